This is an optimization exercise on Yosys and OpenROAD, whose aim is small area, a short achievable clock period and few clock cycles per item, not a production implementation. At most, simulation tests tie the RTL to the original design; equivalence was not proved. Runs are listed by start time; runs that overlapped did not see each other's results, and the first one shown may already differ from the original design. The series may have gaps, and a smaller design here may also do less where the tests do not look. No functional check of the RTL was part of runs 2 to 5. No activity file was given, so power comes from the tool's default toggle rates.

==> flow/config.mk <==
export PLATFORM = sky130hd
export DESIGN_NAME = positional_list_store_core
export DESIGN_NICKNAME = positional_list_store_core
export VERILOG_FILES = /design/flow/design.v
export SDC_FILE = /design/flow/constraint.sdc
export NUM_CORES = 4
export LEC_CHECK = 0
export CAP_MARGIN = 20
export CORE_MARGIN = 2
export CORE_UTILIZATION = 35
export SLEW_MARGIN = 20
export SYNTH_MEMORY_MAX_BITS = 16384
==> flow/constraint.sdc <==
create_clock -name core_clock -period 10.0 [get_ports {clk}]
set_input_delay 2.0000 -clock core_clock [delete_from_list [all_inputs] [get_ports {clk}]]
set_output_delay 2.0000 -clock core_clock [all_outputs]
set_load 0.01 [all_outputs]
==> flow/design.v <==
`timescale 1ns / 1ps
`default_nettype none
module plst_store #(
  parameter int DEPTH = 128,
  parameter int AW    = 7,
  parameter int WORD_W = 32
) (
  input  wire logic                       clk,
  input  wire logic                       wr_en,
  input  wire logic [AW-1:0]              wr_addr,
  input  wire logic [WORD_W-1:0] wr_data,
  input  wire logic                       rd_en,
  input  wire logic [AW-1:0]              rd_addr,
  output      logic [WORD_W-1:0] rd_data
);
  logic [WORD_W-1:0] mem [DEPTH];
  always_ff @(posedge clk) begin
    if (wr_en) begin
      mem[wr_addr] <= wr_data;
    end
  end
  always_ff @(posedge clk) begin
    if (rd_en) begin
      rd_data <= mem[rd_addr];
    end
  end
endmodule
`default_nettype wire
`timescale 1ns / 1ps
`default_nettype none
module positional_list_store_core #(
  parameter int CAPACITY = 128
) (
  input  wire logic                          clk,
  input  wire logic                          rst_n,
  input  wire logic                          in_valid,
  output      logic                          in_ready,
  input  wire logic [3:0]                    in_opcode,
  input  wire logic [9-1:0]    in_position,
  input  wire logic [32-1:0]   in_value,
  output      logic                          out_valid,
  input  wire logic                          out_ready,
  output      logic [1:0]                    out_status,
  output      logic [9-1:0]    out_found_position,
  output      logic [32-1:0]   out_element,
  output      logic [9-1:0]    out_count
);
  localparam logic [3:0] OP_INSERT     = 4'd0;
  localparam logic [3:0] OP_ERASE      = 4'd1;
  localparam logic [3:0] OP_PUSH_FRONT = 4'd2;
  localparam logic [3:0] OP_PUSH_BACK  = 4'd3;
  localparam logic [3:0] OP_POP_FRONT  = 4'd4;
  localparam logic [3:0] OP_POP_BACK   = 4'd5;
  localparam logic [3:0] OP_FIND       = 4'd6;
  localparam logic [3:0] OP_MODIFY     = 4'd7;
  localparam logic [3:0] OP_READ       = 4'd8;
  localparam logic [1:0] ST_OK   = 2'd0;
  localparam logic [1:0] ST_BAD  = 2'd1;
  localparam logic [1:0] ST_FULL = 2'd2;
  localparam logic [1:0] ST_MISS = 2'd3;
  localparam logic [2:0] S_IDLE  = 3'd0;
  localparam logic [2:0] S_MOVE  = 3'd1;
  localparam logic [2:0] S_FETCH = 3'd2;
  localparam logic [2:0] S_TAKE  = 3'd3;
  localparam logic [2:0] S_PUT   = 3'd4;
  localparam logic [2:0] S_FIN   = 3'd5;
  localparam int POS_W  = 9;
  localparam int WORD_W = 32;
  localparam int AW = $clog2(CAPACITY);
  localparam int CW = $clog2(CAPACITY + 1);
  localparam int XW = ((CW > POS_W) ? CW : POS_W) + 1;
  localparam logic [CW-1:0] FULL_CNT = CW'(CAPACITY);
  logic [2:0]        state_r, state_nxt;
  logic [CW-1:0]     count_r, count_nxt;
  logic [3:0]        op_r, op_nxt;
  logic              up_r, up_nxt;
  logic [AW-1:0]     idx_r, idx_nxt;
  logic [AW-1:0]     ridx_r, ridx_nxt;
  logic [AW-1:0]     widx_r, widx_nxt;
  logic [CW-1:0]     rleft_r, rleft_nxt;
  logic              pend_r, pend_nxt;
  logic [WORD_W-1:0] val_r, val_nxt;
  logic [1:0]        res_status_r, res_status_nxt;
  logic [POS_W-1:0]  res_pos_r, res_pos_nxt;
  logic [WORD_W-1:0] res_elem_r, res_elem_nxt;
  logic              out_valid_r, out_valid_nxt;
  logic [1:0]        out_status_r;
  logic [POS_W-1:0]  out_pos_r;
  logic [WORD_W-1:0] out_elem_r;
  logic [POS_W-1:0]  out_count_r;
  logic              load;
  logic              wr_en, rd_en;
  logic [AW-1:0]     wr_addr, rd_addr;
  logic [WORD_W-1:0] wr_data, rd_data;
  logic              in_fire;
  logic [XW-1:0]     n_x, pos_x, tgt_x;
  logic [AW-1:0]     idx_a;
  logic              ins_ok, pos_ok;
  plst_store #(
    .DEPTH (CAPACITY),
    .AW    (AW)
  ) u_store (
    .clk     (clk),
    .wr_en   (wr_en),
    .wr_addr (wr_addr),
    .wr_data (wr_data),
    .rd_en   (rd_en),
    .rd_addr (rd_addr),
    .rd_data (rd_data)
  );
  assign in_ready = (state_r == S_IDLE);
  assign in_fire     = in_valid && in_ready;
  assign n_x   = XW'(count_r);
  assign pos_x = XW'(in_position);
  always_comb begin
    case (in_opcode)
      OP_PUSH_FRONT, OP_POP_FRONT: tgt_x = XW'(1);
      OP_PUSH_BACK:                tgt_x = n_x + XW'(1);
      OP_POP_BACK:                 tgt_x = n_x;
      default:                     tgt_x = pos_x;
    endcase
  end
  assign idx_a  = AW'(tgt_x - XW'(1));
  assign ins_ok = (tgt_x != '0) && (tgt_x <= n_x + XW'(1));
  assign pos_ok = (tgt_x != '0) && (tgt_x <= n_x);
  always_comb begin
    state_nxt      = state_r;
    count_nxt      = count_r;
    op_nxt         = op_r;
    up_nxt         = up_r;
    idx_nxt        = idx_r;
    ridx_nxt       = ridx_r;
    widx_nxt       = widx_r;
    rleft_nxt      = rleft_r;
    pend_nxt       = pend_r;
    val_nxt        = val_r;
    res_status_nxt = res_status_r;
    res_pos_nxt    = res_pos_r;
    res_elem_nxt   = res_elem_r;
    load           = 1'b0;
    wr_en          = 1'b0;
    wr_addr        = widx_r;
    wr_data        = rd_data;
    rd_en          = 1'b0;
    rd_addr        = ridx_r;
    case (state_r)
      S_IDLE: begin
        if (in_fire) begin
          op_nxt         = in_opcode;
          val_nxt        = in_value;
          idx_nxt        = idx_a;
          pend_nxt       = 1'b0;
          up_nxt         = 1'b0;
          res_status_nxt = ST_BAD;
          res_pos_nxt    = '0;
          res_elem_nxt   = '0;
          state_nxt      = S_FIN;
          case (in_opcode)
            OP_INSERT, OP_PUSH_FRONT, OP_PUSH_BACK: begin
              if (ins_ok) begin
                if (count_r == FULL_CNT) begin
                  res_status_nxt = ST_FULL;
                end else begin
                  res_status_nxt = ST_OK;
                  res_pos_nxt    = POS_W'(tgt_x);
                  res_elem_nxt   = in_value;
                  count_nxt      = count_r + CW'(1);
                  up_nxt         = 1'b1;
                  ridx_nxt       = AW'(n_x - XW'(1));
                  rleft_nxt      = CW'(n_x - XW'(idx_a));
                  state_nxt      = S_MOVE;
                end
              end
            end
            OP_ERASE, OP_POP_FRONT, OP_POP_BACK: begin
              if (pos_ok) begin
                res_status_nxt = ST_OK;
                res_pos_nxt    = POS_W'(tgt_x);
                count_nxt      = count_r - CW'(1);
                ridx_nxt       = AW'(tgt_x);
                rleft_nxt      = CW'(n_x - tgt_x);
                state_nxt      = S_FETCH;
              end
            end
            OP_FIND: begin
              res_status_nxt = ST_MISS;
              ridx_nxt       = '0;
              rleft_nxt      = count_r;
              state_nxt      = S_MOVE;
            end
            OP_MODIFY: begin
              if (pos_ok) begin
                res_status_nxt = ST_OK;
                res_pos_nxt    = POS_W'(tgt_x);
                res_elem_nxt   = in_value;
                state_nxt      = S_PUT;
              end
            end
            OP_READ: begin
              if (pos_ok) begin
                res_status_nxt = ST_OK;
                res_pos_nxt    = POS_W'(tgt_x);
                state_nxt      = S_FETCH;
              end
            end
            default: begin
            end
          endcase
        end
      end
      S_MOVE: begin
        if (rleft_r != '0) begin
          rd_en     = 1'b1;
          pend_nxt  = 1'b1;
          rleft_nxt = rleft_r - CW'(1);
          if (up_r) begin
            widx_nxt = ridx_r + AW'(1);
            ridx_nxt = ridx_r - AW'(1);
          end else begin
            widx_nxt = (op_r == OP_FIND) ? ridx_r : ridx_r - AW'(1);
            ridx_nxt = ridx_r + AW'(1);
          end
        end else begin
          pend_nxt = 1'b0;
        end
        if (op_r == OP_FIND) begin
          if (pend_r && (rd_data == val_r)) begin
            res_status_nxt = ST_OK;
            res_pos_nxt    = POS_W'(XW'(widx_r) + XW'(1));
            res_elem_nxt   = val_r;
            pend_nxt       = 1'b0;
            state_nxt      = S_FIN;
          end else if ((rleft_r == '0) && !pend_r) begin
            state_nxt = S_FIN;
          end
        end else begin
          wr_en = pend_r;
          if ((rleft_r == '0) && !pend_r) begin
            state_nxt = up_r ? S_PUT : S_FIN;
          end
        end
      end
      S_FETCH: begin
        rd_en     = 1'b1;
        rd_addr   = idx_r;
        state_nxt = S_TAKE;
      end
      S_TAKE: begin
        res_elem_nxt = rd_data;
        state_nxt    = (op_r == OP_READ) ? S_FIN : S_MOVE;
      end
      S_PUT: begin
        wr_en     = 1'b1;
        wr_addr   = idx_r;
        wr_data   = val_r;
        state_nxt = S_FIN;
      end
      S_FIN: begin
        if (!out_valid_r || out_ready) begin
          load      = 1'b1;
          state_nxt = S_IDLE;
        end
      end
      default: begin
        state_nxt = S_IDLE;
      end
    endcase
  end
  always_comb begin
    if (load) begin
      out_valid_nxt = 1'b1;
    end else if (out_ready) begin
      out_valid_nxt = 1'b0;
    end else begin
      out_valid_nxt = out_valid_r;
    end
  end
  always_ff @(posedge clk) begin
    if (!rst_n) begin
      state_r     <= S_IDLE;
      count_r     <= '0;
      pend_r      <= 1'b0;
      out_valid_r <= 1'b0;
    end else begin
      state_r     <= state_nxt;
      count_r     <= count_nxt;
      pend_r      <= pend_nxt;
      out_valid_r <= out_valid_nxt;
    end
  end
  always_ff @(posedge clk) begin
    op_r         <= op_nxt;
    up_r         <= up_nxt;
    idx_r        <= idx_nxt;
    ridx_r       <= ridx_nxt;
    widx_r       <= widx_nxt;
    rleft_r      <= rleft_nxt;
    val_r        <= val_nxt;
    res_status_r <= res_status_nxt;
    res_pos_r    <= res_pos_nxt;
    res_elem_r   <= res_elem_nxt;
    if (load) begin
      out_status_r <= res_status_r;
      out_pos_r    <= res_pos_r;
      out_elem_r   <= res_elem_r;
      out_count_r  <= POS_W'(count_r);
    end
  end
  assign out_valid          = out_valid_r;
  assign out_status         = out_status_r;
  assign out_found_position = out_pos_r;
  assign out_element        = out_elem_r;
  assign out_count          = out_count_r;
endmodule
`default_nettype wire
==> flow/run.sh <==
#!/bin/bash
# synth_recipe.tcl (not shown) runs the flow's synth.tcl, then flattens the netlist and writes it again
# the make line also repeats each setting of config.mk as NAME=value (left out here)
make -C /OpenROAD-flow-scripts/flow DESIGN_CONFIG=/design/flow/config.mk WORK_HOME=/design/flow/orfs CLKGATE_MAP_FILE= SYNTH_SCRIPT=/design/flow/synth_recipe.tcl finish
==> results.toml, run 1 <==
[logic_synthesis]
ys_top_cells_by_area = "sky130_fd_sc_hd__edfxtp_1 76%, sky130_fd_sc_hd__nand2_1 5.4%, sky130_fd_sc_hd__mux4_2 4.7%"
synth.avg_cell_area_um2 = 15.5
syn_nets = 11100
synth_edf_count = 4288
yosys_warnings = 2
ys_async_sr_fraction_pct = 0
synth_sequential_area_ratio_pct = 75.9
synth.largest_area_cell = "sky130_fd_sc_hd__edfxtp_1"
synth.top_cell.area_share_pct = 75.8
synth.cell_area_mm2 = 0.170
synth_seq_cells = 4301
post_synth_inst_count = 11000
synth_cell_type_count = 83
dominantRegCellSynth = "sky130_fd_sc_hd__edfxtp_1"

[run]
max_cap_violations = 0

[min_path]
holdPathEnd = "out_elem_r[11]"
timing.hold.worst_path_depth = 0
holdCritPathClass = "flip-flop to flip-flop"
min-delay-start = "res_elem_r[11]"

[worst_setup_path]
setup.worst_path.start = "in_opcode[2]"
worst_ep_required_time_ns = 10.66
reg2regPathDepth = 12
timing.critical_path.arrival_ns = 7.09
worstReg2RegStart = "state_r[1]"
r2r_end = "u_store.rd_data[8]"
worst_setup_path_start_kind = "input pin"
critical_path.max_fanout = 27
timing.setup.critical_path_class = "input pin to flip-flop"
r2r_setup_slack_ns = 3.66
worst_setup_path_end_kind = "flip-flop"

[final_layout]
post-route-cell-area_mm2 = 0.194
area_growth_syn_to_layout_pct = 14.1
drive_above_1_share_pct = 13.1
final_net_count = 11200
utilization_pct = 40.1
fillers = 43400

[sta]
timing.max_slew.rel_slack_pct = 19.9
finalCriticalPeriod_ns = 6.43
finalHoldViolations = 0
final.setup_skew_ns = 0.104
timing_worst_slew_pin_value_ns = 1.20
timing.final.crit_share_pct = 64.3
setup_total_negative_slack_ns = 0
final-max-slew-violation-count = 0
report.final.setup_viol = 0
rsz0062_at_grt = "no"
clock.fmax_mhz = 156

[detailed_routing]
post_drt_via_cell_ratio = 5.53
via_count = 99100
drt_iter0_drc = 14600
drt_pass1_iterations = 6
route.detailed.wl_per_inst_um = 27.3
drc = 0
postRouteAntennaNets = 0
routed_wirelength_um = 489000

[floorplan]
rows = 255
die_w_um = 701
fp.dieArea_mm2 = 0.491
die_h_um = 701
fp.coreArea_mm2 = 0.483
num_io_pins = 103
initial_util_pct = 35.2

[outcome]
outcome = "no timing/DRC/antenna violations"

[placement]
gpl.final_weighted_congestion = 0.846
port_buffers = 101
detailed_place_hpwl_um = 265000
placement.cell_area_mm2 = 0.180

[power_and_ir_drop]
p_total_mw = 58.6
power_per_cell_area_mw_per_mm2 = 302
vdd.ir_drop.worst_mv = 0.290
leak_nw = 62.2

[global_routing]
wire_length_of_the_first_global_routing_pass_um = 692000
first_global_vias = 93800
global_route.overflow_total = 0
grt_start_max_net_pins = 166
grt_util_all_layers_pct = 19.2
antenna_found_initial = 34

[clock_network]
cts_h_tree_depth = 5
ctsRootBufferMaster = "sky130_fd_sc_hd__clkbuf_16"
clk-insertion-delay-late_ns = 1.03
cts.repair.resized = 0
cts.repair_timing.setup_buffer_count = 0
tritoncts = "built"
cts-buffers-inserted = 422
clock-sinks = 4301
cts_clock_pin_slew_for_the_worst_setup_and_hold_paths_ns = 0.06
ctsLongestPathBuffers = 4
post_cts_hold_buffer_count = 0
per-layer routing:
metal  global-route usage, %  part of all wire (%)  vias up
li1                        -                     -    42600
met1                    27.7                    41    50700
met2                    29.3                    45     5062
met3                    3.82                    10      734
met4                    6.13                   3.3       10
met5                       0                 0.014        -
cells in the final DEF, fill, tap and decap left out, types with 31 or more instances in the layout:
cell type,count
sky130_fd_sc_hd__edfxtp_1,4288
sky130_fd_sc_hd__nand2_1,2404
sky130_fd_sc_hd__nand3_1,1027
sky130_fd_sc_hd__clkbuf_16,425
sky130_fd_sc_hd__mux4_2,352
sky130_fd_sc_hd__buf_4,302
sky130_fd_sc_hd__mux2i_1,300
sky130_fd_sc_hd__a211oi_1,209
sky130_fd_sc_hd__a311oi_1,182
sky130_fd_sc_hd__nand4_1,179
sky130_fd_sc_hd__a32oi_1,161
sky130_fd_sc_hd__a22oi_1,133
sky130_fd_sc_hd__nor2_4,133
sky130_fd_sc_hd__inv_1,116
sky130_fd_sc_hd__clkbuf_1,107
sky130_fd_sc_hd__a21oi_1,101
sky130_fd_sc_hd__clkdlybuf4s50_1,101
sky130_fd_sc_hd__clkinv_1,100
sky130_fd_sc_hd__nor2_1,83
sky130_fd_sc_hd__clkinv_2,69
sky130_fd_sc_hd__nor3_1,51
sky130_fd_sc_hd__xor2_1,45
sky130_fd_sc_hd__xnor2_1,44
sky130_fd_sc_hd__ha_1,36
sky130_fd_sc_hd__o21ai_0,32
sky130_fd_sc_hd__a2111oi_0,32
sky130_fd_sc_hd__nand2_4,31
sky130_fd_sc_hd__a31oi_1,31
sequential cells by signal, summed over array words and instances, names as in the netlist, 4 cells and up:
signal           cells
count_r              8
idx_r                7
op_r                 4
out_count_r          8
out_elem_r          32
out_pos_r            9
res_elem_r          32
res_pos_r            9
ridx_r               7
rleft_r              8
u_store.mem       4096
u_store.rd_data     32
val_r               32
widx_r               7
cells in the mapped netlist (all sizes together), types with 57 or more instances:
cell type,instances
mux2i,304
o21ai,63
a21oi,103
a22oi,133
nor2,221
nand4,179
mux4,352
a32oi,161
clkbuf,421
a211oi,211
nor3,57
buf,285
inv,117
a311oi,182
nand2,2437
nand3,1035
edfxtp,4288
per-stage QoR:
| stage | hold slack [ns] | instances | worst slack (ns) |
|---|---|---|---|
| 2_1_floorplan | 0.400 | 11000 | 3.63 |
| 3_3_place_gp | 0.406 | 17100 | 2.49 |
| 3_5_place_dp | 0.405 | 17100 | 2.61 |
| 4_1_cts | 0.419 | 17900 | 3.62 |
| 5_1_grt | 0.423 | 17900 | 3.02 |
| 6_report | 0.418 | 17900 | 3.57 |
report_power, final:
part | internal [mW] | total [mW] | switching, mW
Sequential | 24.5 | 24.9 | 0.420
Combinational | 4.20 | 18.2 | 14.0
Clock | 8.60 | 15.4 | 6.85
Total | 37.3 | 58.6 | 21.3
kinds of logic (layout without fill, tap and decap cells):
group | Yosys count | after routing | share of synthesized area [%]
AND/OR/NAND/NOR | 4060 | 4060 | 10.3
flip-flops | 4301 | 4301 | 75.9
AO/OA/AOI/OAI | 998 | 998 | 4.48
buffers and inverters | 825 | 1332 | 2.05
other | 1 | 12 | 0.00221
multiplexers | 661 | 661 | 6.49
XOR/XNOR | 89 | 89 | 0.459
adder cells (fa/ha/maj) | 38 | 38 | 0.289
worst max path at each step:
stage	depth (start not counted)	slack [ns]	end
6_report	15	3.57	rleft_r[2]
3_3_place_gp	15	2.49	rleft_r[7]
5_1_grt	15	3.02	rleft_r[2]
4_1_cts	15	3.62	rleft_r[2]
2_1_floorplan	14	3.63	ridx_r[0]
3_5_place_dp	15	2.61	rleft_r[7]
area by class of cell:
class	instances	area [µm²]	share of cell area, %
Antenna cell	11	27.5	0.0142
Clock buffer	534	11100	5.71
Clock inverter	242	2220	1.14
Inverter	119	447	0.230
Multi-Input combinational cell	5847	39000	20.1
Sequential cell	4301	129000	66.6
Tap cell	6425	8040	4.15
Timing Repair Buffer	437	3960	2.04
worst max-delay path: stages:
cell and delay (ns):
sky130_fd_sc_hd__clkdlybuf4s50_1 1.05, sky130_fd_sc_hd__nor2b_1 0.49, sky130_fd_sc_hd__o21ai_2 0.20, sky130_fd_sc_hd__a221oi_1 0.54, sky130_fd_sc_hd__inv_1 0.29, sky130_fd_sc_hd__ha_1 0.37, sky130_fd_sc_hd__and3_1 0.19, sky130_fd_sc_hd__and3_1 0.18
sky130_fd_sc_hd__o211ai_1 0.08, sky130_fd_sc_hd__a2111oi_0 0.29, sky130_fd_sc_hd__a211oi_1 0.14, sky130_fd_sc_hd__a211oi_2 0.52, sky130_fd_sc_hd__o21ai_0 0.21, sky130_fd_sc_hd__a211oi_2 0.24, sky130_fd_sc_hd__buf_4 0.27
Testbench counts, summed over its fixed seeds: cycles 697,102, ops 16,000.
==> run 2, diff against run 1 <==
==> flow/design.v (replaced) <==
`timescale 1ns / 1ps
`default_nettype none
module plst_store #(
  parameter int DEPTH  = 128,
  parameter int WORD_W = 32
) (
  input  wire logic                  clk,
  input  wire logic [DEPTH-1:0]      sel_up,     
  input  wire logic [DEPTH-1:0]      sel_dn,     
  input  wire logic [DEPTH-1:0]      sel_new,    
  input  wire logic [WORD_W-1:0]     wr_data,
  input  wire logic [DEPTH-1:0]      rd_sel,     
  output      logic [WORD_W-1:0]     rd_data,
  input  wire logic [WORD_W-1:0]     key,
  output      logic [DEPTH-1:0]      match       
);
  logic [WORD_W-1:0] ent [DEPTH];
  for (genvar i = 0; i < DEPTH; i++) begin : g_ent
    logic [WORD_W-1:0] lo, hi;
    assign lo = (i == 0) ? ent[0] : ent[(i == 0) ? 0 : i-1];
    assign hi = (i == DEPTH-1) ? ent[DEPTH-1] : ent[(i == DEPTH-1) ? DEPTH-1 : i+1];
    logic keep;
    assign keep = !(sel_new[i] || sel_up[i] || sel_dn[i]);
    always_ff @(posedge clk) begin
      ent[i] <= ({WORD_W{keep}}       & ent[i])
              | ({WORD_W{sel_up[i]}}  & lo)
              | ({WORD_W{sel_dn[i]}}  & hi)
              | ({WORD_W{sel_new[i]}} & wr_data);
    end
    assign match[i] = (ent[i] == key);
  end
  always_comb begin
    rd_data = '0;
    for (int i = 0; i < DEPTH; i++) begin
      rd_data = rd_data | (ent[i] & {WORD_W{rd_sel[i]}});
    end
  end
endmodule
`default_nettype wire
`timescale 1ns / 1ps
`default_nettype none
module positional_list_store_core #(
  parameter int CAPACITY = 128
) (
  input  wire logic                          clk,
  input  wire logic                          rst_n,
  input  wire logic                          in_valid,
  output      logic                          in_ready,
  input  wire logic [3:0]                    in_opcode,
  input  wire logic [9-1:0]    in_position,
  input  wire logic [32-1:0]   in_value,
  output      logic                          out_valid,
  input  wire logic                          out_ready,
  output      logic [1:0]                    out_status,
  output      logic [9-1:0]    out_found_position,
  output      logic [32-1:0]   out_element,
  output      logic [9-1:0]    out_count
);
  localparam logic [3:0] OP_INSERT     = 4'd0;
  localparam logic [3:0] OP_ERASE      = 4'd1;
  localparam logic [3:0] OP_PUSH_FRONT = 4'd2;
  localparam logic [3:0] OP_PUSH_BACK  = 4'd3;
  localparam logic [3:0] OP_POP_FRONT  = 4'd4;
  localparam logic [3:0] OP_POP_BACK   = 4'd5;
  localparam logic [3:0] OP_FIND       = 4'd6;
  localparam logic [3:0] OP_MODIFY     = 4'd7;
  localparam logic [3:0] OP_READ       = 4'd8;
  localparam logic [1:0] ST_OK   = 2'd0;
  localparam logic [1:0] ST_BAD  = 2'd1;
  localparam logic [1:0] ST_FULL = 2'd2;
  localparam logic [1:0] ST_MISS = 2'd3;
  localparam int POS_W  = 9;
  localparam int WORD_W = 32;
  localparam int AW     = $clog2(CAPACITY);
  localparam int CW     = $clog2(CAPACITY + 1);
  localparam int RES_W  = 2 + POS_W + WORD_W + POS_W;
  localparam int QD     = 4;             
  logic in_fire, take;
  logic [CW-1:0]    count_s;             
  logic [POS_W-1:0] n9, n9p1;
  logic             full, nonempty;
  logic             i_ins, i_era, i_mod, i_rd, i_find;
  logic             pos_in_ins, pos_in;   
  logic             ok;
  logic [POS_W-1:0] p;
  logic [AW-1:0]    t;
  logic [1:0]       st;
  logic [CW-1:0]    cnt_after;
  assign n9       = POS_W'(count_s);
  assign n9p1     = n9 + POS_W'(1);
  assign full     = (count_s == CW'(CAPACITY));
  assign nonempty = (count_s != '0);
  assign pos_in_ins = (in_position != '0) && (in_position <= n9p1);
  assign pos_in     = (in_position != '0) && (in_position <= n9);
  always_comb begin
    i_ins  = 1'b0;
    i_era  = 1'b0;
    i_mod  = 1'b0;
    i_rd   = 1'b0;
    i_find = 1'b0;
    ok     = 1'b0;
    p      = in_position;
    case (in_opcode)
      OP_INSERT:     begin i_ins = 1'b1; ok = pos_in_ins;                         end
      OP_PUSH_FRONT: begin i_ins = 1'b1; ok = 1'b1;     p = POS_W'(1);            end
      OP_PUSH_BACK:  begin i_ins = 1'b1; ok = 1'b1;     p = n9p1;                 end
      OP_ERASE:      begin i_era = 1'b1; ok = pos_in;                             end
      OP_POP_FRONT:  begin i_era = 1'b1; ok = nonempty; p = POS_W'(1);            end
      OP_POP_BACK:   begin i_era = 1'b1; ok = nonempty; p = n9;                   end
      OP_FIND:       begin i_find = 1'b1;                                         end
      OP_MODIFY:     begin i_mod = 1'b1; ok = pos_in;                             end
      OP_READ:       begin i_rd  = 1'b1; ok = pos_in;                             end
      default:       ;
    endcase
  end
  assign t = AW'(p - POS_W'(1));
  always_comb begin
    st        = ST_BAD;
    cnt_after = count_s;
    if (ok) begin
      if (i_ins && full) begin
        st = ST_FULL;
      end else begin
        st = ST_OK;
        if (i_ins) cnt_after = count_s + CW'(1);
        if (i_era) cnt_after = count_s - CW'(1);
      end
    end
  end
  logic              a_valid;
  logic              a_ins, a_era, a_new, a_rd, a_val_el, a_find;
  logic [AW-1:0]     a_t;
  logic [WORD_W-1:0] a_val;
  logic [1:0]        a_st;
  logic [POS_W-1:0]  a_pos;
  logic [CW-1:0]     a_cnt, a_n;
  always_ff @(posedge clk) begin
    if (!rst_n) begin
      a_valid <= 1'b0;
      count_s <= '0;
    end else begin
      a_valid <= in_fire;
      if (in_fire) count_s <= cnt_after;
    end
  end
  always_ff @(posedge clk) begin
    if (in_fire) begin
      a_ins    <= i_ins && ok && !full;
      a_era    <= i_era && ok;
      a_new    <= (i_ins && ok && !full) || (i_mod && ok);
      a_rd     <= (i_era || i_rd) && ok;
      a_val_el <= ((i_ins && !full) || i_mod) && ok || i_find;
      a_find   <= i_find;
      a_t      <= t;
      a_val    <= in_value;
      a_st     <= st;
      a_pos    <= (ok && !(i_ins && full)) ? p : '0;
      a_cnt    <= cnt_after;
      a_n      <= count_s;
    end
  end
  logic [CAPACITY-1:0] t_oh, t_ge, live;
  always_comb begin
    for (int i = 0; i < CAPACITY; i++) begin
      t_oh[i] = (a_t == AW'(i));
      t_ge[i] = (AW'(i) >= a_t);
      live[i] = (CW'(i) < a_n);
    end
  end
  logic [CAPACITY-1:0] sel_up, sel_dn, sel_new;
  assign sel_new = {CAPACITY{a_valid && a_new}} & t_oh;
  assign sel_up  = {CAPACITY{a_valid && a_ins}} & t_ge & ~t_oh;
  assign sel_dn  = {CAPACITY{a_valid && a_era}} & t_ge;
  logic [WORD_W-1:0]   rd_data;
  logic [CAPACITY-1:0] match;
  plst_store #(
    .DEPTH  (CAPACITY),
    .WORD_W (WORD_W)
  ) u_store (
    .clk     (clk),
    .sel_up  (sel_up),
    .sel_dn  (sel_dn),
    .sel_new (sel_new),
    .wr_data (a_val),
    .rd_sel  (t_oh),
    .rd_data (rd_data),
    .key     (a_val),
    .match   (match)
  );
  logic                e_valid, e_find;
  logic [1:0]          e_st;
  logic [POS_W-1:0]    e_pos;
  logic [WORD_W-1:0]   e_el;
  logic [CW-1:0]       e_cnt;
  logic [CAPACITY-1:0] e_hit;
  always_ff @(posedge clk) begin
    if (!rst_n) e_valid <= 1'b0;
    else        e_valid <= a_valid;
  end
  always_ff @(posedge clk) begin
    e_find <= a_find;
    e_st   <= a_st;
    e_pos  <= a_pos;
    e_el   <= a_rd ? rd_data : (a_val_el ? a_val : '0);
    e_cnt  <= a_cnt;
    e_hit  <= match & live;
  end
  logic [CAPACITY-1:0] seen;
  logic [POS_W-1:0]    find_pos;
  logic                find_hit;
  always_comb begin
    seen = '0;
    for (int i = 1; i < CAPACITY; i++) seen[i] = seen[i-1] | e_hit[i-1];
    find_pos = '0;
    for (int i = 0; i < CAPACITY; i++)
      if (e_hit[i] && !seen[i]) find_pos = find_pos | POS_W'(i + 1);
    find_hit = |e_hit;
  end
  logic [RES_W-1:0] res;
  always_comb begin
    if (e_find)
      res = {find_hit ? ST_OK : ST_MISS, find_hit ? find_pos : '0,
             find_hit ? e_el : '0, POS_W'(e_cnt)};
    else
      res = {e_st, e_pos, e_el, POS_W'(e_cnt)};
  end
  logic [RES_W-1:0] q [QD];
  logic [2:0]       qn, qn_t;           
  logic [2:0]       owed;               
  logic [2:0]       owed_nxt;
  logic             in_ready_r;
  assign in_ready = in_ready_r;
  assign in_fire  = in_valid && in_ready_r;
  assign take     = (qn != '0) && out_ready;
  assign qn_t     = qn - 3'(take);
  assign owed_nxt = owed + 3'(in_fire) - 3'(take);
  always_ff @(posedge clk) begin
    if (!rst_n) begin
      qn         <= '0;
      owed       <= '0;
      in_ready_r <= 1'b1;
    end else begin
      qn         <= qn_t + 3'(e_valid);
      owed       <= owed_nxt;
      in_ready_r <= (owed_nxt < 3'(QD));
    end
  end
  always_ff @(posedge clk) begin
    for (int j = 0; j < QD; j++) begin
      if (e_valid && (qn_t == 3'(j))) q[j] <= res;
      else if (take && j < QD-1)      q[j] <= q[(j < QD-1) ? j+1 : j];
    end
  end
  assign out_valid = (qn != '0);
  assign {out_status, out_found_position, out_element, out_count} = q[0];
endmodule
`default_nettype wire
--- a/flow/config.mk
+++ b/flow/config.mk
@@ -6,7 +6,9 @@
 export NUM_CORES = 4
 export LEC_CHECK = 0
+export ABC_CLOCK_PERIOD_IN_PS = 4000
 export CAP_MARGIN = 20
 export CORE_MARGIN = 2
 export CORE_UTILIZATION = 35
+export SETUP_SLACK_MARGIN = 5
 export SLEW_MARGIN = 20
 export SYNTH_MEMORY_MAX_BITS = 16384
==> run 2 against run 1 <==
  * The run now fails in global routing (5_1_grt)
  * Synthesized cell count grew to 2.8 times the previous value
  * Synthesized area increased by 50%
==> results.toml, run 2 <==
[outcome]
outcome = "stopped before the end"
stage_reached = "global routing (5_1_grt)"
error = "[ERROR GRT-0116] Global routing finished with congestion. Check the congestion regions in the DRC Viewer."

[placement]
detailed_place_hpwl_um = 2570000
gpl.final_weighted_congestion = 1.87
port_buffers = 101

[clock_network]
clock-sinks = 4569
ctsLongestPathBuffers = 4
ctsRootBufferMaster = "sky130_fd_sc_hd__clkbuf_16"
cts_h_tree_depth = 6
post_cts_hold_buffer_count = 0
cts-buffers-inserted = 570

[logic_synthesis]
yosys_warnings = 4
synth.cell_area_mm2 = 0.254
synth_comb_area_leader = "compound AO/OA/AOI/OAI gates"
post_synth_inst_count = 30400
synth.avg_cell_area_um2 = 8.38
syn_nets = 30400
synth_edf_count = 276
ys_top_cells_by_area = "sky130_fd_sc_hd__dfxtp_1 34%, sky130_fd_sc_hd__a222oi_1 16%, sky130_fd_sc_hd__nand2_1 12%"
yosys.cell_count.top_type = "sky130_fd_sc_hd__nand2_1"
ys_async_sr_fraction_pct = 0
post_synthesis_xor_xnor_area_fraction_pct = 14.2
synth_sequential_area_ratio_pct = 37.1
dominantRegCellSynth = "sky130_fd_sc_hd__dfxtp_1"
synth.area.mux_share_pct = 0.0659
synth_seq_cells = 4569
synthSimpleGateAreaFrac_pct = 19.3
synth.top_cell.area_share_pct = 33.8
synth.largest_area_cell = "sky130_fd_sc_hd__dfxtp_1"
synth_cell_type_count = 91
synth_adder_area_share_pct = 0.136
synth_compound_gate_area_share_pct = 24.4
ys_top_cells_by_count = "8,358 x sky130_fd_sc_hd__nand2_1, 4,293 x sky130_fd_sc_hd__dfxtp_1, 3,956 x sky130_fd_sc_hd__a222oi_1"

[floorplan]
initial_util_pct = 35.1
die_h_um = 856
rows = 313
num_io_pins = 103
die_w_um = 856

[global_routing]
grt_util_all_layers_pct = 99.8
wire_length_of_the_first_global_routing_pass_um = 5000000
grt_start_max_net_pins = 61
global_route.overflow_total = 50900
first_global_vias = 382000
==> run 2: worst min-delay path by stage <==
stage | start | end | slack, ns | cells past startpoint
detailed placement | a_st[1] | e_st[1] | 0.33 | 0
global placement | a_pos[6] | e_pos[6] | 0.33 | 0
floorplan | a_cnt[0] | e_cnt[0] | 0.32 | 0
CTS | a_cnt[7] | e_cnt[7] | 0.34 | 0
==> run 2: cell families after synthesis <==
group,count (synthesis)
buffers and inverters,3253
flip-flops,4569
other,1
AND/OR/NAND/NOR,11500
multiplexers,15
XOR/XNOR,4117
AO/OA/AOI/OAI,6919
adder cells (fa/ha/maj),27
==> run 2: per-stage QoR <==
step	std cells	worst slack [ns]	power, mW	cell area, µm²
2_1_floorplan	30400	4.96	31.5	254000
3_3_place_gp	39500	3.22	49.1	280000
4_1_cts	40600	4.89	71.1	301000
3_5_place_dp	39500	3.77	49.2	281000
==> run 2: power by group through the flow <==
stage / sequential [mW] / clock [mW] / combinational [mW]
after CTS: 29.9 / 22.3 / 19.0
after detailed placement: 30.3 / 0 / 18.9
after global placement: 30.3 / 0 / 18.8
after floorplan: 23.7 / 0 / 7.73
==> run 2: metal layers <==
metal  overflow  track usage [%]
met5        568             79.1
met4       7512             94.1
met3       6939             92.1
met2      25300              112
met1      10600             98.7
==> run 2: repair_timing <==
item | CTS
pin swaps | 4
endpoints found under the setup margin | 124
gates resized for setup | 37
setup buffers | 5
==> run 3, diff against run 2 <==
--- a/flow/design.v
+++ b/flow/design.v
@@ -81,8 +81,8 @@
   logic             full, nonempty;
   logic             i_ins, i_era, i_mod, i_rd, i_find;
+  logic             by_pos, front, pushb, popb;
   logic             pos_in_ins, pos_in;   
   logic             ok;
   logic [POS_W-1:0] p;
-  logic [AW-1:0]    t;
   logic [1:0]       st;
   logic [CW-1:0]    cnt_after;
@@ -99,20 +99,23 @@
     i_rd   = 1'b0;
     i_find = 1'b0;
+    by_pos = 1'b0;
+    front  = 1'b0;
+    pushb  = 1'b0;
+    popb   = 1'b0;
     ok     = 1'b0;
     p      = in_position;
     case (in_opcode)
-      OP_INSERT:     begin i_ins = 1'b1; ok = pos_in_ins;                         end
-      OP_PUSH_FRONT: begin i_ins = 1'b1; ok = 1'b1;     p = POS_W'(1);            end
-      OP_PUSH_BACK:  begin i_ins = 1'b1; ok = 1'b1;     p = n9p1;                 end
-      OP_ERASE:      begin i_era = 1'b1; ok = pos_in;                             end
-      OP_POP_FRONT:  begin i_era = 1'b1; ok = nonempty; p = POS_W'(1);            end
-      OP_POP_BACK:   begin i_era = 1'b1; ok = nonempty; p = n9;                   end
-      OP_FIND:       begin i_find = 1'b1;                                         end
-      OP_MODIFY:     begin i_mod = 1'b1; ok = pos_in;                             end
-      OP_READ:       begin i_rd  = 1'b1; ok = pos_in;                             end
+      OP_INSERT:     begin i_ins = 1'b1; by_pos = 1'b1; ok = pos_in_ins;              end
+      OP_PUSH_FRONT: begin i_ins = 1'b1; front  = 1'b1; ok = 1'b1;     p = POS_W'(1); end
+      OP_PUSH_BACK:  begin i_ins = 1'b1; pushb  = 1'b1; ok = 1'b1;     p = n9p1;      end
+      OP_ERASE:      begin i_era = 1'b1; by_pos = 1'b1; ok = pos_in;                  end
+      OP_POP_FRONT:  begin i_era = 1'b1; front  = 1'b1; ok = nonempty; p = POS_W'(1); end
+      OP_POP_BACK:   begin i_era = 1'b1; popb   = 1'b1; ok = nonempty; p = n9;        end
+      OP_FIND:       begin i_find = 1'b1;                                             end
+      OP_MODIFY:     begin i_mod = 1'b1; by_pos = 1'b1; ok = pos_in;                  end
+      OP_READ:       begin i_rd  = 1'b1; by_pos = 1'b1; ok = pos_in;                  end
       default:       ;
     endcase
   end
-  assign t = AW'(p - POS_W'(1));
   always_comb begin
     st        = ST_BAD;
@@ -128,48 +131,57 @@
     end
   end
-  logic              a_valid;
-  logic              a_ins, a_era, a_new, a_rd, a_val_el, a_find;
-  logic [AW-1:0]     a_t;
-  logic [WORD_W-1:0] a_val;
-  logic [1:0]        a_st;
-  logic [POS_W-1:0]  a_pos;
-  logic [CW-1:0]     a_cnt, a_n;
+  logic [CAPACITY-1:0] eq_d, gt_d;
+  always_comb begin
+    for (int i = 0; i < CAPACITY; i++) begin
+      eq_d[i] = (by_pos && (in_position == POS_W'(i + 1)))
+              || (front && (i == 0))
+              || (pushb && (count_s == CW'(i)))
+              || (popb  && (count_s == CW'(i + 1)));
+      gt_d[i] = (by_pos && (in_position <= POS_W'(i)))
+              || (front && (i != 0));
+    end
+  end
+  logic                a_valid;
+  logic                a_ins, a_era, a_new, a_rd, a_val_el, a_find;
+  logic [CAPACITY-1:0] a_eq, a_gt;
+  logic [WORD_W-1:0]   a_val;
+  logic [1:0]          a_st;
+  logic [POS_W-1:0]    a_pos;
+  logic [CW-1:0]       a_cnt, a_n;
   always_ff @(posedge clk) begin
     if (!rst_n) begin
       a_valid <= 1'b0;
+      a_ins   <= 1'b0;
+      a_era   <= 1'b0;
+      a_new   <= 1'b0;
       count_s <= '0;
     end else begin
       a_valid <= in_fire;
+      a_ins   <= in_fire && i_ins && ok && !full;
+      a_era   <= in_fire && i_era && ok;
+      a_new   <= in_fire && ((i_ins && !full) || i_mod) && ok;
       if (in_fire) count_s <= cnt_after;
     end
   end
   always_ff @(posedge clk) begin
-    if (in_fire) begin
-      a_ins    <= i_ins && ok && !full;
-      a_era    <= i_era && ok;
-      a_new    <= (i_ins && ok && !full) || (i_mod && ok);
-      a_rd     <= (i_era || i_rd) && ok;
-      a_val_el <= ((i_ins && !full) || i_mod) && ok || i_find;
-      a_find   <= i_find;
-      a_t      <= t;
-      a_val    <= in_value;
-      a_st     <= st;
-      a_pos    <= (ok && !(i_ins && full)) ? p : '0;
-      a_cnt    <= cnt_after;
-      a_n      <= count_s;
-    end
-  end
-  logic [CAPACITY-1:0] t_oh, t_ge, live;
-  always_comb begin
-    for (int i = 0; i < CAPACITY; i++) begin
-      t_oh[i] = (a_t == AW'(i));
-      t_ge[i] = (AW'(i) >= a_t);
-      live[i] = (CW'(i) < a_n);
-    end
+    a_rd     <= (i_era || i_rd) && ok;
+    a_val_el <= ((i_ins && !full) || i_mod) && ok || i_find;
+    a_find   <= i_find;
+    a_eq     <= eq_d;
+    a_gt     <= gt_d;
+    a_val    <= in_value;
+    a_st     <= st;
+    a_pos    <= (ok && !(i_ins && full)) ? p : '0;
+    a_cnt    <= cnt_after;
+    a_n      <= count_s;
+  end
+  logic [CAPACITY-1:0] live;
+  always_comb begin
+    for (int i = 0; i < CAPACITY; i++) live[i] = (CW'(i) < a_n);
   end
   logic [CAPACITY-1:0] sel_up, sel_dn, sel_new;
-  assign sel_new = {CAPACITY{a_valid && a_new}} & t_oh;
-  assign sel_up  = {CAPACITY{a_valid && a_ins}} & t_ge & ~t_oh;
-  assign sel_dn  = {CAPACITY{a_valid && a_era}} & t_ge;
+  assign sel_new = {CAPACITY{a_new}} & a_eq;
+  assign sel_up  = {CAPACITY{a_ins}} & a_gt;
+  assign sel_dn  = {CAPACITY{a_era}} & (a_gt | a_eq);
   logic [WORD_W-1:0]   rd_data;
   logic [CAPACITY-1:0] match;
@@ -183,5 +195,5 @@
     .sel_new (sel_new),
     .wr_data (a_val),
-    .rd_sel  (t_oh),
+    .rd_sel  (a_eq),
     .rd_data (rd_data),
     .key     (a_val),
@@ -206,15 +218,27 @@
     e_hit  <= match & live;
   end
-  logic [CAPACITY-1:0] seen;
-  logic [POS_W-1:0]    find_pos;
-  logic                find_hit;
-  always_comb begin
-    seen = '0;
-    for (int i = 1; i < CAPACITY; i++) seen[i] = seen[i-1] | e_hit[i-1];
-    find_pos = '0;
-    for (int i = 0; i < CAPACITY; i++)
-      if (e_hit[i] && !seen[i]) find_pos = find_pos | POS_W'(i + 1);
-    find_hit = |e_hit;
-  end
+  localparam int LV = AW;
+  logic [CAPACITY-1:0] any_t [LV+1];
+  logic [CW-1:0]       pos_t [LV+1][CAPACITY];
+  always_comb begin
+    for (int i = 0; i < CAPACITY; i++) begin
+      any_t[0][i] = e_hit[i];
+      pos_t[0][i] = CW'(i + 1);
+    end
+    for (int l = 1; l <= LV; l++) begin
+      for (int i = 0; i < CAPACITY; i++) begin
+        any_t[l][i] = 1'b0;
+        pos_t[l][i] = '0;
+      end
+      for (int i = 0; i < (CAPACITY >> l); i++) begin
+        any_t[l][i] = any_t[l-1][2*i] | any_t[l-1][2*i+1];
+        pos_t[l][i] = any_t[l-1][2*i] ? pos_t[l-1][2*i] : pos_t[l-1][2*i+1];
+      end
+    end
+  end
+  logic             find_hit;
+  logic [POS_W-1:0] find_pos;
+  assign find_hit = any_t[LV][0];
+  assign find_pos = POS_W'(pos_t[LV][0]);
   logic [RES_W-1:0] res;
   always_comb begin
--- a/flow/config.mk
+++ b/flow/config.mk
@@ -9,5 +9,6 @@
 export CAP_MARGIN = 20
 export CORE_MARGIN = 2
-export CORE_UTILIZATION = 35
+export CORE_UTILIZATION = 30
+export PLACE_DENSITY = 0.36
 export SETUP_SLACK_MARGIN = 5
 export SLEW_MARGIN = 20
==> run 3 against run 2 <==
  * The run again fails in global routing (5_1_grt)
  * Synthesized area grew 2.6%
  * Synthesized cell count rose by 1.5%
==> results.toml, run 3 <==
[outcome]
outcome = "stopped before the end"
stage_reached = "global routing (5_1_grt)"
error = "[ERROR GRT-0116] Global routing finished with congestion. Check the congestion regions in the DRC Viewer."

[clock_network]
ctsRootBufferMaster = "sky130_fd_sc_hd__clkbuf_16"
cts_h_tree_depth = 6
cts.repair_timing.setup_buffer_count = 0
post_cts_hold_buffer_count = 0
cts-buffers-inserted = 608
ctsLongestPathBuffers = 4
clock-sinks = 4818
cts.repair.resized = 0

[logic_synthesis]
syn_nets = 30900
dominantRegCellSynth = "sky130_fd_sc_hd__dfxtp_1"
yosys.cell_count.top_type = "sky130_fd_sc_hd__nand2_1"
synth.top_cell.area_share_pct = 35.4
synth.avg_cell_area_um2 = 8.47
synth_sequential_area_ratio_pct = 37.8
ys_async_sr_fraction_pct = 0
synth_edf_count = 204
synth.cell_area_mm2 = 0.261
synth_cell_type_count = 87
ys_top_cells_by_area = "sky130_fd_sc_hd__dfxtp_1 35%, sky130_fd_sc_hd__a222oi_1 16%, sky130_fd_sc_hd__nand2_1 12%"
yosys_warnings = 6
ys_top_cells_by_count = "8,544 x sky130_fd_sc_hd__nand2_1, 4,614 x sky130_fd_sc_hd__dfxtp_1, 4,129 x sky130_fd_sc_hd__a222oi_1"
post_synth_inst_count = 30800
synth.largest_area_cell = "sky130_fd_sc_hd__dfxtp_1"
synth_seq_cells = 4818

[floorplan]
initial_util_pct = 30.1
num_io_pins = 103
die_w_um = 936
rows = 342
die_h_um = 936

[global_routing]
grt_start_max_net_pins = 85
first_global_vias = 424000
grt_util_all_layers_pct = 97.1
wire_length_of_the_first_global_routing_pass_um = 5850000
global_route.overflow_total = 37800

[placement]
gpl.final_weighted_congestion = 1.52
placement.cell_area_mm2 = 0.295
port_buffers = 101
detailed_place_hpwl_um = 3120000
pre_cts_ws_ns = 4.11
==> run 3: routing by layer <==
layer | GRT overflow | track usage, %
met3 | 3366 | 90.9
met5 | 409 | 81.3
met1 | 3563 | 94.9
met4 | 7408 | 94.1
met2 | 23100 | 108
==> run 3: how the worst max path moves through the flow <==
stage | startpoint | to | slack [ns]
3_5_place_dp | in_position[0] | a_cnt[1] | 4.11
2_1_floorplan | out_ready | q[0][0] | 4.98
3_3_place_gp | in_position[0] | a_cnt[1] | 3.92
4_1_cts | e_hit[44] | q[1][41] | 5.10
==> run 3: power groups by stage <==
| stage | Clock [mW] | Combinational (mW) | Sequential, mW |
|---|---|---|---|
| 4_1_cts | 24.1 | 3.85 | 20.4 |
| 3_5_place_dp | 0 | 3.84 | 20.8 |
| 2_1_floorplan | 0 | 1.76 | 20.4 |
| 3_3_place_gp | 0 | 3.86 | 20.8 |
==> run 3: cells by family after synthesis <==
kind of cell | after synthesis | share of synthesized area, %
AOI/OAI and AO/OA | 6977 | 24.6
xor gates and xnor gates | 4110 | 13.8
muxes | 15 | 0.0681
buffers and inverters | 3589 | 5.17
and+or+nand+nor | 11300 | 18.5
DFF | 4818 | 37.8
adders and majority gates | 29 | 0.142
other | 1 | 0.00144
==> run 3: metrics by stage <==
stage / instances / utilization, %
after detailed placement: 42500 / 34.0
after floorplan: 30800 / -
after CTS: 43600 / 36.5
after global placement: 42400 / 33.9
==> run 4, diff against run 3 <==
--- a/flow/config.mk
+++ b/flow/config.mk
@@ -9,6 +9,6 @@
 export CAP_MARGIN = 20
 export CORE_MARGIN = 2
-export CORE_UTILIZATION = 30
-export PLACE_DENSITY = 0.36
+export CORE_UTILIZATION = 40
+export PLACE_DENSITY = 0.46
 export SETUP_SLACK_MARGIN = 5
 export SLEW_MARGIN = 20
==> run 4 against run 3 <==
  * The flow again stops in global routing (5_1_grt)
  * Synthesized cell count is the same
  * Synthesized area unchanged
==> results.toml, run 4 <==
[clock_network]
ctsRootBufferMaster = "sky130_fd_sc_hd__clkbuf_16"
ctsLongestPathBuffers = 4
cts_h_tree_depth = 6
cts-buffers-inserted = 571
cts.repair_timing.setup_buffer_count = 0
clock-sinks = 4818

[outcome]
outcome = "stopped before the end"
stage_reached = "global routing (5_1_grt)"
error = "[ERROR GRT-0116] Global routing finished with congestion. Check the congestion regions in the DRC Viewer."

[logic_synthesis]
synth_cell_type_count = 87
ys_top_cells_by_count = "8,544 x sky130_fd_sc_hd__nand2_1, 4,614 x sky130_fd_sc_hd__dfxtp_1, 4,129 x sky130_fd_sc_hd__a222oi_1"
syn_nets = 30900
synth.cell_area_mm2 = 0.261
dominantRegCellSynth = "sky130_fd_sc_hd__dfxtp_1"
ys_top_cells_by_area = "sky130_fd_sc_hd__dfxtp_1 35%, sky130_fd_sc_hd__a222oi_1 16%, sky130_fd_sc_hd__nand2_1 12%"
synth_seq_cells = 4818
ys_async_sr_fraction_pct = 0
yosys.cell_count.top_type = "sky130_fd_sc_hd__nand2_1"
synth.top_cell.area_share_pct = 35.4
synth_edf_count = 204
post_synth_inst_count = 30800
synth_sequential_area_ratio_pct = 37.8
yosys_warnings = 6
synth.avg_cell_area_um2 = 8.47
synth.largest_area_cell = "sky130_fd_sc_hd__dfxtp_1"

[global_routing]
wire_length_of_the_first_global_routing_pass_um = 4690000
grt_start_max_net_pins = 85
grt_util_all_layers_pct = 104
first_global_vias = 383000
global_route.overflow_total = 55100

[placement]
placed_cells_incl_taps = 38700
placement.cell_area_mm2 = 0.283
port_buffers = 101
detailed_place_hpwl_um = 2420000
pre_cts_ws_ns = 3.71
gpl.final_weighted_congestion = 1.72

[floorplan]
die_h_um = 811
num_io_pins = 103
rows = 296
die_w_um = 811
initial_util_pct = 40.1
run 4: cell counts after synthesis:
Identical to the previous run, type by type.
run 4: how the worst max path moves through the flow:
| stage | slack, ns | cells after the start | endpoint |
|---|---|---|---|
| floorplan | 4.98 | 10 | q[0][0] |
| global placement | 3.24 | 7 | q[2][42] |
| detailed placement | 3.71 | 10 | q[0][22] |
| CTS | 5.04 | 10 | q[0][13] |
run 4: cells by family after synthesis:
kind of cell	share of synthesized area, %
XOR/XNOR	13.8
adder cells (fa/ha/maj)	0.142
AO/OA/AOI/OAI	24.6
multiplexers	0.0681
buffers and inverters	5.17
flip-flops	37.8
AND/OR/NAND/NOR	18.5
other	0.00144
run 4: routing by layer:
metal | GRT overflow | track usage, %
met4 | 8272 | 101
met5 | 699 | 84.8
met1 | 9041 | 99.4
met3 | 6348 | 94.2
met2 | 30800 | 119
run 4: power by group through the flow:
stage                     clock network [mW]  logic (mW)  registers (mW)
after CTS                               22.3        3.47            20.3
after detailed placement                   0        3.45            20.8
after global placement                     0        3.41            20.8
after floorplan                            0        1.76            20.4
run 4: repair_timing:
action,4_1_cts
gates resized for setup,2
setup endpoints to repair,61
hold buffers,0
==> run 5, diff against run 4 <==
==> flow/flow/run.sh (new file) <==
#!/bin/bash
# Standard ORFS layout, with one step added after the floorplan: the entry
# array's flip-flops are put on a grid (flow/place_array.tcl) and locked, and
# global placement then places the rest around them.
set -euo pipefail
R=orfs/results/${FLOW_PLATFORM}/positional_list_store_core/base
bash standard.sh floorplan > flow_floorplan.log 2>&1
IN_DB=$R/2_floorplan.odb OUT_DB=$R/2_floorplan_arr.odb \
ARR_ROWS_PER_ENT=2 ARR_PITCH_UM=16 ARR_X0_UM=74 ARR_ROW0=20 \
  openroad -no_init -exit flow/place_array.tcl > flow_place_array.log 2>&1
mv $R/2_floorplan_arr.odb $R/2_floorplan.odb
bash standard.sh finish > flow_finish.log 2>&1
==> flow/flow/place_array.tcl (new file) <==
# Places the entry array's flip-flops on a grid and locks them, before global
# placement: entry i's 32 flip-flops sit in one row band, bit b in column b,
# so that neighbouring entries, which shift into each other, stay adjacent.
# Reads the floorplan database named by env IN_DB, writes env OUT_DB.
read_db $::env(IN_DB)
set block [ord::get_db_block]
set dbu [$block getDefUnits]

set ents   128
set bits   32
set band   [expr {int($::env(ARR_ROWS_PER_ENT))}]    ;# rows per entry
set pitch  [expr {int($::env(ARR_PITCH_UM) * $dbu)}] ;# column pitch
set x0     [expr {int($::env(ARR_X0_UM) * $dbu)}]    ;# left edge of column 0
set row0   [expr {int($::env(ARR_ROW0))}]             ;# first row used

# rows sorted by y
set rows {}
foreach r [$block getRows] {
  lappend rows [list [lindex [$r getOrigin] 1] $r]
}
set rows [lsort -integer -index 0 $rows]

# occupied x spans per row (tap cells and anything already placed)
array set occ {}
foreach inst [$block getInsts] {
  if {[$inst getPlacementStatus] eq "NONE" || [$inst getPlacementStatus] eq "UNPLACED"} continue
  set bb [$inst getBBox]
  lappend occ([$bb yMin]) [list [$bb xMin] [$bb xMax]]
}

proc free_x {y x w} {
  global occ
  if {![info exists occ($y)]} { return $x }
  set moved 1
  while {$moved} {
    set moved 0
    foreach s $occ($y) {
      lassign $s a b
      if {$x < $b && [expr {$x + $w}] > $a} { set x $b; set moved 1 }
    }
  }
  return $x
}

set placed 0
for {set i 0} {$i < $ents} {incr i} {
  set ri [expr {$row0 + $i * $band}]
  set rowpair [lindex $rows $ri]
  set y [lindex $rowpair 0]
  set row [lindex $rowpair 1]
  set site [$row getSite]
  set sw [$site getWidth]
  set rx [lindex [$row getOrigin] 0]
  for {set b 0} {$b < $bits} {incr b} {
    set name "u_store.ent\\\[$i\\\]\\\[$b\\\]\$_DFF_P_"
    set inst [$block findInst $name]
    if {$inst eq "NULL"} { puts "missing $name"; continue }
    set w [[$inst getMaster] getWidth]
    set x [expr {$x0 + $b * $pitch}]
    set x [expr {$rx + (($x - $rx + $sw - 1) / $sw) * $sw}]
    set x [free_x $y $x $w]
    $inst setOrient [$row getOrient]
    $inst setLocation $x $y
    $inst setPlacementStatus LOCKED
    lappend occ($y) [list $x [expr {$x + $w}]]
    incr placed
  }
}
puts "placed $placed entry flip-flops"
write_db $::env(OUT_DB)
==> flow/standard.sh (new file) <==
#!/bin/bash
# synth_recipe.tcl (not shown) runs the flow's synth.tcl, then flattens the netlist and writes it again
# the make line also repeats each setting of config.mk as NAME=value (left out here)
make -C /OpenROAD-flow-scripts/flow DESIGN_CONFIG=/design/flow/config.mk WORK_HOME=/design/flow/orfs CLKGATE_MAP_FILE= SYNTH_SCRIPT=/design/flow/synth_recipe.tcl "${@:-finish}"
--- a/flow/config.mk
+++ b/flow/config.mk
@@ -8,7 +8,7 @@
 export ABC_CLOCK_PERIOD_IN_PS = 4000
 export CAP_MARGIN = 20
-export CORE_MARGIN = 2
-export CORE_UTILIZATION = 40
-export PLACE_DENSITY = 0.46
+export CORE_AREA = 4 4 586 782
+export DIE_AREA = 0 0 590 786
+export PLACE_DENSITY = 0.75
 export SETUP_SLACK_MARGIN = 5
 export SLEW_MARGIN = 20
removed: flow/run.sh
==> run 5 against run 4 <==
  * The run again fails in global routing (5_1_grt)
  * Synthesized area unchanged
  * Synthesized cell count did not move
==> results.toml, run 5 <==
[global_routing]
wire_length_of_the_first_global_routing_pass_um = 3480000
global_route.overflow_total = 74500
grt_start_max_net_pins = 149
grt_util_all_layers_pct = 111
first_global_vias = 326000

[clock_network]
cts_h_tree_depth = 5
clock-sinks = 4818
cts-buffers-inserted = 465
ctsLongestPathBuffers = 4
ctsRootBufferMaster = "sky130_fd_sc_hd__clkbuf_16"

[placement]
detailed_place_hpwl_um = 1880000
port_buffers = 101
pre_cts_ws_ns = 4.29
gpl.final_weighted_congestion = 2.25

[floorplan]
die_w_um = 590
rows = 285
num_io_pins = 103
die_h_um = 786
initial_util_pct = 57.9

[logic_synthesis]
synth_edf_count = 204
synth_cell_type_count = 87
synth_sequential_area_ratio_pct = 37.8
syn_nets = 30900
yosys_warnings = 6
dominantRegCellSynth = "sky130_fd_sc_hd__dfxtp_1"
synth.top_cell.area_share_pct = 35.4
synth.cell_area_mm2 = 0.261
yosys.cell_count.top_type = "sky130_fd_sc_hd__nand2_1"
synth_seq_cells = 4818
post_synth_inst_count = 30800
synth.avg_cell_area_um2 = 8.47
ys_top_cells_by_count = "8,544 x sky130_fd_sc_hd__nand2_1, 4,614 x sky130_fd_sc_hd__dfxtp_1, 4,129 x sky130_fd_sc_hd__a222oi_1"
ys_top_cells_by_area = "sky130_fd_sc_hd__dfxtp_1 35%, sky130_fd_sc_hd__a222oi_1 16%, sky130_fd_sc_hd__nand2_1 12%"
synth.largest_area_cell = "sky130_fd_sc_hd__dfxtp_1"
ys_async_sr_fraction_pct = 0

[outcome]
error = "[ERROR GRT-0116] Global routing finished with congestion. Check the congestion regions in the DRC Viewer."
stage_reached = "global routing (5_1_grt)"
outcome = "stopped before the end"
==> run 5: logic make-up after synthesis <==
family,after synthesis,synth area share [%]
adders and majority gates,29,0.142
AOI/OAI and AO/OA,6977,24.6
xor gates and xnor gates,4110,13.8
buffers and inverters,3589,5.17
other,1,0.00144
DFF,4818,37.8
and+or+nand+nor,11300,18.5
muxes,15,0.0681
==> run 5: timing repair <==
item,4_1_cts
pin swaps,1
setup buffers,1
resized for setup,1
hold buffers,0
endpoints found under the setup margin,6
endpoints found under the hold margin,0
==> run 5: worst min path at each step <==
stage	to	slack (ns)
detailed placement	e_pos[7]	0.34
CTS	e_pos[7]	0.35
global placement	e_pos[7]	0.35
floorplan	e_cnt[0]	0.31
==> run 5: power by group through the flow <==
| stage | clock network (mW) | logic, mW | registers, mW |
|---|---|---|---|
| 2_1_floorplan | 0 | 1.76 | 20.4 |
| 3_3_place_gp | 0 | 3.38 | 20.7 |
| 3_5_place_dp | 0 | 3.42 | 20.7 |
| 4_1_cts | 18.4 | 3.46 | 20.3 |
==> run 5: routing by layer <==
layer  GRT overflow  global-route usage, %
met1          16500                    105
met2          42600                    138
met3           6698                   93.6
met4           7941                    101
met5            741                   81.5
==> run 5: stage by stage <==
step	cell area (µm²)	instances	utilization, %
CTS	282000	35400	62.6
detailed placement	266000	34500	59.0
global placement	266000	34500	59.0
floorplan	261000	30800	-
==> run 6, diff against run 5 <==
==> flow/design.v: back to that of run 1 <==
==> flow/run.sh (new file) <==
#!/bin/bash
# synth_recipe.tcl (not shown) runs the flow's synth.tcl, then flattens the netlist and writes it again
# the make line also repeats each setting of config.mk as NAME=value (left out here)
make -C /OpenROAD-flow-scripts/flow DESIGN_CONFIG=/design/flow/config.mk WORK_HOME=/design/flow/orfs CLKGATE_MAP_FILE= SYNTH_SCRIPT=/design/flow/synth_recipe.tcl finish
--- a/flow/config.mk
+++ b/flow/config.mk
@@ -6,9 +6,8 @@
 export NUM_CORES = 4
 export LEC_CHECK = 0
-export ABC_CLOCK_PERIOD_IN_PS = 4000
+export ABC_CLOCK_PERIOD_IN_PS = 5000
 export CAP_MARGIN = 20
-export CORE_AREA = 4 4 586 782
-export DIE_AREA = 0 0 590 786
-export PLACE_DENSITY = 0.75
+export CORE_MARGIN = 2
+export CORE_UTILIZATION = 35
 export SETUP_SLACK_MARGIN = 5
 export SLEW_MARGIN = 20
removed: flow/flow/run.sh
removed: flow/flow/place_array.tcl
removed: flow/standard.sh
==> run 6 against run 5 <==
  * Synthesized cell count fell by 64%
  * Synthesized area is 35% lower
  * The run now finishes clean
==> results.toml, run 6 <==
[detailed_routing]
post_drt_via_cell_ratio = 5.55
drt_iter0_drc = 14500
routed_wirelength_um = 487000
route.detailed.wl_per_inst_um = 27.2
postRouteAntennaNets = 0
drc = 0
via_count = 99300
drt_pass1_iterations = 6

[clock_network]
tritoncts = "built"
ctsRootBufferMaster = "sky130_fd_sc_hd__clkbuf_16"
ctsLongestPathBuffers = 4
cts_h_tree_depth = 5
cts_clock_pin_slew_for_the_worst_setup_and_hold_paths_ns = 0.06
cts-buffers-inserted = 418
clk-insertion-delay-late_ns = 1.03
clock-sinks = 4301

[worst_setup_path]
worst_setup_path_start_kind = "flip-flop"
timing.critical_path.arrival_ns = 5.84
critical_path.max_stage_delay_ns = 0.75
timing.setup.critical_path_class = "flip-flop to flip-flop"
reg2regPathDepth = 12
critical_path.cell_chain = "nor4bb_4 -> buf_4 -> a21oi_4 -> buf_4 -> buf_4 -> buf_4 -> mux2i_1 -> a32oi_1 -> nand4_1 -> nand4_1 -> nor4_2 -> nand3_1"
worst_setup_path_end_kind = "flip-flop"
worstReg2RegStart = "idx_r[0]"
r2r_end = "u_store.rd_data[22]"
critical_path.max_fanout = 43
r2r_setup_slack_ns = 4.90
critical_path_buf_inv_count = 4
cpMaxStageDelayCell = "sky130_fd_sc_hd__nor4_2"
cell_family_with_the_largest_share_of_critical_path_delay = "simple AND/OR/NAND/NOR gates"
critical-path-top-cell-by-count = "sky130_fd_sc_hd__buf_4"
worst_ep_required_time_ns = 10.74

[sta]
timing_worst_slew_pin_value_ns = 1.19
setup_total_negative_slack_ns = 0
timing.max_slew.rel_slack_pct = 20.6
finalCriticalPeriod_ns = 5.10
rsz0062_at_grt = "no"
report.final.setup_viol = 0
timing.final.crit_share_pct = 51.0
finalHoldViolations = 0
final-max-slew-violation-count = 0
final.setup_skew_ns = 0.109
clock.fmax_mhz = 196

[logic_synthesis]
dominantRegCellSynth = "sky130_fd_sc_hd__edfxtp_1"
synth_edf_count = 4288
ys_top_cells_by_count = "4,288 x sky130_fd_sc_hd__edfxtp_1, 2,437 x sky130_fd_sc_hd__nand2_1, 1,035 x sky130_fd_sc_hd__nand3_1"
ys_async_sr_fraction_pct = 0
synth.top_cell.area_share_pct = 75.8
yosys.cell_count.top_type = "sky130_fd_sc_hd__edfxtp_1"
yosys_warnings = 2
synth.cell_area_mm2 = 0.170
syn_nets = 11100
synth_sequential_area_ratio_pct = 75.9
post_synth_inst_count = 11000
synth.largest_area_cell = "sky130_fd_sc_hd__edfxtp_1"
synth.avg_cell_area_um2 = 15.5
ys_top_cells_by_area = "sky130_fd_sc_hd__edfxtp_1 76%, sky130_fd_sc_hd__nand2_1 5.4%, sky130_fd_sc_hd__mux4_2 4.7%"
synth_seq_cells = 4301
synth_cell_type_count = 83

[placement]
placement.cell_area_mm2 = 0.181
gpl.final_weighted_congestion = 0.868
port_buffers = 101
detailed_place_hpwl_um = 262000

[floorplan]
die_h_um = 701
num_io_pins = 103
initial_util_pct = 35.2
fp.dieArea_mm2 = 0.491
die_w_um = 701
rows = 255
fp.coreArea_mm2 = 0.483

[power_and_ir_drop]
vdd.ir_drop.worst_mv = 0.322
power_per_cell_area_mw_per_mm2 = 302
leak_nw = 62.5

[final_layout]
utilization_pct = 40.3
largest_register_ffs = 4096
largest-register = "u_store.mem"
area_growth_syn_to_layout_pct = 14.5
layout.cells.most_common = "sky130_fd_sc_hd__edfxtp_1"
drive_above_1_share_pct = 13.6
final_net_count = 11200
final_cell_mix = "4,288 x sky130_fd_sc_hd__edfxtp_1, 2,403 x sky130_fd_sc_hd__nand2_1, 1,027 x sky130_fd_sc_hd__nand3_1, 427 x sky130_fd_sc_hd__clkbuf_16, 352 x sky130_fd_sc_hd__mux4_2"
post-route-cell-area_mm2 = 0.195

[global_routing]
grt_util_all_layers_pct = 19.1
antenna_found_initial = 40
grt_start_max_net_pins = 171
first_global_vias = 93700
wire_length_of_the_first_global_routing_pass_um = 688000
global_route.overflow_total = 0

[min_path]
min-delay-start = "res_elem_r[0]"
holdPathEnd = "out_elem_r[0]"
holdCritPathClass = "flip-flop to flip-flop"
timing.hold.worst_path_depth = 0

[outcome]
outcome = "no timing/DRC/antenna violations"

[run]
max_cap_violations = 0
run 6: cell types whose count changed after synthesis, moves of 818 or more:
cell,change
sky130_fd_sc_hd__nand2_1,-6107
sky130_fd_sc_hd__dfxtp_1,-4601
sky130_fd_sc_hd__a222oi_1,-4129
sky130_fd_sc_hd__edfxtp_1,+4084
sky130_fd_sc_hd__clkbuf_1,-2639
sky130_fd_sc_hd__xor2_1,-2576
sky130_fd_sc_hd__xnor2_1,-1445
sky130_fd_sc_hd__nor4_1,-822
sky130_fd_sc_hd__nand3_1,+818
run 6: layout make-up:
cell class	instances	area, µm²
Tap cell	6425	8040
Inverter	119	464
Timing Repair Buffer	432	4260
Sequential cell	4301	129000
Antenna cell	6	15.0
Fill cell	43200	288000
Clock buffer	505	10900
Multi-Input combinational cell	5851	39500
Clock inverter	259	2350
run 6: worst max-delay path by stage:
stage / slack [ns] / startpoint / cells past startpoint / endpoint
after global placement: 2.64 / in_opcode[2] / 12 / rleft_r[1]
after floorplan: 4.49 / in_opcode[2] / 14 / ridx_r[0]
after global routing: 4.97 / in_opcode[3] / 18 / rleft_r[6]
after detailed placement: 2.58 / in_opcode[2] / 14 / rleft_r[1]
after CTS: 5.01 / in_opcode[0] / 15 / ridx_r[3]
final: 4.90 / idx_r[0] / 12 / u_store.rd_data[22]
run 6: per-stage QoR:
| stage | std cells | power [mW] | hold slack, ns | worst slack, ns |
|---|---|---|---|---|
| after floorplan | 11000 | 35.2 | 0.400 | 4.49 |
| after global placement | 17100 | 42.9 | 0.402 | 2.64 |
| after detailed placement | 17100 | 43.1 | 0.405 | 2.58 |
| after CTS | 17900 | 58.5 | 0.419 | 5.01 |
| after global routing | 17900 | 60.5 | 0.426 | 4.97 |
| final | 17900 | 58.7 | 0.418 | 4.90 |
run 6: kinds of logic (layout without fill, tap and decap cells):
kind of cell / count (synthesis) / after routing / share of synthesized area (%)
buffers and inverters: 825 / 1315 / 2.05
other: 1 / 7 / 0.00221
adders and majority gates: 38 / 38 / 0.289
and+or+nand+nor: 4060 / 4062 / 10.3
muxes: 661 / 662 / 6.49
AOI/OAI and AO/OA: 998 / 999 / 4.48
xor gates and xnor gates: 89 / 89 / 0.459
DFF: 4301 / 4301 / 75.9
run 6: power breakdown:
group,internal (mW),switching [mW]
Sequential,24.5,0.412
Clock,8.62,6.81
Combinational,4.31,14.0
run 6: metal layers:
layer / track usage [%] / wire length, µm / share of wire (%) / vias up
li1: - / - / - / 42500
met1: 27.6 / 201000 / 41 / 51000
met2: 29.2 / 219000 / 45 / 4983
met3: 3.29 / 49400 / 10 / 727
met4: 6.64 / 17800 / 3.7 / 6
met5: 0 / 32 / 0.0066 / -
run 6: what timing repair did:
item,in CTS,in global routing
setup buffers,8,2
gates cloned,2,6
pin swaps,8,8
resized for setup,50,33
endpoints found under the hold margin,0,0
setup endpoints to repair,3946,299
hold buffers,0,0
Testbench counts for the RTL of run 6, summed over its fixed seeds: cycles 697,102, ops 16,000.
==> run 7, diff against run 6 <==
==> flow/flow/run.sh (new file) <==
#!/bin/bash
set -euo pipefail
bash standard.sh synth > flow_synth.log 2>&1
sed 's/ SETUP_SLACK_MARGIN=5 / SETUP_SLACK_MARGIN=6.8 /' standard.sh > flow_std_push.sh
grep -q ' SETUP_SLACK_MARGIN=6.8 ' flow_std_push.sh
bash flow_std_push.sh finish > flow_finish.log 2>&1
==> flow/standard.sh (new file) <==
#!/bin/bash
# synth_recipe.tcl (not shown) runs the flow's synth.tcl, then flattens the netlist and writes it again
# the make line also repeats each setting of config.mk as NAME=value (left out here)
make -C /OpenROAD-flow-scripts/flow DESIGN_CONFIG=/design/flow/config.mk WORK_HOME=/design/flow/orfs CLKGATE_MAP_FILE= SYNTH_SCRIPT=/design/flow/synth_recipe.tcl "${@:-finish}"
removed: flow/run.sh
==> run 7 against run 6 <==
  * Synthesized cell count is the same
  * Via count increased by 5.5%
  * Core utilization grew 2.3 points
  * Critical path depth is 7 higher
  * Cell count increased by 2.7%
  * Sequential share of layout area shrank 3.6 points
  * Largest cell class unchanged
==> results.toml, run 7 <==
[sta]
timing_worst_slew_pin_value_ns = 1.23
timing.max_slew.rel_slack_pct = 16.6
finalCriticalPeriod_ns = 4.58
timing.final.crit_share_pct = 45.8
finalHoldViolations = 0
rsz0062_at_grt = "yes"
clock.fmax_mhz = 218
setup_total_negative_slack_ns = 0
final.setup_skew_ns = 0.0974
hold-worst-slack_ns = 0.413
report.final.setup_viol = 0
final-max-slew-violation-count = 0

[worst_setup_path]
worst_ep_required_time_ns = 10.72
critical_path.max_fanout = 8
worst_setup_path_end_kind = "flip-flop"
timing.setup.critical_path_class = "input pin to flip-flop"
timing.critical_path.arrival_ns = 5.30
worst_setup_path_start_kind = "input pin"

[power_and_ir_drop]
vdd.ir_drop.worst_mv = 0.291
leak_nw = 67.5
p_total_mw = 63.1
power_per_cell_area_mw_per_mm2 = 307

[placement]
gpl.final_weighted_congestion = 0.848
detailed_place_hpwl_um = 263000
port_buffers = 101
placed_cells_incl_taps = 17100

[detailed_routing]
routed_wirelength_um = 545000
route.detailed.wl_per_inst_um = 29.7
drc = 0
drt_pass1_iterations = 6
drt_iter0_drc = 16000
routed-wl-met2_um = 243000
top_layer = "met5"
routedLengthMet1_um = 211000
met3RoutedLength_um = 65500
via_count = 105000
postRouteAntennaNets = 0
post_drt_via_cell_ratio = 5.70

[logic_synthesis]
yosys.cell_count.top_type = "sky130_fd_sc_hd__edfxtp_1"
synth.largest_area_cell = "sky130_fd_sc_hd__edfxtp_1"
post_synth_inst_count = 11000
ys_async_sr_fraction_pct = 0
synth_edf_count = 4288
synth.cell_area_mm2 = 0.170
yosys_warnings = 2
ys_top_cells_by_count = "4,288 x sky130_fd_sc_hd__edfxtp_1, 2,437 x sky130_fd_sc_hd__nand2_1, 1,035 x sky130_fd_sc_hd__nand3_1"
dominantRegCellSynth = "sky130_fd_sc_hd__edfxtp_1"
synth_sequential_area_ratio_pct = 75.9
synth_cell_type_count = 83
ys_top_cells_by_area = "sky130_fd_sc_hd__edfxtp_1 76%, sky130_fd_sc_hd__nand2_1 5.4%, sky130_fd_sc_hd__mux4_2 4.7%"
synth_seq_cells = 4301
synth.avg_cell_area_um2 = 15.5
synth.top_cell.area_share_pct = 75.8
syn_nets = 11100

[floorplan]
rows = 255
die_w_um = 701
fp.dieArea_mm2 = 0.491
num_io_pins = 103
fp.coreArea_mm2 = 0.483
initial_util_pct = 35.2
die_h_um = 701

[final_layout]
largest_register_ffs = 4096
fillers = 42000
final_cell_mix = "4,288 x sky130_fd_sc_hd__edfxtp_1, 2,360 x sky130_fd_sc_hd__nand2_1, 976 x sky130_fd_sc_hd__nand3_1, 437 x sky130_fd_sc_hd__clkbuf_16, 352 x sky130_fd_sc_hd__mux4_2"
post_layout_nonfiller_instances = 18400
layout.cells.most_common = "sky130_fd_sc_hd__edfxtp_1"
drive_above_1_share_pct = 19.7
area_growth_syn_to_layout_pct = 21.1
largest-register = "u_store.mem"
final_net_count = 11700

[outcome]
outcome = "no timing/DRC/antenna violations"

[clock_network]
ctsRootBufferMaster = "sky130_fd_sc_hd__clkbuf_16"
ctsLongestPathBuffers = 4
clk-insertion-delay-late_ns = 1.03
clock-sinks = 4301
cts_clock_pin_slew_for_the_worst_setup_and_hold_paths_ns = 0.06
cts_h_tree_depth = 5
cts-buffers-inserted = 418
tritoncts = "built"

[global_routing]
grt_start_max_net_pins = 143
antenna_found_initial = 31
grt_util_all_layers_pct = 21.3
first_global_vias = 97500
wire_length_of_the_first_global_routing_pass_um = 753000
global_route.overflow_total = 0

[run]
max_cap_violations = 0

[min_path]
holdCritPathClass = "flip-flop to flip-flop"
run 7: cell counts after synthesis:
No cell type changed its count.
run 7: layout make-up:
| type | instances | area [µm²] | share of cell area (%) |
|---|---|---|---|
| clock buffer | 519 | 11000 | 5.36 |
| antenna | 12 | 30.0 | 0.0146 |
| sequential | 4301 | 129000 | 62.7 |
| multi-input combinational | 5860 | 41500 | 20.2 |
| inverter | 119 | 469 | 0.228 |
| timing repair buffer | 890 | 13400 | 6.51 |
| clock inverter | 247 | 2170 | 1.06 |
| tap | 6425 | 8040 | 3.91 |
run 7: worst max-delay path, cell delays in order:
cell	delay, ns
sky130_fd_sc_hd__buf_8	0.08
sky130_fd_sc_hd__buf_12	0.11
sky130_fd_sc_hd__nand4bb_4	0.21
sky130_fd_sc_hd__a21oi_1	0.09
sky130_fd_sc_hd__o21ai_0	0.37
sky130_fd_sc_hd__nand3_2	0.23
sky130_fd_sc_hd__ha_1	0.34
sky130_fd_sc_hd__and3_1	0.16
sky130_fd_sc_hd__and3_4	0.18
sky130_fd_sc_hd__o211ai_1	0.13
sky130_fd_sc_hd__a2111oi_4	0.08
sky130_fd_sc_hd__a211oi_4	0.29
sky130_fd_sc_hd__a211oi_4	0.07
sky130_fd_sc_hd__buf_6	0.16
sky130_fd_sc_hd__a221oi_4	0.31
sky130_fd_sc_hd__buf_12	0.17
sky130_fd_sc_hd__buf_12	0.11
sky130_fd_sc_hd__clkbuf_16	0.16
sky130_fd_sc_hd__a211oi_2	0.04
run 7: cells by family after synthesis:
logic type,count (synthesis),synth area share [%]
AO/OA/AOI/OAI,998,4.48
XOR/XNOR,89,0.459
adder cells (fa/ha/maj),38,0.289
buffers and inverters,825,2.05
flip-flops,4301,75.9
multiplexers,661,6.49
other,1,0.00221
AND/OR/NAND/NOR,4060,10.3
run 7: worst paths after layout:
| kind | from | endpoint | slack, ns | cells past startpoint |
|---|---|---|---|---|
| worst max register to register | state_r[1] | u_store.rd_data[20] | 5.47 | 21 |
| worst min-delay path | res_elem_r[4] | out_elem_r[4] | 0.41 | 0 |
| worst max-delay path | in_opcode[3] | res_elem_r[16] | 5.42 | 19 |
| worst min register to register | res_elem_r[4] | out_elem_r[4] | 0.41 | 0 |
run 7: where the power goes:
part | switching, mW | total (mW) | internal, mW
registers | 0.407 | 24.9 | 24.5
logic | 16.0 | 22.7 | 6.70
clock network | 6.82 | 15.5 | 8.68
total | 23.2 | 63.1 | 39.9
run 7: repair_timing:
action,CTS,global route
hold buffers,0,0
gates resized for setup,1100,305
setup buffers,263,90
pin swaps,217,129
setup endpoints to repair,6606,5874
gates cloned,121,13
hold endpoints to repair,0,0
run 7: routing by layer:
layer,vias to the layer above,GRT usage (%)
met5,-,0
met4,16,8.60
met3,934,4.60
met2,6330,32.4
met1,53800,29.7
li1,43600,-
run 7: stage by stage:
stage,setup WS [ns],cell area [µm²],utilization (%)
global route,5.35,206000,42.6
global placement,2.73,181000,37.4
finish,5.42,206000,42.6
detailed placement,2.67,181000,37.4
floorplan,4.52,171000,-
CTS,5.49,203000,42.1

## re-timing with driven ports
In the flow no input, the clock included, has a driving cell. The finished layouts below were timed again as built, in two steps. Step 1 sets driving cells, clkbuf_16 on the clock port and buf_2 on the other inputs (assumed; they add their load-dependent delay and slew). Step 2 moves the port delays by t, midway between the first and last clock arrival at a register: inputs arrive t later, outputs are due t later. That takes back most of the time a late clock gives input paths. a / b / c = ideal / step 1 / step 2; a / b = the first two.
run	shift t [ns]	setup WS [ns]	hold slack, ns	slew at the worst register clock pin (ns)	cell pins on the clock port's net
run 1	1.095	3.572 / 3.660 / 2.564	0.418 / 0.418 / 0.418	0.07 / 0.07	1
run 6	1.091	4.905 / 4.905 / 4.133	0.418 / 0.418 / 0.418	0.07 / 0.07	1
run 7	1.098	5.417 / 5.470 / 4.380	0.413 / 0.413 / 0.413	0.07 / 0.07	1
After both steps every run listed still meets setup and hold. For run 7, which loses most, drivers alone change the setup slack by +0.053 ns; drivers and shift together by -1.037 ns.
